This is an optimization exercise on Yosys and OpenROAD, whose aim is small area, not a production implementation.
RTL that was checked went through simulation tests only; none was proved equivalent to the original.
Runs are listed by start time; runs that overlapped did not see each other's results, and the first one shown may already differ from the original design.
Some runs may be left out. An edit can pass the tests and still lose a function that they never use.
For runs 13 and 14, only the layout was checked, not whether the RTL still works.
No driver is modelled on the clock port, so clocking that relies on it looks cheaper here than on a real chip.
Power figures rest on the tool's default switching activity, not on a simulated workload.

<file path="run.sh">
#!/bin/bash
# synth_recipe.tcl (not shown) runs the flow's synth.tcl, then flattens the netlist and writes it again
# the make line also repeats each setting of config.mk as NAME=value (left out here)
make -C /OpenROAD-flow-scripts/flow DESIGN_CONFIG=/design/flow/config.mk WORK_HOME=/design/flow/orfs CLKGATE_MAP_FILE= SYNTH_SCRIPT=/design/flow/synth_recipe.tcl finish
</file>
<file path="config.mk">
export PLATFORM = sky130hd
export DESIGN_NAME = broadcast_ring_buffer
export DESIGN_NICKNAME = broadcast_ring_buffer
export VERILOG_FILES = /design/flow/design.v
export SDC_FILE = /design/flow/constraint.sdc
export NUM_CORES = 4
export LEC_CHECK = 0
export CAP_MARGIN = 20
export CORE_MARGIN = 3
export CORE_UTILIZATION = 35
export PLACE_DENSITY = 0.5
export SLEW_MARGIN = 20
</file>
<file path="design.v">
`default_nettype none
package brb_pkg;
  localparam int SLOTS_DEF     = 16;
  localparam int CONSUMERS_DEF = 8;
  localparam int DATA_W_DEF    = 16;
  localparam int CNT_W      = 16;
  localparam int CID_W      = 3;
  localparam int SLOTS_CW   = 5;
  localparam int CONS_CW    = 4;
  localparam int APB_AW     = 3;
  localparam int APB_DW     = 32;
  localparam logic [SLOTS_CW-1:0] SLOTS_RST = 5'd16;
  localparam logic [CONS_CW-1:0]  CONS_RST  = 4'd8;
  localparam logic OP_WRITE = 1'b0;
  localparam logic OP_READ  = 1'b1;
  localparam logic REG_SLOTS     = 1'b0;
  localparam logic REG_CONSUMERS = 1'b1;
  typedef enum logic [1:0] {
    ST_DONE        = 2'd0,
    ST_SLOT_BUSY   = 2'd1,
    ST_NOTHING_NEW = 2'd2,
    ST_BAD_ID      = 2'd3
  } status_t;
endpackage
`default_nettype wire
`default_nettype none
module broadcast_ring_buffer #(
  parameter int SLOTS      = brb_pkg::SLOTS_DEF,
  parameter int CONSUMERS  = brb_pkg::CONSUMERS_DEF,
  parameter int DATA_WIDTH = brb_pkg::DATA_W_DEF
) (
  input  wire logic                         clk,
  input  wire logic                         rst,
  input  wire logic                         psel,
  input  wire logic                         penable,
  input  wire logic                         pwrite,
  input  wire logic [brb_pkg::APB_AW-1:0]   paddr,
  input  wire logic [brb_pkg::APB_DW-1:0]   pwdata,
  output logic      [brb_pkg::APB_DW-1:0]   prdata,
  output logic                              pready,
  input  wire logic                         in_valid,
  output logic                              in_stall,
  input  wire logic                         opcode,
  input  wire logic [brb_pkg::CID_W-1:0]    consumer_id,
  input  wire logic [DATA_WIDTH-1:0]        data_in,
  output logic                              out_valid,
  input  wire logic                         out_stall,
  output brb_pkg::status_t                  status,
  output logic      [DATA_WIDTH-1:0]        data_out
);
  localparam int PW  = $clog2(SLOTS);
  localparam int ESW = PW + 1;
  localparam int PCW = $clog2(CONSUMERS + 1);
  localparam int CIW = (CONSUMERS > 1) ? $clog2(CONSUMERS) : 1;
  logic [brb_pkg::SLOTS_CW-1:0] slots_in_use;
  logic [brb_pkg::CONS_CW-1:0]  consumers_in_use;
  logic [DATA_WIDTH-1:0] item_store [SLOTS];
  logic [DATA_WIDTH-1:0] mem_q;
  logic [PCW-1:0]        pending_readers [SLOTS];
  logic [PW-1:0]         write_pointer;
  logic [PW-1:0]         read_pointers [CONSUMERS];
  logic [brb_pkg::CNT_W-1:0]      produced_count;
  logic [brb_pkg::CNT_W-1:0]      consumed_counts [CONSUMERS];
  logic                  rd_ok;
  logic            accept;
  logic            cfg_we;
  logic [ESW-1:0]  eff_slots;
  logic [PCW-1:0]  eff_cons;
  logic [CIW-1:0]  cidx;
  logic [PW-1:0]   rp;
  logic [ESW-1:0]  wp_inc;
  logic [ESW-1:0]  rp_inc;
  logic [PW-1:0]   wp_next;
  logic [PW-1:0]   rp_next;
  logic            do_write;
  logic            do_read;
  brb_pkg::status_t         status_next;
  assign pready = 1'b1;
  assign cfg_we = psel && penable && pwrite && pready;
  always_ff @(posedge clk) begin
    if (rst) begin
      slots_in_use     <= brb_pkg::SLOTS_RST;
      consumers_in_use <= brb_pkg::CONS_RST;
    end else if (cfg_we) begin
      if (paddr[2] == brb_pkg::REG_SLOTS) begin
        slots_in_use <= pwdata[brb_pkg::SLOTS_CW-1:0];
      end else begin
        consumers_in_use <= pwdata[brb_pkg::CONS_CW-1:0];
      end
    end
  end
  always_comb begin
    if (paddr[2] == brb_pkg::REG_CONSUMERS) begin
      prdata = brb_pkg::APB_DW'(consumers_in_use);
    end else begin
      prdata = brb_pkg::APB_DW'(slots_in_use);
    end
  end
  always_comb begin
    if (slots_in_use == '0) begin
      eff_slots = ESW'(1);
    end else if (32'(slots_in_use) > SLOTS) begin
      eff_slots = ESW'(SLOTS);
    end else begin
      eff_slots = ESW'(slots_in_use);
    end
    if (consumers_in_use == '0) begin
      eff_cons = PCW'(1);
    end else if (32'(consumers_in_use) > CONSUMERS) begin
      eff_cons = PCW'(CONSUMERS);
    end else begin
      eff_cons = PCW'(consumers_in_use);
    end
  end
  assign in_stall = out_valid && out_stall;
  assign accept   = in_valid && !in_stall;
  assign cidx     = CIW'(consumer_id);
  assign rp       = read_pointers[cidx];
  assign wp_inc  = {1'b0, write_pointer} + ESW'(1);
  assign rp_inc  = {1'b0, rp} + ESW'(1);
  assign wp_next = (wp_inc >= eff_slots) ? '0 : wp_inc[PW-1:0];
  assign rp_next = (rp_inc >= eff_slots) ? '0 : rp_inc[PW-1:0];
  always_comb begin
    do_write    = 1'b0;
    do_read     = 1'b0;
    status_next = brb_pkg::ST_DONE;
    if (opcode == brb_pkg::OP_WRITE) begin
      if (pending_readers[write_pointer] != '0) begin
        status_next = brb_pkg::ST_SLOT_BUSY;
      end else begin
        do_write = accept;
      end
    end else begin
      if (32'(consumer_id) >= 32'(eff_cons)) begin
        status_next = brb_pkg::ST_BAD_ID;
      end else if (pending_readers[rp] == '0 || consumed_counts[cidx] == produced_count) begin
        status_next = brb_pkg::ST_NOTHING_NEW;
      end else begin
        do_read = accept;
      end
    end
  end
  always_ff @(posedge clk) begin
    if (do_write) begin
      item_store[write_pointer] <= data_in;
    end
    if (do_read) begin
      mem_q <= item_store[rp];
    end
  end
  always_ff @(posedge clk) begin
    if (rst) begin
      for (int i = 0; i < SLOTS; i++) begin
        pending_readers[i] <= '0;
      end
      for (int i = 0; i < CONSUMERS; i++) begin
        read_pointers[i]   <= '0;
        consumed_counts[i] <= '0;
      end
      write_pointer  <= '0;
      produced_count <= '0;
    end else begin
      if (do_write) begin
        pending_readers[write_pointer] <= eff_cons;
        produced_count                 <= produced_count + brb_pkg::CNT_W'(1);
        write_pointer                  <= wp_next;
      end
      if (do_read) begin
        pending_readers[rp]    <= pending_readers[rp] - PCW'(1);
        consumed_counts[cidx]  <= consumed_counts[cidx] + brb_pkg::CNT_W'(1);
        read_pointers[cidx]    <= rp_next;
      end
    end
  end
  always_ff @(posedge clk) begin
    if (rst) begin
      out_valid <= 1'b0;
      rd_ok     <= 1'b0;
      status    <= brb_pkg::ST_DONE;
    end else if (accept) begin
      out_valid <= 1'b1;
      rd_ok     <= do_read;
      status    <= status_next;
    end else if (!out_stall) begin
      out_valid <= 1'b0;
    end
  end
  assign data_out = rd_ok ? mem_q : '0;
endmodule
`default_nettype wire
</file>
<file path="constraint.sdc">
create_clock -name core_clock -period 5.0 [get_ports {clk}]
set_input_delay 1.0000 -clock core_clock [delete_from_list [all_inputs] [get_ports {clk}]]
set_output_delay 1.0000 -clock core_clock [all_outputs]
set_load 0.01 [all_outputs]
</file>
==> flow_metrics.tcl, run 1 <==
set metrics [dict create \
    antenna_found_initial 2 \
    finalHoldViolCount 0 \
    ys_types 74 \
    drt-vias-per-instance 5.26 \
    cts.sinks 533 \
    ys_ff_latch 533 \
    fin_crit_ns 4.47 \
    synth_warnings 1 \
    finalMaxSlewViolations 0 \
    cts-root-buf "clkbuf_16" \
    worst_slack_ns 0.532 \
    grt_max_degree 130 \
    num_vias 16200 \
    path_buf_inv 5 \
    track_usage_pct 18.6 \
    hold_ws_ns 0.462 \
    io_pins 115 \
    tightest_slew_ns 0.925 \
    synth_common_cells "edfxtp_1, nand2_1, nor2_1" \
    clock_path_buffers 3 \
    clk_latency_ns 0.64 \
    max-vdd-ir-drop_mv 0.253 \
    async_flop_share_pct 0 \
    cts.repair.resized 0 \
    drt_iter0_drc 1257 \
    die-area_mm2 0.0716 \
    dieWidth_um 268 \
    critPathSlowestCell "mux4_4" \
    place_congestion 0.897 \
    syn_area_mm2 0.0239 \
    core_area_mm2 0.0675 \
    synth-main-ff-cell "edfxtp_1" \
    cts_max_level 2 \
    cts_buffers 59 \
    worst_path_most_repeated_cell "buf_4" \
    wl_per_cell_um 21.7 \
    p_leak_nw 10.2 \
    rsz0062_at_grt "no" \
    synth_seq_area_share_pct 65.3 \
    crit_required_ns 5.45 \
    initial_utilization_pct 35.5 \
    synth_area_leader_cell "edfxtp_1" \
    maxCapViolCount 0 \
    synth_edf_count 496 \
    drive_gt1_share_pct 15.5 \
    fin_nets 2238 \
    period_share_pct 89.4 \
    grt_overflow 0 \
    drc 0 \
    post-cts-setup-buffers 0 \
    pre_cts_slack_ns -0.0792 \
    clkTransAtPathRegs_ns 0.06 \
    crit_family "buffers and inverters" \
    num_rows 95 \
    end_kind "register" \
    postSynthAreaPerCell_um2 11.9 \
    synthTopCellsByArea "edfxtp_1, nand2_1, nor2_1" \
    hold_class "reg -> reg" \
    grt_pass1_wl_um 99600 \
    port_buffers 57 \
    drt_wl_total_um 66900 \
    outcome "timing/DRC/antenna clean" \
    areaGrowthSynthToFinish_pct 18.4 \
    finalClockSkew_ns 0.0526 \
    setup_viol 0 \
    place_hpwl_um 40200 \
    startpoint_type "input pin" \
    fmax_ghz 0.224 \
    p_per_area_mw_per_mm2 369 \
    grt_pass1_vias 15900 \
    die_h_um 268 \
    cts_tree "built" \
    firstDrtPassIters 5 \
    ant_nets 0 \
    syn-instance-count 2007 \
    slew_headroom_pct 38.3 \
    synth_top_area_share_pct 62.2 \
    critPathKind "in -> reg" \
    crit_path_cell_trace "clkdlybuf4s50_1 -> buf_4 -> mux2i_1 -> mux4_4 -> inv_4 -> buf_4 -> buf_4 -> ha_1 -> ha_1 -> a21oi_1 -> nor2b_1 -> o21ai_0 -> nand2b_1 -> a21oi_1 -> nand2_1 -> nor2_1" \
    postCtsHoldBufs 0 \
    crit_fanout 11 \
    critPathArrivalTime_ns 4.92 \
    synth.most_common_cell "edfxtp_1" \
    max_stage_delay_ns 0.69 \
]
-- sequential cells by signal (all words and copies together), names as in the netlist, named ones only --
| signal | count |
|---|---|
| item_store | 256 |
| consumed_counts | 128 |
| pending_readers | 64 |
| read_pointers | 32 |
| mem_q | 16 |
| produced_count | 16 |
| slots_in_use | 5 |
| consumers_in_use | 4 |
| write_pointer | 4 |
| status | 2 |
| out_valid | 1 |
| rd_ok | 1 |
-- metrics by stage --
step | total power, W | util, % | instance area, um^2 | std cells | setup TNS [ns]
floorplan | 0.00578 | - | 24000 | 2033 | 0
global placement | 0.00627 | 39.2 | 26400 | 2967 | -2.79
detailed placement | 0.00628 | 39.2 | 26400 | 2967 | -4.98
CTS | 0.0106 | 42.0 | 28300 | 3075 | 0
global route | 0.0109 | 42.0 | 28300 | 3075 | 0
finish | 0.0105 | 42.0 | 28300 | 3076 | 0
-- layout make-up --
| class | count | area [um^2] |
|---|---|---|
| multi-input combinational | 1324 | 7580 |
| inverter | 16 | 62.6 |
| tap | 873 | 1090 |
| sequential | 533 | 15600 |
| clock inverter | 31 | 353 |
| fill | 6408 | 39200 |
| timing repair buffer | 221 | 2070 |
| antenna | 1 | 2.50 |
| clock buffer | 77 | 1540 |
-- kinds of logic (layout without fill, tap and decap cells) --
| logic type | count (synthesis) | after routing | share of synthesized area [%] |
|---|---|---|---|
| other | 2 | 29 | 0.0314 |
| and+or+nand+nor | 936 | 936 | 17.2 |
| adders and majority gates | 21 | 21 | 1.10 |
| DFF | 533 | 533 | 65.3 |
| buffers and inverters | 176 | 345 | 3.73 |
| xor gates and xnor gates | 44 | 44 | 1.61 |
| AOI/OAI and AO/OA | 213 | 213 | 6.57 |
| muxes | 82 | 82 | 4.48 |
-- layer usage --
layer / global-route usage [%] / up-vias / part of all wire (%)
li1: - / 7525 / -
met1: 26.2 / 8047 / 45
met2: 29.8 / 501 / 46
met3: 3.15 / 91 / 6.6
met4: 4.76 / 2 / 2.0
met5: 0 / - / 0.019
-- worst register-to-register path, delay by kind of cell, from the launching register on --
| kind | cells | cell delay (ns) |
|---|---|---|
| and+or+nand+nor | 7 | 2.43 |
| buffers and inverters | 1 | 0.25 |
| DFF | 1 | 0.52 |
| AOI/OAI and AO/OA | 2 | 0.45 |
-- placed cells by master (no fill, tap or decap), types with 22 or more instances in the layout --
| master | instances |
|---|---|
| buf_12 | 22 |
| buf_4 | 142 |
| nor2_1 | 248 |
| conb_1 | 28 |
| clkbuf_16 | 59 |
| nor2_2 | 28 |
| dfxtp_1 | 37 |
| xor2_1 | 26 |
| edfxtp_1 | 496 |
| nand3_1 | 119 |
| and3_1 | 47 |
| nand2_1 | 383 |
| a21oi_1 | 68 |
| clkdlybuf4s50_1 | 55 |
| a311oi_1 | 48 |
| mux2i_1 | 41 |
-- report_power, final --
group | total [W] | internal (W) | leakage (nW) | switching, W
logic | 0.00117 | 0.000424 | 4.18 | 0.000745
registers | 0.00501 | 0.00497 | 5.06 | 0.0000406
clock network | 0.00428 | 0.00249 | 0.916 | 0.00179
total | 0.0105 | 0.00788 | 10.2 | 0.00258
-- path summary, 6_finish.rpt --
| path | start | end | slack (ns) | cells past startpoint |
|---|---|---|---|---|
| worst min-delay path | status[0]$_SDFFE_PP0P_ | status[0]$_SDFFE_PP0P_ | 0.46 | 2 |
| worst max register to register | register | pending_readers[13][2]$_SDFFCE_PN0P_ | 1.04 | 10 |
| worst max-delay path | consumer_id[0] | read_pointers[6][1]$_SDFFCE_PN0P_ | 0.53 | 16 |
| worst min register to register | status[0]$_SDFFE_PP0P_ | status[0]$_SDFFE_PP0P_ | 0.46 | 2 |
==> inputs of run 2 (changes only) <==
==> design.v (replaced) <==
`default_nettype none
package brb_pkg;
  localparam int SLOTS_DEF     = 16;
  localparam int CONSUMERS_DEF = 8;
  localparam int DATA_W_DEF    = 16;
  localparam int CNT_W      = 16;
  localparam int CID_W      = 3;
  localparam int SLOTS_CW   = 5;
  localparam int CONS_CW    = 4;
  localparam int APB_AW     = 3;
  localparam int APB_DW     = 32;
  localparam logic [SLOTS_CW-1:0] SLOTS_RST = 5'd16;
  localparam logic [CONS_CW-1:0]  CONS_RST  = 4'd8;
  localparam logic OP_WRITE = 1'b0;
  localparam logic OP_READ  = 1'b1;
  localparam logic REG_SLOTS     = 1'b0;
  localparam logic REG_CONSUMERS = 1'b1;
  typedef enum logic [1:0] {
    ST_DONE        = 2'd0,
    ST_SLOT_BUSY   = 2'd1,
    ST_NOTHING_NEW = 2'd2,
    ST_BAD_ID      = 2'd3
  } status_t;
endpackage
`default_nettype wire
`default_nettype none
module broadcast_ring_buffer #(
  parameter int SLOTS      = brb_pkg::SLOTS_DEF,
  parameter int CONSUMERS  = brb_pkg::CONSUMERS_DEF,
  parameter int DATA_WIDTH = brb_pkg::DATA_W_DEF
) (
  input  wire logic                         clk,
  input  wire logic                         rst,
  input  wire logic                         psel,
  input  wire logic                         penable,
  input  wire logic                         pwrite,
  input  wire logic [brb_pkg::APB_AW-1:0]   paddr,
  input  wire logic [brb_pkg::APB_DW-1:0]   pwdata,
  output logic      [brb_pkg::APB_DW-1:0]   prdata,
  output logic                              pready,
  input  wire logic                         in_valid,
  output logic                              in_stall,
  input  wire logic                         opcode,
  input  wire logic [brb_pkg::CID_W-1:0]    consumer_id,
  input  wire logic [DATA_WIDTH-1:0]        data_in,
  output logic                              out_valid,
  input  wire logic                         out_stall,
  output brb_pkg::status_t                  status,
  output logic      [DATA_WIDTH-1:0]        data_out
);
  localparam int PW  = $clog2(SLOTS);
  localparam int PCW = $clog2(CONSUMERS + 1);
  localparam int CIW = (CONSUMERS > 1) ? $clog2(CONSUMERS) : 1;
  localparam int CW  = brb_pkg::CNT_W;
  logic [brb_pkg::SLOTS_CW-1:0] slots_in_use;
  logic [brb_pkg::CONS_CW-1:0]  consumers_in_use;
  logic [DATA_WIDTH-1:0] item_store [SLOTS];
  logic [PCW-1:0]        pending_readers [SLOTS];
  logic [PW-1:0]         write_pointer;
  logic [PW-1:0]         read_pointers [CONSUMERS];
  logic [CW-1:0]         produced_count;
  logic [CW-1:0]         consumed_counts [CONSUMERS];
  logic                  rd_ok;
  logic [PW-1:0]         rd_slot;
  assign pready = 1'b1;
  wire cfg_we = psel && penable && pwrite;
  always_ff @(posedge clk) begin
    if (rst) begin
      slots_in_use     <= brb_pkg::SLOTS_RST;
      consumers_in_use <= brb_pkg::CONS_RST;
    end else if (cfg_we) begin
      if (paddr[2] == brb_pkg::REG_SLOTS) slots_in_use     <= pwdata[brb_pkg::SLOTS_CW-1:0];
      else                                consumers_in_use <= pwdata[brb_pkg::CONS_CW-1:0];
    end
  end
  assign prdata = paddr[2] ? brb_pkg::APB_DW'(consumers_in_use)
                           : brb_pkg::APB_DW'(slots_in_use);
  logic [PW-1:0]  last_slot;
  logic [PCW-1:0] eff_cons;
  always_comb begin
    if (slots_in_use == '0)                  last_slot = '0;
    else if (32'(slots_in_use) > SLOTS)      last_slot = PW'(SLOTS - 1);
    else                                     last_slot = PW'(slots_in_use - 1'b1);
    if (consumers_in_use == '0)              eff_cons = PCW'(1);
    else if (32'(consumers_in_use) > CONSUMERS) eff_cons = PCW'(CONSUMERS);
    else                                     eff_cons = PCW'(consumers_in_use);
  end
  assign in_stall = out_valid && out_stall;
  wire accept = in_valid && !in_stall;
  logic [CONSUMERS-1:0] csel;      
  always_comb
    for (int k = 0; k < CONSUMERS; k++) csel[k] = (consumer_id == CIW'(k));
  logic [PW-1:0] rp;
  logic [CW-1:0] cc;
  always_comb begin
    rp = '0;
    cc = '0;
    for (int k = 0; k < CONSUMERS; k++) begin
      rp = rp | (read_pointers[k]   & {PW{csel[k]}});
      cc = cc | (consumed_counts[k] & {CW{csel[k]}});
    end
  end
  wire [PW-1:0] addr = opcode ? rp : write_pointer;
  logic [SLOTS-1:0] asel;          
  always_comb
    for (int s = 0; s < SLOTS; s++) asel[s] = (addr == PW'(s));
  logic [PCW-1:0] pend;
  always_comb begin
    pend = '0;
    for (int s = 0; s < SLOTS; s++) pend = pend | (pending_readers[s] & {PCW{asel[s]}});
  end
  wire busy   = (pend != '0);
  wire bad_id = (32'(consumer_id) >= 32'(eff_cons));
  wire caught = (cc == produced_count);
  wire wr_ok    = !opcode && !busy;
  wire rd_go    = opcode && !bad_id && busy && !caught;
  wire do_write = accept && wr_ok;
  wire do_read  = accept && rd_go;
  wire do_acc   = do_write || do_read;
  brb_pkg::status_t status_next;
  always_comb begin
    if (!opcode)      status_next = busy ? brb_pkg::ST_SLOT_BUSY : brb_pkg::ST_DONE;
    else if (bad_id)  status_next = brb_pkg::ST_BAD_ID;
    else if (!rd_go)  status_next = brb_pkg::ST_NOTHING_NEW;
    else              status_next = brb_pkg::ST_DONE;
  end
  wire [PW-1:0]  addr_next = (addr >= last_slot) ? '0 : addr + 1'b1;
  wire [PCW-1:0] pend_next = opcode ? pend - 1'b1 : eff_cons;
  wire [CW-1:0]  cnt_next  = (opcode ? cc : produced_count) + 1'b1;
  always_ff @(posedge clk) begin
    for (int s = 0; s < SLOTS; s++)
      if (do_write && asel[s]) item_store[s] <= data_in;
  end
  always_ff @(posedge clk) begin
    for (int s = 0; s < SLOTS; s++)
      if (rst || (do_acc && asel[s])) pending_readers[s] <= rst ? '0 : pend_next;
    for (int k = 0; k < CONSUMERS; k++)
      if (rst || (do_read && csel[k])) begin
        read_pointers[k]   <= rst ? '0 : addr_next;
        consumed_counts[k] <= rst ? '0 : cnt_next;
      end
    if (rst || do_write) begin
      write_pointer  <= rst ? '0 : addr_next;
      produced_count <= rst ? '0 : cnt_next;
    end
  end
  always_ff @(posedge clk) begin
    if (rst) out_valid <= 1'b0;
    else     out_valid <= in_valid || in_stall;
  end
  always_ff @(posedge clk) begin
    if (accept) begin
      status  <= status_next;
      rd_ok   <= do_read;
      rd_slot <= addr;
    end
  end
  logic [DATA_WIDTH-1:0] dsel;
  always_comb begin
    dsel = '0;
    for (int s = 0; s < SLOTS; s++)
      dsel = dsel | (item_store[s] & {DATA_WIDTH{rd_ok && rd_slot == PW'(s)}});
  end
  assign data_out = dsel;
endmodule
`default_nettype wire
==> flow_metrics.tcl, run 2 <==
set metrics [dict create \
    areaGrowthSynthToFinish_pct 22.4 \
    clockPowerShare_pct 37.4 \
    regMostFlops "item_store" \
    p_per_area_mw_per_mm2 401 \
    drive_gt1_share_pct 21.8 \
    met3_length_um 3220 \
    drc 0 \
    worst_path_most_repeated_cell "buf_4" \
    startpoint_type "input pin" \
    nFillCells 5329 \
    synth_area_leader_cell "edfxtp_1" \
    initial_utilization_pct 35.7 \
    clkTransAtPathRegs_ns 0.06 \
    crit_family "buffers and inverters" \
    wl_met2_um 26100 \
    wl_per_cell_um 23.8 \
    synth_warnings 5 \
    grt_max_degree 38 \
    maxCapViolCount 0 \
    fin_crit_ns 4.80 \
    synth_top_area_share_pct 71.6 \
    r2r_setup_slack_ns 0.83 \
    drt_iter0_drc 1006 \
    grt_overflow 0 \
    async_flop_share_pct 0 \
    cts_tree "built" \
    rsz0062_at_grt "no" \
    place_hpwl_um 33700 \
    dieWidth_um 253 \
    synth_seq_area_share_pct 72.5 \
    finalPower_w 0.0104 \
    synth_edf_count 507 \
    place_congestion 0.791 \
    finalMaxSlewViolations 0 \
    end_kind "register" \
    postCtsHoldBufs 0 \
    ys_ff_latch 517 \
    die_h_um 253 \
    reg_top3 "item_store (256), consumed_counts (128), pending_readers (64)" \
    crit_start "consumer_id[0]" \
    cts_max_level 2 \
    cts_buffers 55 \
    grt_pass1_wl_um 83600 \
    drt_wl_total_um 56100 \
    route.top_layer_used "met4" \
    largest_reg_flops 256 \
    max-vdd-ir-drop_mv 0.277 \
    antenna_found_initial 2 \
    critPathArrivalTime_ns 5.08 \
    hold_class "reg -> reg" \
    syn-instance-count 1323 \
    final_cell_mix "edfxtp_1, buf_4, nor2_1, a221oi_1, a22o_1" \
    switching_share_pct 24.6 \
    critPathSlowestCell "clkdlybuf4s50_1" \
    ys_types 81 \
    ant_nets 0 \
    tightest_slew_ns 1.11 \
    wl_met1_um 25600 \
    clk_latency_ns 0.61 \
    period_share_pct 96.0 \
    setup_viol 0 \
    pwr-share-seq_pct 49.4 \
    syn_area_mm2 0.0213 \
    max_stage_delay_ns 0.46 \
    cts.sinks 517 \
    path_buf_inv 7 \
    clock_path_buffers 3 \
    synth-main-ff-cell "edfxtp_1" \
    fmax_ghz 0.208 \
    port_buffers 57 \
    finalClockSkew_ns 0.0368 \
    slew_headroom_pct 25.8 \
    cts-root-buf "clkbuf_16" \
    drt-vias-per-instance 5.41 \
    firstDrtPassIters 5 \
    num_rows 89 \
    core_area_mm2 0.0596 \
    crit_path_cell_trace "clkdlybuf4s50_1 -> buf_4 -> buf_4 -> nand2b_1 -> a2bb2oi_1 -> o2111ai_1 -> nand2_1 -> inv_1 -> ha_1 -> nand2_1 -> o32ai_1 -> a2111oi_2 -> buf_4 -> o211a_1 -> ha_1 -> and3_1 -> nand2_2 -> buf_4 -> nor4_4 -> buf_12" \
    synth_common_cells "edfxtp_1, nor2_1, a221oi_1" \
    min_from "consumers_in_use[0]$_SDFFE_PP0P_" \
    io_pins 115 \
    crit_fanout 18 \
    switching_power_w 0.00257 \
    r2r_start "read_pointers[3][2]$_DFFE_PP_" \
    p_leak_nw 9.13 \
    die-area_mm2 0.0638 \
    num_vias 12800 \
    synth.most_common_cell "edfxtp_1" \
    outcome "timing/DRC/antenna clean" \
    fin_nets 1621 \
    postSynthAreaPerCell_um2 16.1 \
    p_comb_share_pct 13.2 \
    synthTopCellsByArea "edfxtp_1, a221oi_1, a22o_1" \
    grt_pass1_vias 12900 \
    p_int_w 0.00788 \
    finalHoldViolCount 0 \
    track_usage_pct 17.6 \
    crit_required_ns 5.28 \
    layout_commonest_cell "edfxtp_1" \
    setup_tns_ns 0 \
    critPathKind "in -> reg" \
]
[run 2: changes by cell type in the layout (fill, tap and decap cells not counted), moves of 27 or more]
cell      previous run  this run
and3_1              47         6
a22o_1               1        64
nor2_1             248        72
dfxtp_1             37        10
nor2_2              28         1
a221oi_1             4        65
nand2_1            383        40
a311oi_1            48         0
a21oi_1             68        22
nand3_1            119        44
[run 2: final cells by class]
cell class	count	area, um^2	area share (%)
flip-flops and latches	517	15400	59.2
multi-input cells	716	5600	21.5
repair buffers	236	2250	8.65
clock buffers	65	1410	5.43
well taps	773	967	3.71
clock inverters	36	293	1.12
inverters	20	77.6	0.298
diodes	1	2.50	0.00961
[run 2: path summary, 6_finish.rpt]
path,end,cells past startpoint
worst min register to register,consumers_in_use[0]$_SDFFE_PP0P_,2
worst max register to register,item_store[8][14]$_DFFE_PP_,15
worst max-delay path,item_store[8][14]$_DFFE_PP_,20
worst min-delay path,consumers_in_use[0]$_SDFFE_PP0P_,2
[run 2: per-stage QoR]
stage / hold slack [ns] / setup slack, ns / cells / utilization, % / area (um^2)
after global placement: 0.540 / -0.495 / 2262 / 40.8 / 24300
after floorplan: 0.487 / -0.313 / 1349 / - / 21600
after detailed placement: 0.572 / -0.675 / 2262 / 40.8 / 24300
after CTS: 0.580 / 0.0294 / 2363 / 43.7 / 26000
final: 0.567 / 0.200 / 2364 / 43.7 / 26000
after global routing: 0.611 / 0.00238 / 2364 / 43.7 / 26000
[run 2: power by group through the flow]
stage	combinational [W]	sequential [W]	clock (W)
final	0.00138	0.00516	0.00390
after global routing	0.00150	0.00518	0.00419
after CTS	0.00139	0.00516	0.00401
after detailed placement	0.00138	0.00525	0
after global placement	0.00137	0.00524	0
after floorplan	0.000754	0.00523	0
[run 2: per-layer routing]
metal,vias up,global-route usage [%]
met5,-,0
met4,0,4.94
met3,73,2.73
met2,396,27.8
met1,6537,25.2
li1,5779,-
[run 2: logic make-up after synthesis]
family	Yosys count	share of synthesized area (%)
flops	517	72.5
simple gates	297	7.45
compound gates	267	9.95
buf+inv	116	2.88
mux	84	5.29
xor+xnor	26	1.07
fa+ha+maj	14	0.812
other cells	2	0.0353
[run 2: timing repair]
action,in CTS,in global routing
hold endpoints to repair,0,0
gates resized for setup,1,4
setup buffers,0,0
setup endpoints to repair,4,400
[run 2: worst register-to-register path, delay by kind of cell, from the launching register on]
kind | cells | cell delay, ns
DFF | 1 | 0.36
buffers and inverters | 4 | 0.80
and+or+nand+nor | 3 | 0.54
muxes | 3 | 0.99
adders and majority gates | 1 | 0.19
AOI/OAI and AO/OA | 4 | 0.98
==> inputs of run 3 (changes only) <==
--- a/config.mk
+++ b/config.mk
@@ -8,5 +8,6 @@
 export CAP_MARGIN = 20
 export CORE_MARGIN = 3
 export CORE_UTILIZATION = 35
+export GPL_TIMING_DRIVEN = 0
 export PLACE_DENSITY = 0.5
 export SLEW_MARGIN = 20
==> flow_metrics.tcl, run 3 <==
set metrics [dict create \
    io_pins 115 \
    finalMaxSlewViolations 0 \
    hold_ws_ns 0.548 \
    max-vdd-ir-drop_mv 0.256 \
    critPathArrivalTime_ns 3.95 \
    ys_types 81 \
    min_from "consumers_in_use[0]$_SDFFE_PP0P_" \
    cts_max_level 2 \
    synth_edf_count 507 \
    startpoint_type "register" \
    r2r_cells 17 \
    r2r_start "read_pointers[7][2]$_DFFE_PP_" \
    outcome "timing/DRC/antenna clean" \
    place_hpwl_um 38300 \
    setup_viol 0 \
    largest_reg_flops 256 \
    syn-instance-count 1323 \
    wl_per_cell_um 25.8 \
    period_share_pct 99.1 \
    layout_commonest_cell "edfxtp_1" \
    finalClockSkew_ns 0.0180 \
    synth_top_area_share_pct 71.6 \
    seq_area_mm2 0.0154 \
    synth.most_common_cell "edfxtp_1" \
    p_per_area_mw_per_mm2 391 \
    clockPowerShare_pct 36.1 \
    synthTopCellsByArea "edfxtp_1, a221oi_1, a22o_1" \
    reg_top3 "item_store (256), consumed_counts (128), pending_readers (64)" \
    place_congestion 0.894 \
    slew_headroom_pct 24.4 \
    cts.sinks 517 \
    grt_overflow 0 \
    pre_cts_slack_ns -2.51 \
    cts-root-buf "clkbuf_16" \
    switching_share_pct 25.1 \
    track_usage_pct 18.9 \
    firstDrtPassIters 5 \
    grt_pass1_wl_um 88500 \
    tightest_slew_ns 1.13 \
    initial_utilization_pct 35.7 \
    clock_path_buffers 3 \
    finalHoldViolCount 0 \
    worst_slack_ns 0.0451 \
    crit_start "rd_slot[3]$_DFFE_PP_" \
    nFillCells 5263 \
    fin_crit_ns 4.95 \
    hold_class "reg -> reg" \
    place_area_mm2 0.0236 \
    synth-main-ff-cell "edfxtp_1" \
    ys_ff_latch 517 \
    holdPathEnd "consumers_in_use[0]$_SDFFE_PP0P_" \
    dieWidth_um 253 \
    num_vias 13100 \
    drc 0 \
    fmax_ghz 0.202 \
    synth_common_cells "edfxtp_1, nor2_1, a221oi_1" \
    p_comb_share_pct 13.6 \
    crit_path_cell_trace "or3b_2 -> nor2_1 -> clkbuf_2 -> a22o_1 -> a221oi_1 -> nand4_1 -> clkdlybuf4s50_1" \
    port_buffers 53 \
    drt-vias-per-instance 5.56 \
    synth_seq_area_share_pct 72.5 \
    p_int_w 0.00768 \
    cts_buffers 53 \
    grt_pass1_vias 13000 \
    setup_tns_ns 0 \
    crit_fanout 10 \
    grt_max_degree 21 \
    diodes 0 \
    end_kind "primary output" \
    drt_iter0_drc 1372 \
    critPathKind "reg -> out" \
    regMostFlops "item_store" \
    die_h_um 253 \
    fin_area_mm2 0.0263 \
    postSynthAreaPerCell_um2 16.1 \
    core_area_mm2 0.0596 \
    areaGrowthSynthToFinish_pct 23.4 \
    ant_nets 0 \
    utilization_pct 44.1 \
    synth_area_leader_cell "edfxtp_1" \
    cts_tree "built" \
    p_leak_nw 9.15 \
    timing.rr.end "item_store[15][8]$_DFFE_PP_" \
    max_stage_delay_ns 0.78 \
    pwr-share-seq_pct 50.3 \
    drive_gt1_share_pct 22.0 \
    r2r_setup_slack_ns 0.58 \
    antenna_found_initial 0 \
    num_rows 89 \
    crit_required_ns 4.00 \
    min_path_cells 2 \
    syn_area_mm2 0.0213 \
    fin_nets 1625 \
    clk_latency_ns 0.61 \
    async_flop_share_pct 0 \
    drt_wl_total_um 61100 \
    maxCapViolCount 0 \
    multi_input_area_mm2 0.00592 \
    critPathSlowestCell "nor2_1" \
    final_cell_mix "edfxtp_1, buf_4, nor2_1, a221oi_1, a22o_1" \
    switching_power_w 0.00258 \
    clkTransAtPathRegs_ns 0.06 \
    synth_warnings 5 \
    die-area_mm2 0.0638 \
]
[run 3: cell types whose count changed in the layout (fill, tap and decap cells not counted), sizes merged, moves of 2 or more]
cell           previous run  this run
clkdlybuf4s50            54        51
buf                     182       147
clkinvlp                  5         0
clkinv                   25        17
clkdlybuf4s15             0         2
clkbuf                   65       111
bufinv                    4         2
[run 3: layer usage]
metal | share of wire, % | track usage, % | vias up | wire (um)
li1 | - | - | 5791 | -
met1 | 44 | 26.7 | 6723 | 27100
met2 | 47 | 30.1 | 499 | 28500
met3 | 6.0 | 2.69 | 118 | 3650
met4 | 3.0 | 6.76 | 0 | 1850
met5 | 0 | 0 | - | 0
[run 3: worst max-delay path by stage]
stage,end,slack [ns]
after CTS,item_store[8][2]$_DFFE_PP_,0.001
after floorplan,consumed_counts[4][0]$_DFFE_PP_,-0.31
after global placement,consumed_counts[4][2]$_DFFE_PP_,-3.73
final,data_out[15],0.05
after detailed placement,item_store[8][2]$_DFFE_PP_,-2.51
after global routing,item_store[15][6]$_DFFE_PP_,-0.05
[run 3: layout make-up]
cell class / instances / share of cell area (%)
Tap cell: 773 / 3.68
Timing Repair Buffer: 142 / 6.02
Clock buffer: 74 / 5.43
Clock inverter: 20 / 0.624
Sequential cell: 517 / 58.8
Multi-Input combinational cell: 720 / 22.6
Inverter: 20 / 0.295
Buffer: 96 / 2.62
[run 3: worst max-delay path, delay by kind of cell, from the launching register on]
family	cells	cell delay, ns
AOI/OAI and AO/OA	2	0.26
DFF	1	0.41
buffers and inverters	2	1.10
and+or+nand+nor	3	1.58
[run 3: cells by family (layout without fill, tap and decap cells)]
kind of cell	after synthesis	in the layout	synth area share (%)
flops	517	517	72.5
buf+inv	116	352	2.88
compound gates	267	271	9.95
other cells	2	28	0.0353
mux	84	84	5.29
fa+ha+maj	14	14	0.812
simple gates	297	297	7.45
xor+xnor	26	26	1.07
[run 3: repair_timing]
item,CTS,global route
hold buffers,0,0
setup buffers,42,13
pin swaps,26,14
gates cloned,3,3
hold endpoints to repair,0,0
setup endpoints to repair,618,501
resized for setup,85,31
[run 3: per-stage QoR]
step / power (W) / instances
floorplan: 0.00598 / 1349
global placement: 0.00642 / 2175
detailed placement: 0.00646 / 2206
CTS: 0.0103 / 2345
global route: 0.0106 / 2362
finish: 0.0103 / 2362
[run 3: power groups by stage]
stage / Sequential [W] / Clock, W / Combinational (W)
after detailed placement: 0.00525 / 0 / 0.00121
after floorplan: 0.00523 / 0 / 0.000754
after global placement: 0.00525 / 0 / 0.00117
after global routing: 0.00518 / 0.00395 / 0.00149
after CTS: 0.00516 / 0.00379 / 0.00134
final: 0.00516 / 0.00371 / 0.00139
==> inputs of run 4 (changes only) <==
==> flow/run.sh (new file) <==
#!/bin/bash
# Own layout flow: the standard synthesis, then an area-oriented ABC
# re-mapping of the combinational logic only (registers, their names and cell
# types are left as synthesis made them), then the standard layout steps
# with leaner buffering and clock-tree settings.
set -euo pipefail
W=$(pwd)
R=$W/orfs/results/$FLOW_PLATFORM/broadcast_ring_buffer/base
LIB=$FLOW_HOME/platforms/$FLOW_PLATFORM/lib/sky130_fd_sc_hd__tt_025C_1v80.lib

bash standard.sh synth > synth.log 2>&1

# area re-mapping of the combinational logic
cp $R/1_2_yosys.v $R/1_2_yosys_std.v
sed -e "s|@LIB@|$LIB|g" -e "s|@IN@|$R/1_2_yosys_std.v|g" -e "s|@OUT@|$R/1_2_yosys.v|g" \
    -e "s|@SCR@|$W/flow/area.abc|g" flow/remap.ys > remap_run.ys
yosys -s remap_run.ys > remap.log 2>&1
rm -f $R/1_synth.odb

# layout: no floorplan resizing of the synthesized netlist, small port
# buffers, no timing-driven placement buffering, no dummy clock loads
export REMOVE_ABC_BUFFERS=1
export BUFFER_PORTS_ARGS="-buffer_cell sky130_fd_sc_hd__buf_1"
export CTS_ARGS="-sink_clustering_enable -repair_clock_nets -dont_use_dummy_load ${CTS_EXTRA:-}"
bash standard.sh finish > layout.log 2>&1
==> flow/area.abc (new file) <==
&get -n
&st
&syn2
&dch -f
&nf -a -R 1000
&put
==> flow/remap.ys (new file) <==
read_liberty -ignore_miss_func @LIB@
blackbox *__df* *__edf* *__sdf* *__dl* sky130_fd_sc_hd__conb_1
read_verilog -overwrite @IN@
hierarchy -top broadcast_ring_buffer
flatten
opt_clean -purge
abc -script @SCR@ -liberty @LIB@ -dont_use *probe* -dont_use *lpflow*
opt_clean -purge
hilomap -singleton -hicell sky130_fd_sc_hd__conb_1 HI -locell sky130_fd_sc_hd__conb_1 LO
splitnets
opt_clean -purge
stat -liberty @LIB@
write_verilog -noattr -nohex -nodec -selected @OUT@
==> standard.sh (new file) <==
#!/bin/bash
# synth_recipe.tcl (not shown) runs the flow's synth.tcl, then flattens the netlist and writes it again
# the make line also repeats each setting of config.mk as NAME=value (left out here)
make -C /OpenROAD-flow-scripts/flow DESIGN_CONFIG=/design/flow/config.mk WORK_HOME=/design/flow/orfs CLKGATE_MAP_FILE= SYNTH_SCRIPT=/design/flow/synth_recipe.tcl "${@:-finish}"
--- a/config.mk
+++ b/config.mk
@@ -5,9 +5,9 @@
 export SDC_FILE = /design/flow/constraint.sdc
 export NUM_CORES = 4
 export LEC_CHECK = 0
-export CAP_MARGIN = 20
+export CAP_MARGIN = 0
 export CORE_MARGIN = 3
 export CORE_UTILIZATION = 35
 export GPL_TIMING_DRIVEN = 0
 export PLACE_DENSITY = 0.5
-export SLEW_MARGIN = 20
+export SLEW_MARGIN = 0
removed: run.sh
==> flow_metrics.tcl, run 4 <==
set metrics [dict create \
    drive_gt1_share_pct 17.6 \
    p_leak_nw 7.92 \
    critPathKind "in -> reg" \
    max-vdd-ir-drop_mv 0.266 \
    grt_overflow 0 \
    postSynthAreaPerCell_um2 16.4 \
    fin_crit_ns 4.86 \
    critPathArrivalTime_ns 5.12 \
    firstDrtPassIters 5 \
    track_usage_pct 18.1 \
    dp.cells 2077 \
    cts_tree "built" \
    r2r_cells 17 \
    layout_commonest_cell "edfxtp_1" \
    synth_warnings 5 \
    num_vias 12100 \
    fin_area_mm2 0.0241 \
    maxCapViolCount 0 \
    clkTransAtPathRegs_ns 0.05 \
    crit_fanout 27 \
    crit_required_ns 5.26 \
    final_cell_mix "edfxtp_1, nor2_1, nand2_1, clkbuf_16" \
    cts-root-buf "clkbuf_16" \
    fmax_ghz 0.206 \
    crit_path_cell_trace "buf_6 -> buf_12 -> inv_4 -> nor2_4 -> a22oi_1 -> nand2_1 -> a221o_1 -> o21ai_2 -> buf_4 -> mux2i_1 -> o22ai_1 -> a31oi_1 -> o211ai_1 -> a21oi_1 -> o31ai_4 -> nor4_4 -> buf_4 -> nand2_1 -> nor2_4 -> buf_8" \
    ant_nets 0 \
    finalHoldViolCount 0 \
    cts.sinks 517 \
    worst_slack_ns 0.143 \
    critPathSlowestCell "nor2_4" \
    hold_class "reg -> reg" \
    reg_top3 "item_store (256), consumed_counts (128), pending_readers (64)" \
    end_kind "register" \
    crit_family "compound AO/OA/AOI/OAI gates" \
    initial_utilization_pct 35.6 \
    period_share_pct 97.1 \
    drt_iter0_drc 1381 \
    finalClockSkew_ns 0.0762 \
    drt_wl_total_um 54400 \
    dieWidth_um 244 \
    outcome "timing/DRC/antenna clean" \
    syn-instance-count 1201 \
    grt_pass1_vias 12100 \
    setup_tns_ns 0 \
    syn_area_mm2 0.0198 \
    clock_path_buffers 3 \
    clk_latency_ns 0.62 \
    num_rows 86 \
    wl_per_cell_um 25.1 \
    cts_buffers 54 \
    io_pins 115 \
    grt_pass1_wl_um 80500 \
    min_path_cells 2 \
    core_area_mm2 0.0554 \
    p_per_area_mw_per_mm2 395 \
    finalMaxSlewViolations 0 \
    antenna_found_initial 0 \
    max_stage_delay_ns 0.41 \
    place_area_mm2 0.0218 \
    slew_headroom_pct 24.7 \
    stdcell_count 2169 \
    tightest_slew_ns 1.10 \
    port_buffers 57 \
    largest_reg_flops 256 \
    grt_max_degree 47 \
    areaGrowthSynthToFinish_pct 22.1 \
    pre_cts_slack_ns -3.86 \
    hold_ws_ns 0.568 \
    drc 0 \
    path_buf_inv 6 \
    die_h_um 244 \
    place_hpwl_um 33400 \
    drt-vias-per-instance 5.60 \
    regMostFlops "item_store" \
    setup_viol 0 \
    place_congestion 0.790 \
    startpoint_type "input pin" \
    die-area_mm2 0.0593 \
    fin_nets 1484 \
    cts_max_level 2 \
    cp.depth 20 \
]
run 4: layout make-up:
type	count	area, um^2
Antenna cell	1	2.50
Clock buffer	54	1350
Fill cell	4944	31300
Inverter	12	68.8
Multi-Input combinational cell	702	5120
Sequential cell	517	15400
Tap cell	748	936
Timing Repair Buffer	135	1220
run 4: path summary, 6_finish.rpt:
path	startpoint	to	slack, ns
setup / recovery	consumer_id[1]	item_store[3][13]$_DFFE_PP_	0.14
hold / removal	slots_in_use[3]$_SDFFE_PP0P_	slots_in_use[3]$_SDFFE_PP0P_	0.57
setup reg to reg	read_pointers[7][0]$_DFFE_PP_	read_pointers[2][0]$_DFFE_PP_	0.72
hold reg to reg	slots_in_use[3]$_SDFFE_PP0P_	slots_in_use[3]$_SDFFE_PP0P_	0.57
run 4: per-stage QoR:
stage | total power, W | util (%)
floorplan | 0.00567 | -
global placement | 0.00601 | 37.9
detailed placement | 0.00606 | 39.4
CTS | 0.00957 | 43.3
global route | 0.00987 | 43.5
finish | 0.00952 | 43.5
run 4: per-layer routing:
metal | vias up | wire length (um) | track usage (%)
met1 | 6250 | 24700 | 25.8
met2 | 407 | 25100 | 28.8
met5 | - | 0 | 0
met3 | 99 | 3290 | 2.85
met4 | 0 | 1340 | 5.22
li1 | 5389 | - | -
run 4: power by group:
| part | internal (W) | switching [W] |
|---|---|---|
| clock | 0.00188 | 0.00150 |
| combinational | 0.000321 | 0.000680 |
| sequential | 0.00507 | 0.0000714 |
run 4: timing repair:
item,4_1_cts,5_1_grt
setup buffers,28,5
hold buffers,0,0
pin swaps,15,9
gates resized for setup,131,22
setup endpoints to repair,666,523
gates cloned,3,1
run 4: tightest hold or removal path: cells and delay by family, from the launching register on:
kind,cells,cell delay [ns]
flip-flops,1,0.35
AND/OR/NAND/NOR,1,0.12
AO/OA/AOI/OAI,1,0.05
==> inputs of run 5 (changes only) <==
--- a/flow/run.sh
+++ b/flow/run.sh
@@ -21,5 +21,7 @@
 # buffers, no timing-driven placement buffering, no dummy clock loads
 export REMOVE_ABC_BUFFERS=1
 export BUFFER_PORTS_ARGS="-buffer_cell sky130_fd_sc_hd__buf_1"
-export CTS_ARGS="-sink_clustering_enable -repair_clock_nets -dont_use_dummy_load ${CTS_EXTRA:-}"
+CTS_EXTRA=""
+[ -f flow/knobs.sh ] && source flow/knobs.sh
+export CTS_ARGS="-sink_clustering_enable -repair_clock_nets -dont_use_dummy_load $CTS_EXTRA"
 bash standard.sh finish > layout.log 2>&1
==> flow/knobs.sh (new file) <==
CTS_EXTRA="-buf_list {sky130_fd_sc_hd__clkbuf_4 sky130_fd_sc_hd__clkbuf_8} -sink_clustering_size 12 -sink_clustering_max_diameter 40"
==> flow_metrics.tcl, run 5 <==
set metrics [dict create \
    outcome "timing/DRC/antenna clean" \
    port_buffers 57 \
    num_vias 12200 \
    synth_warnings 5 \
    place_hpwl_um 33400 \
    reg_top3 "item_store (256), consumed_counts (128), pending_readers (64)" \
    period_share_pct 96.5 \
    cts_tree "built" \
    diodes 0 \
    num_rows 86 \
    drive_gt1_share_pct 18.3 \
    place_congestion 0.790 \
    max-vdd-ir-drop_mv 0.193 \
    place_area_mm2 0.0218 \
    postCtsHoldBufs 0 \
    setup_tns_ns 0 \
    wl_per_cell_um 24.7 \
    antenna_found_initial 0 \
    crit_required_ns 5.32 \
    largest_reg_flops 256 \
    switching_power_w 0.00219 \
    core_area_mm2 0.0554 \
    finalHoldViolCount 0 \
    syn-instance-count 1201 \
    finalClockSkew_ns 0.0921 \
    pwr-share-seq_pct 57.5 \
    drc 0 \
    critPathKind "in -> reg" \
    holdPathEnd "slots_in_use[3]$_SDFFE_PP0P_" \
    track_usage_pct 18.1 \
    io_pins 115 \
    layout_commonest_cell "edfxtp_1" \
    startpoint_type "input pin" \
    ant_nets 0 \
    fin_crit_ns 4.82 \
    fmax_ghz 0.207 \
    timing.rr.end "item_store[5][5]$_DFFE_PP_" \
    drt_wl_total_um 54300 \
    grt_pass1_vias 12200 \
    switching_share_pct 24.5 \
    p_int_w 0.00674 \
    die-area_mm2 0.0593 \
    min_path_cells 2 \
    fin_area_mm2 0.0237 \
    tightest_slew_ns 0.896 \
    grt_overflow 0 \
    critPathArrivalTime_ns 5.15 \
    regMostFlops "item_store" \
    cts_buffers 78 \
    initial_utilization_pct 35.6 \
    cts_max_level 3 \
    clockPowerShare_pct 31.7 \
    drt_iter0_drc 1265 \
    cts-root-buf "clkbuf_8" \
    r2r_setup_slack_ns 0.73 \
    end_kind "register" \
    final_cell_mix "edfxtp_1, nor2_1, clkbuf_8, nand2_1" \
    maxCapViolCount 0 \
    setup_viol 0 \
    pre_cts_slack_ns -3.86 \
    grt_max_degree 45 \
    grt_pass1_wl_um 79900 \
    finalMaxSlewViolations 0 \
    postSynthAreaPerCell_um2 16.4 \
    cts.sinks 517 \
    syn_area_mm2 0.0198 \
    hold_class "reg -> reg" \
    finalPower_w 0.00893 \
    critPathSlowestCell "or4_4" \
    slew_headroom_pct 39.8 \
    dieWidth_um 244 \
    r2r_start "read_pointers[7][2]$_DFFE_PP_" \
    fin_nets 1510 \
    max_stage_delay_ns 0.59 \
    clk_latency_ns 0.67 \
    drt-vias-per-instance 5.56 \
    min_from "slots_in_use[3]$_SDFFE_PP0P_" \
    firstDrtPassIters 6 \
    clkTransAtPathRegs_ns 0.06 \
    p_comb_share_pct 10.8 \
    areaGrowthSynthToFinish_pct 20.2 \
    worst_slack_ns 0.175 \
    r2r_cells 15 \
    p_leak_nw 7.81 \
    crit_fanout 27 \
    die_h_um 244 \
    crit_path_cell_trace "buf_6 -> buf_12 -> inv_6 -> nor2_4 -> buf_4 -> a32oi_1 -> nand2_1 -> o32a_4 -> and2_1 -> a32oi_1 -> o21ai_0 -> or4_4 -> nor4_4 -> nand2_2 -> buf_4 -> nor2_4 -> buf_16" \
    p_per_area_mw_per_mm2 376 \
    clock_path_buffers 3 \
]
-- run 5: critical path, delay by kind of cell --
family / cells / cell delay [ns]
buffers and inverters: 6 / 1.00
AOI/OAI and AO/OA: 4 / 1.11
and+or+nand+nor: 7 / 1.97
-- run 5: per-layer routing --
layer,GRT usage (%),vias to the layer above,share of wire [%]
li1,-,5423,-
met5,0,-,0
met3,3.61,114,5.7
met2,28.5,381,46
met4,5.40,0,2.7
met1,25.4,6273,45
-- run 5: timing repair --
item	in CTS	in global routing
setup endpoints to repair	659	484
setup buffers	14	21
pin swaps	10	18
gates cloned	1	3
gates resized for setup	103	24
-- run 5: layout make-up --
type	count	area [um^2]
Fill cell	5001	31700
Sequential cell	517	15400
Multi-Input combinational cell	702	4970
Timing Repair Buffer	137	1260
Clock buffer	78	1070
Tap cell	748	936
Inverter	12	71.3
-- run 5: how the worst max path moves through the flow --
stage / startpoint / to / slack (ns) / cells after the start
2_1_floorplan: consumer_id[2] / item_store[2][0]$_DFFE_PP_ / -1.62 / 15
3_3_place_gp: consumer_id[1] / item_store[2][12]$_DFFE_PP_ / -8.36 / 15
3_5_place_dp: consumer_id[0] / item_store[14][5]$_DFFE_PP_ / -3.86 / 16
4_1_cts: consumer_id[0] / item_store[4][15]$_DFFE_PP_ / -0.03 / 18
5_1_grt: consumer_id[1] / consumed_counts[6][15]$_DFFE_PP_ / -0.004 / 19
6_report: consumer_id[1] / item_store[5][5]$_DFFE_PP_ / 0.18 / 17
-- run 5: metrics by stage --
stage	cells	util (%)	hold slack, ns
3_3_place_gp	2032	37.9	0.529
2_1_floorplan	1227	-	0.483
5_1_grt	2194	42.8	0.581
6_report	2194	42.8	0.572
3_5_place_dp	2077	39.4	0.544
4_1_cts	2170	42.3	0.531
-- run 5: power groups by stage --
stage	Clock (W)	Combinational, W	Sequential (W)
6_report	0.00283	0.000960	0.00514
5_1_grt	0.00310	0.00104	0.00515
4_1_cts	0.00290	0.000928	0.00514
3_5_place_dp	0	0.000829	0.00523
3_3_place_gp	0	0.000783	0.00522
2_1_floorplan	0	0.000464	0.00520
==> inputs of run 6 (changes only) <==
==> flow/knobs.sh (replaced) <==
CTS_EXTRA="-buf_list sky130_fd_sc_hd__clkbuf_8 -sink_clustering_size 20 -sink_clustering_max_diameter 50"
==> flow_metrics.tcl, run 6 <==
set metrics [dict create \
    dp.cells 2077 \
    diodes 0 \
    worst_slack_ns 0.121 \
    critPathKind "in -> reg" \
    crit_required_ns 5.29 \
    clk_latency_ns 0.65 \
    synth_warnings 5 \
    io_pins 115 \
    cts_buffers 51 \
    largest_reg_flops 256 \
    end_kind "register" \
    fmax_ghz 0.205 \
    fin_crit_ns 4.88 \
    fin_area_mm2 0.0233 \
    finalMaxSlewViolations 0 \
    maxCapViolCount 0 \
    final_cell_mix "edfxtp_1, nor2_1, nand2_1, a222oi_1, buf_1" \
    areaGrowthSynthToFinish_pct 18.1 \
    cts_max_level 2 \
    grt_overflow 0 \
    port_buffers 57 \
    drt-vias-per-instance 5.57 \
    outcome "timing/DRC/antenna clean" \
    clock_path_buffers 3 \
    finalHoldViolCount 0 \
    reg_top3 "item_store (256), consumed_counts (128), pending_readers (64)" \
    clkTransAtPathRegs_ns 0.07 \
    finalClockSkew_ns 0.0992 \
    core_area_mm2 0.0554 \
    period_share_pct 97.6 \
    num_vias 12000 \
    utilization_pct 42.1 \
    nFillCells 5025 \
    wl_per_cell_um 24.8 \
    grt_pass1_wl_um 79500 \
    syn_area_mm2 0.0198 \
    ant_nets 0 \
    firstDrtPassIters 6 \
    slew_headroom_pct 33.0 \
    track_usage_pct 17.8 \
    syn-instance-count 1201 \
    drt_iter0_drc 1289 \
    drt_wl_total_um 53600 \
    place_area_mm2 0.0218 \
    p_leak_nw 7.60 \
    place_hpwl_um 33400 \
    startpoint_type "input pin" \
    stdcell_count 2162 \
    layout_commonest_cell "edfxtp_1" \
    setup_viol 0 \
    hold_class "reg -> reg" \
    die-area_mm2 0.0593 \
    dieWidth_um 244 \
    num_rows 86 \
    pre_cts_slack_ns -3.86 \
    initial_utilization_pct 35.6 \
    drive_gt1_share_pct 16.7 \
    cts.sinks 517 \
    drc 0 \
    tightest_slew_ns 0.980 \
    finalPower_w 0.00832 \
    antenna_found_initial 0 \
    critPathArrivalTime_ns 5.17 \
    fin_nets 1478 \
    place_congestion 0.790 \
    crit_fanout 27 \
    cts-root-buf "clkbuf_8" \
    grt_max_degree 45 \
    p_per_area_mw_per_mm2 357 \
    cts_tree "built" \
    die_h_um 244 \
    regMostFlops "item_store" \
    grt_pass1_vias 12000 \
    postSynthAreaPerCell_um2 16.4 \
    max-vdd-ir-drop_mv 0.253 \
]
## run 6: path summary, 6_finish.rpt
kind | start | endpoint | slack, ns | cells past startpoint
hold reg to reg | slots_in_use[3]$_SDFFE_PP0P_ | slots_in_use[3]$_SDFFE_PP0P_ | 0.57 | 2
hold / removal | slots_in_use[3]$_SDFFE_PP0P_ | slots_in_use[3]$_SDFFE_PP0P_ | 0.57 | 2
setup / recovery | consumer_id[1] | item_store[6][5]$_DFFE_PP_ | 0.12 | 18
setup reg to reg | read_pointers[7][0]$_DFFE_PP_ | consumed_counts[0][5]$_DFFE_PP_ | 0.60 | 17
## run 6: worst max-delay path, stage by stage
cell and delay (ns):
buf_6 0.15, buf_12 0.19, inv_4 0.15, nor2_4 0.06, buf_4 0.18, a32oi_1 0.21, nand2_1 0.17, o32a_4 0.47
and2_1 0.32, a22o_1 0.23, a21oi_1 0.10, o21ai_0 0.11, or4_4 0.59, nor4_4 0.37, nand2_2 0.21, nor3_4 0.25
buf_6 0.19, buf_6 0.17
## run 6: repair_timing
action / CTS / global route
resized for setup: 106 / 25
pin swaps: 18 / 8
hold endpoints to repair: 0 / 0
hold buffers: 0 / 0
setup buffers: 20 / 12
setup endpoints to repair: 657 / 497
cloned: 1 / 1
## run 6: layout make-up
cell class | instances | area, um^2 | area share [%]
flip-flops and latches | 517 | 15400 | 66.1
multi-input cells | 700 | 4970 | 21.3
repair buffers | 134 | 1230 | 5.29
clock buffers | 51 | 702 | 3.01
inverters | 12 | 65.1 | 0.279
well taps | 748 | 936 | 4.01
## run 6: layer usage
metal  track usage (%)  share of wire (%)  vias up
li1                  -                  -     5359
met1              25.5                 45     6200
met2              28.7                 47      408
met3              2.63                5.9       65
met4              4.45                1.8        0
met5                 0                  0        -
## run 6: power by group
part / total, W / internal [W] / switching, W
logic: 0.000951 / 0.000295 / 0.000656
registers: 0.00513 / 0.00506 / 0.0000709
clock network: 0.00224 / 0.000904 / 0.00134
total: 0.00832 / 0.00626 / 0.00206
## run 6: metrics by stage
stage               setup TNS (ns)  hold slack [ns]
floorplan                  -543.50            0.483
global placement          -4176.40            0.529
detailed placement        -2078.35            0.544
CTS                       -0.00326            0.538
global route               -0.0193            0.583
finish                           0            0.571
==> inputs of run 7 (changes only) <==
--- a/design.v
+++ b/design.v
@@ -90,33 +90,39 @@
   logic [CONSUMERS-1:0] csel;      
   always_comb
     for (int k = 0; k < CONSUMERS; k++) csel[k] = (consumer_id == CIW'(k));
+  logic [CONSUMERS*(PW+CW)-1:0] cons_flat;
+  always_comb
+    for (int k = 0; k < CONSUMERS; k++)
+      cons_flat[k*(PW+CW) +: PW+CW] = {read_pointers[k], consumed_counts[k]};
   logic [PW-1:0] rp;
   logic [CW-1:0] cc;
-  always_comb begin
-    rp = '0;
-    cc = '0;
-    for (int k = 0; k < CONSUMERS; k++) begin
-      rp = rp | (read_pointers[k]   & {PW{csel[k]}});
-      cc = cc | (consumed_counts[k] & {CW{csel[k]}});
+  brb_onehot_mux #(.N(CONSUMERS), .W(PW+CW)) u_cons_mux (
+    .sel(csel), .d(cons_flat), .y({rp, cc})
+  );
+  logic [SLOTS-1:0] wsel, rsel;
+  always_comb
+    for (int s = 0; s < SLOTS; s++) begin
+      wsel[s] = (write_pointer == PW'(s));
+      rsel[s] = (rp == PW'(s));
     end
-  end
-  wire [PW-1:0] addr = opcode ? rp : write_pointer;
-  logic [SLOTS-1:0] asel;          
+  logic [SLOTS-1:0] nz;
   always_comb
-    for (int s = 0; s < SLOTS; s++) asel[s] = (addr == PW'(s));
-  logic [PCW-1:0] pend;
-  always_comb begin
-    pend = '0;
-    for (int s = 0; s < SLOTS; s++) pend = pend | (pending_readers[s] & {PCW{asel[s]}});
-  end
-  wire busy   = (pend != '0);
+    for (int s = 0; s < SLOTS; s++) nz[s] = (pending_readers[s] != '0);
+  logic [SLOTS*PCW-1:0] pend_flat;
+  always_comb
+    for (int s = 0; s < SLOTS; s++) pend_flat[s*PCW +: PCW] = pending_readers[s];
+  logic [PCW-1:0] pend;            
+  brb_onehot_mux #(.N(SLOTS), .W(PCW)) u_pend_mux (
+    .sel(rsel), .d(pend_flat), .y(pend)
+  );
+  wire busy   = |(nz & wsel);      
+  wire avail  = |(nz & rsel);      
   wire bad_id = (32'(consumer_id) >= 32'(eff_cons));
   wire caught = (cc == produced_count);
-  wire wr_ok    = !opcode && !busy;
-  wire rd_go    = opcode && !bad_id && busy && !caught;
-  wire do_write = accept && wr_ok;
-  wire do_read  = accept && rd_go;
-  wire do_acc   = do_write || do_read;
+  wire rd_go    = !bad_id && avail && !caught;
+  wire do_write = accept && !opcode && !busy;
+  wire do_read  = accept && opcode && rd_go;
+  wire [PW-1:0] addr = opcode ? rp : write_pointer;
   brb_pkg::status_t status_next;
   always_comb begin
     if (!opcode)      status_next = busy ? brb_pkg::ST_SLOT_BUSY : brb_pkg::ST_DONE;
@@ -129,11 +135,11 @@
   wire [CW-1:0]  cnt_next  = (opcode ? cc : produced_count) + 1'b1;
   always_ff @(posedge clk) begin
     for (int s = 0; s < SLOTS; s++)
-      if (do_write && asel[s]) item_store[s] <= data_in;
+      if (do_write && wsel[s]) item_store[s] <= data_in;
   end
   always_ff @(posedge clk) begin
     for (int s = 0; s < SLOTS; s++)
-      if (rst || (do_acc && asel[s])) pending_readers[s] <= rst ? '0 : pend_next;
+      if (rst || (do_write && wsel[s]) || (do_read && rsel[s])) pending_readers[s] <= rst ? '0 : pend_next;
     for (int k = 0; k < CONSUMERS; k++)
       if (rst || (do_read && csel[k])) begin
         read_pointers[k]   <= rst ? '0 : addr_next;
@@ -155,12 +161,29 @@
       rd_slot <= addr;
     end
   end
-  logic [DATA_WIDTH-1:0] dsel;
-  always_comb begin
-    dsel = '0;
-    for (int s = 0; s < SLOTS; s++)
-      dsel = dsel | (item_store[s] & {DATA_WIDTH{rd_ok && rd_slot == PW'(s)}});
-  end
-  assign data_out = dsel;
+  logic [SLOTS-1:0] osel;
+  always_comb
+    for (int s = 0; s < SLOTS; s++) osel[s] = rd_ok && (rd_slot == PW'(s));
+  logic [SLOTS*DATA_WIDTH-1:0] items_flat;
+  always_comb
+    for (int s = 0; s < SLOTS; s++) items_flat[s*DATA_WIDTH +: DATA_WIDTH] = item_store[s];
+  brb_onehot_mux #(.N(SLOTS), .W(DATA_WIDTH)) u_data_mux (
+    .sel(osel), .d(items_flat), .y(data_out)
+  );
 endmodule
 `default_nettype wire
+`default_nettype none
+module brb_onehot_mux #(
+  parameter int N = 16,
+  parameter int W = 16
+) (
+  input  wire logic [N-1:0]   sel,
+  input  wire logic [N*W-1:0] d,
+  output logic      [W-1:0]   y
+);
+  always_comb begin
+    y = '0;
+    for (int i = 0; i < N; i++) y = y | (d[i*W +: W] & {W{sel[i]}});
+  end
+endmodule
+`default_nettype wire
==> flow/run.sh (replaced) <==
#!/bin/bash
# Own layout flow for this design.
#  3. a flat area re-mapping of the combinational logic (registers untouched),
#     kept only if it is smaller.
#  4. the standard layout steps, with small port buffers, no floorplan
#     resizing of the synthesized netlist and no dummy clock-tree loads.
# Each tool's output goes to a log file in this folder.
set -euo pipefail
W=$(pwd)
R=$W/orfs/results/$FLOW_PLATFORM/broadcast_ring_buffer/base
LIB=$FLOW_HOME/platforms/$FLOW_PLATFORM/lib/sky130_fd_sc_hd__tt_025C_1v80.lib
HIER_SYNTH=1
REMAP=1
CTS_EXTRA=""
PORT_BUF=sky130_fd_sc_hd__buf_1
[ -f flow/knobs.sh ] && source flow/knobs.sh

regs() {  # sequential cell instances (type and name) of a netlist
  grep -E '^\s*sky130_fd_sc_hd__(df|edf|sdf|dl|sedf)[a-z]*_[0-9]+ ' "$1" | awk '{print $1, $2}' | sed -E 's/_[0-9]+ / /' | sort
}
area() {  # total cell area of a flat netlist
  sed -e "s|@LIB@|$LIB|g" -e "s|@IN@|$1|g" flow/area.ys > area_run.ys
  yosys -q -s area_run.ys -l "$2" > /dev/null 2>&1 || true
  grep "Chip area" "$2" | tail -1 | awk '{print $NF}'
}

bash standard.sh synth > synth_std.log 2>&1
cp $R/1_2_yosys.v $W/netlist_std.v
regs $W/netlist_std.v > regs_std.txt
BEST=$W/netlist_std.v
BEST_AREA=$(area $W/netlist_std.v area_std.log)
echo "standard synthesis: $BEST_AREA" > choice.log

if [ "$HIER_SYNTH" = 1 ]; then
  rm -rf $W/scripts_area
  cp -r $FLOW_HOME/scripts $W/scripts_area
  cp flow/area.abc $W/scripts_area/abc_speed.script
  rm -f $R/1_* $R/mem*.json
  if bash standard.sh SCRIPTS_DIR=$W/scripts_area SYNTH_HIERARCHICAL=1 synth > synth_area.log 2>&1; then
    cp $R/1_2_yosys.v $W/netlist_area.v
    regs $W/netlist_area.v > regs_area.txt
    A=$(area $W/netlist_area.v area_area.log)
    echo "area synthesis: $A" >> choice.log
    if cmp -s regs_std.txt regs_area.txt; then
      if awk "BEGIN{exit !($A < $BEST_AREA)}"; then BEST=$W/netlist_area.v; BEST_AREA=$A; fi
    else
      echo "area synthesis registers differ; not used" >> choice.log
    fi
  else
    echo "area synthesis failed; not used" >> choice.log
  fi
fi

if [ "$REMAP" = 1 ]; then
  sed -e "s|@LIB@|$LIB|g" -e "s|@IN@|$BEST|g" -e "s|@OUT@|$W/netlist_remap.v|g" \
      -e "s|@SCR@|$W/flow/area.abc|g" flow/remap.ys > remap_run.ys
  if yosys -s remap_run.ys > remap.log 2>&1; then
    regs $W/netlist_remap.v > regs_remap.txt
    A=$(area $W/netlist_remap.v area_remap.log)
    echo "re-mapped: $A" >> choice.log
    if cmp -s regs_std.txt regs_remap.txt && awk "BEGIN{exit !($A < $BEST_AREA)}"; then
      BEST=$W/netlist_remap.v; BEST_AREA=$A
    fi
  fi
fi
echo "using $BEST ($BEST_AREA)" >> choice.log

# restore the standard synthesis results, then swap in the chosen netlist
rm -f $R/1_* $R/mem*.json
bash standard.sh synth > synth_std2.log 2>&1
cp $BEST $R/1_2_yosys.v
rm -f $R/1_synth.odb

export REMOVE_ABC_BUFFERS=1
export BUFFER_PORTS_ARGS="-buffer_cell $PORT_BUF"
export CTS_ARGS="-sink_clustering_enable -repair_clock_nets -dont_use_dummy_load $CTS_EXTRA"
bash standard.sh finish > layout.log 2>&1
==> flow/area.ys (new file) <==
read_liberty -lib @LIB@
read_verilog @IN@
hierarchy -top broadcast_ring_buffer
stat -liberty @LIB@
==> flow/knobs.sh (replaced) <==
CTS_EXTRA="-buf_list sky130_fd_sc_hd__clkbuf_8 -sink_clustering_size 18 -sink_clustering_max_diameter 50"
--- a/config.mk
+++ b/config.mk
@@ -7,7 +7,8 @@
 export LEC_CHECK = 0
 export CAP_MARGIN = 0
 export CORE_MARGIN = 3
-export CORE_UTILIZATION = 35
+export CORE_UTILIZATION = 50
 export GPL_TIMING_DRIVEN = 0
-export PLACE_DENSITY = 0.5
+export PLACE_DENSITY = 0.65
+export SETUP_SLACK_MARGIN = 0.1
 export SLEW_MARGIN = 0
==> flow_metrics.tcl, run 7 <==
set metrics [dict create \
    outcome "timing/DRC/antenna clean" \
    postSynthAreaPerCell_um2 16.5 \
    track_usage_pct 22.9 \
    r2r_cells 16 \
    crit_start "consumer_id[1]" \
    initial_utilization_pct 51.2 \
    worst_slack_ns 0.233 \
    multi_input_area_mm2 0.00507 \
    grt_overflow 0 \
    clkTransAtPathRegs_ns 0.06 \
    largest_reg_flops 256 \
    grt_pass1_vias 11700 \
    grt_max_degree 51 \
    num_vias 12100 \
    cts_buffers 44 \
    clk_latency_ns 0.64 \
    finalClockSkew_ns 0.0561 \
    critPathArrivalTime_ns 5.09 \
    finalMaxSlewViolations 0 \
    port_buffers 57 \
    tightest_slew_ns 1.05 \
    r2r_start "read_pointers[7][3]$_DFFE_PP_" \
    dieWidth_um 206 \
    max-vdd-ir-drop_mv 0.263 \
    cts-root-buf "clkbuf_8" \
    pre_cts_slack_ns -2.07 \
    critPathKind "in -> reg" \
    grt_pass1_wl_um 72100 \
    crit_fanout 20 \
    wl_per_cell_um 25.4 \
    timing.rr.end "pending_readers[2][0]$_DFFE_PP_" \
    min_path_cells 2 \
    reg_top3 "item_store (256), consumed_counts (128), pending_readers (64)" \
    final_cell_mix "edfxtp_1, mux2i_1, nor2_1, buf_1, nand2_1" \
    crit_end "pending_readers[2][0]$_DFFE_PP_" \
    drt_wl_total_um 48400 \
    hold_ws_ns 0.456 \
    switching_power_w 0.00204 \
    crit_required_ns 5.32 \
    layout_commonest_cell "edfxtp_1" \
    ant_nets 0 \
    rsz0062_at_grt "yes" \
    cts_max_level 2 \
    die-area_mm2 0.0425 \
    fin_crit_ns 4.77 \
    p_per_area_mw_per_mm2 363 \
    fin_nets 1452 \
    place_congestion 0.903 \
    io_pins 115 \
    firstDrtPassIters 5 \
    slew_headroom_pct 30.3 \
    finalHoldViolCount 0 \
    antenna_found_initial 1 \
    pwr-share-seq_pct 63.1 \
    drt-vias-per-instance 6.32 \
    crit_path_cell_trace "buf_2 -> clkinvlp_4 -> nand2_8 -> o22ai_2 -> nor2_4 -> nor3_2 -> o21ai_0 -> nor2_1 -> a221oi_1 -> o21ai_0 -> or3_1 -> nor2_1 -> and2_0 -> nand2_1 -> nand3_4 -> nor2_4 -> buf_4 -> a211o_1" \
    p_int_w 0.00621 \
    p_comb_share_pct 12.0 \
    cts.sinks 517 \
    clock_path_buffers 3 \
    maxCapViolCount 0 \
    critPathSlowestCell "or3_1" \
    p_leak_nw 7.53 \
    die_h_um 206 \
    areaGrowthSynthToFinish_pct 13.6 \
    cts_tree "built" \
    drt_iter0_drc 1116 \
    num_rows 72 \
    max_stage_delay_ns 0.47 \
    fmax_ghz 0.210 \
    setup_viol 0 \
    clockPowerShare_pct 24.8 \
    nFillCells 2980 \
    regMostFlops "item_store" \
    period_share_pct 95.3 \
    place_hpwl_um 30800 \
    r2r_setup_slack_ns 1.04 \
    synth_warnings 8 \
    seq_area_mm2 0.0154 \
    core_area_mm2 0.0391 \
    switching_share_pct 24.7 \
    drive_gt1_share_pct 12.1 \
    syn_area_mm2 0.0200 \
    syn-instance-count 1212 \
    startpoint_type "input pin" \
    end_kind "register" \
    drc 0 \
    hold_class "reg -> reg" \
]
run 7: worst min path at each step:
stage	slack [ns]	startpoint	to
after CTS	0.46	consumers_in_use[0]$_SDFFE_PP0P_	consumers_in_use[0]$_SDFFE_PP0P_
after floorplan	0.43	consumers_in_use[0]$_SDFFE_PP0P_	consumers_in_use[0]$_SDFFE_PP0P_
after global routing	0.48	consumers_in_use[0]$_SDFFE_PP0P_	consumers_in_use[0]$_SDFFE_PP0P_
final	0.46	consumers_in_use[0]$_SDFFE_PP0P_	consumers_in_use[0]$_SDFFE_PP0P_
after global placement	0.45	consumers_in_use[0]$_SDFFE_PP0P_	consumers_in_use[0]$_SDFFE_PP0P_
after detailed placement	0.45	consumers_in_use[0]$_SDFFE_PP0P_	consumers_in_use[0]$_SDFFE_PP0P_
run 7: critical path: cells and delay by family:
kind | cells | cell delay, ns
buf+inv | 3 | 0.83
simple gates | 10 | 2.05
compound gates | 5 | 1.18
run 7: through the flow:
stage / cells / setup TNS (ns) / total power, W / util, % / cell area (um^2)
5_1_grt: 1907 / 0 / 0.00856 / 58.2 / 22800
3_5_place_dp: 1851 / -526.44 / 0.00622 / 55.6 / 21700
3_3_place_gp: 1813 / -2721.95 / 0.00616 / 53.7 / 21000
2_1_floorplan: 1238 / -138.50 / 0.00581 / - / 20100
4_1_cts: 1900 / 0 / 0.00826 / 57.7 / 22600
6_report: 1907 / 0 / 0.00825 / 58.2 / 22800
run 7: metal layers:
metal  wire length, um  up-vias  track usage (%)
li1                  -     5333                -
met1             20100     6083             31.8
met2             23200      546             37.0
met3              3940       92             4.22
met4              1180        0             7.39
met5                 0        -                0
run 7: timing repair:
| action | CTS | global route |
|---|---|---|
| hold buffers | 0 | 0 |
| pin swaps | 4 | 4 |
| resized for setup | 50 | 22 |
| setup buffers | 4 | 5 |
| endpoints found under the setup margin | 332 | 273 |
| gates cloned | 1 | 1 |
run 7: power by group through the flow:
stage	Clock [W]	Sequential (W)	Combinational [W]
CTS	0.00209	0.00521	0.000957
floorplan	0	0.00527	0.000542
global route	0.00224	0.00524	0.00108
global placement	0	0.00530	0.000864
finish	0.00205	0.00521	0.000993
detailed placement	0	0.00531	0.000910
run 7: cell type report:
type	count	share of cell area [%]
Sequential cell	517	67.8
Antenna cell	1	0.0110
Inverter	11	0.203
Clock buffer	44	2.66
Tap cell	518	2.85
Timing Repair Buffer	105	4.23
Multi-Input combinational cell	711	22.3
==> inputs of run 8 (changes only) <==
--- a/flow/run.sh
+++ b/flow/run.sh
@@ -1,7 +1,7 @@
 #!/bin/bash
 # Own layout flow for this design.
-#  3. a flat area re-mapping of the combinational logic (registers untouched),
-#     kept only if it is smaller.
+#  3. flat area re-mappings of the combinational logic (registers untouched)
+#     with a few ABC scripts (flow/*.abc); the smallest netlist is kept.
 #  4. the standard layout steps, with small port buffers, no floorplan
 #     resizing of the synthesized netlist and no dummy clock-tree loads.
 # Each tool's output goes to a log file in this folder.
@@ -37,12 +37,12 @@
   cp flow/area.abc $W/scripts_area/abc_speed.script
   rm -f $R/1_* $R/mem*.json
   if bash standard.sh SCRIPTS_DIR=$W/scripts_area SYNTH_HIERARCHICAL=1 synth > synth_area.log 2>&1; then
-    cp $R/1_2_yosys.v $W/netlist_area.v
-    regs $W/netlist_area.v > regs_area.txt
-    A=$(area $W/netlist_area.v area_area.log)
+    cp $R/1_2_yosys.v $W/netlist_hier.v
+    regs $W/netlist_hier.v > regs_hier.txt
+    A=$(area $W/netlist_hier.v area_hier.log)
     echo "area synthesis: $A" >> choice.log
-    if cmp -s regs_std.txt regs_area.txt; then
-      if awk "BEGIN{exit !($A < $BEST_AREA)}"; then BEST=$W/netlist_area.v; BEST_AREA=$A; fi
+    if cmp -s regs_std.txt regs_hier.txt; then
+      if awk "BEGIN{exit !($A < $BEST_AREA)}"; then BEST=$W/netlist_hier.v; BEST_AREA=$A; fi
     else
       echo "area synthesis registers differ; not used" >> choice.log
     fi
@@ -52,16 +52,19 @@
 fi
 
 if [ "$REMAP" = 1 ]; then
-  sed -e "s|@LIB@|$LIB|g" -e "s|@IN@|$BEST|g" -e "s|@OUT@|$W/netlist_remap.v|g" \
-      -e "s|@SCR@|$W/flow/area.abc|g" flow/remap.ys > remap_run.ys
-  if yosys -s remap_run.ys > remap.log 2>&1; then
-    regs $W/netlist_remap.v > regs_remap.txt
-    A=$(area $W/netlist_remap.v area_remap.log)
-    echo "re-mapped: $A" >> choice.log
-    if cmp -s regs_std.txt regs_remap.txt && awk "BEGIN{exit !($A < $BEST_AREA)}"; then
-      BEST=$W/netlist_remap.v; BEST_AREA=$A
+  SRC=$BEST
+  for SCR in area area_deep area_amap; do
+    sed -e "s|@LIB@|$LIB|g" -e "s|@IN@|$SRC|g" -e "s|@OUT@|$W/netlist_$SCR.v|g" \
+        -e "s|@SCR@|$W/flow/$SCR.abc|g" flow/remap.ys > remap_$SCR.ys
+    if yosys -s remap_$SCR.ys > remap_$SCR.log 2>&1; then
+      regs $W/netlist_$SCR.v > regs_$SCR.txt
+      A=$(area $W/netlist_$SCR.v area_$SCR.log)
+      echo "re-mapped ($SCR): $A" >> choice.log
+      if cmp -s regs_std.txt regs_$SCR.txt && awk "BEGIN{exit !($A < $BEST_AREA)}"; then
+        BEST=$W/netlist_$SCR.v; BEST_AREA=$A
+      fi
     fi
-  fi
+  done
 fi
 echo "using $BEST ($BEST_AREA)" >> choice.log
 
==> flow/area_amap.abc (new file) <==
&get -n
&st
&deepsyn -T 30
&put
strash
dch -f
amap
topo
==> flow/area_deep.abc (new file) <==
&get -n
&st
&deepsyn -T 30
&dch -f
&nf -a -R 1000
&put
--- a/config.mk
+++ b/config.mk
@@ -7,8 +7,8 @@
 export LEC_CHECK = 0
 export CAP_MARGIN = 0
 export CORE_MARGIN = 3
-export CORE_UTILIZATION = 50
+export CORE_UTILIZATION = 60
 export GPL_TIMING_DRIVEN = 0
-export PLACE_DENSITY = 0.65
-export SETUP_SLACK_MARGIN = 0.1
+export PLACE_DENSITY = 0.75
+export SETUP_SLACK_MARGIN = 0.25
 export SLEW_MARGIN = 0
==> flow_metrics.tcl, run 8 <==
set metrics [dict create \
    outcome "timing/DRC/antenna clean" \
    clk_latency_ns 0.60 \
    layout_commonest_cell "edfxtp_1" \
    finalMaxSlewViolations 0 \
    critPathSlowestCell "xor2_1" \
    areaGrowthSynthToFinish_pct 12.3 \
    syn_area_mm2 0.0194 \
    cts_buffers 38 \
    crit_family "simple AND/OR/NAND/NOR gates" \
    firstDrtPassIters 6 \
    syn-instance-count 1124 \
    drt_iter0_drc 1940 \
    initial_utilization_pct 61.2 \
    grt_pass1_wl_um 71400 \
    fin_crit_ns 4.49 \
    maxCapViolCount 0 \
    antenna_found_initial 0 \
    final_cell_mix "edfxtp_1, a222oi_1, nor2_1, a22oi_1, buf_1" \
    finalClockSkew_ns 0.0744 \
    cts_tree "built" \
    drive_gt1_share_pct 11.7 \
    clkTransAtPathRegs_ns 0.09 \
    r2r_start "write_pointer[1]$_DFFE_PP_" \
    postCtsHoldBufs 0 \
    nFillCells 2053 \
    reg_top3 "item_store (256), consumed_counts (128), pending_readers (64)" \
    io_pins 115 \
    startpoint_type "input pin" \
    place_hpwl_um 30900 \
    finalPower_w 0.00795 \
    drt_wl_total_um 48100 \
    clock_path_buffers 3 \
    cts_max_level 2 \
    drt-vias-per-instance 7.02 \
    fmax_ghz 0.223 \
    postSynthAreaPerCell_um2 17.3 \
    grt_max_degree 43 \
    fin_area_mm2 0.0218 \
    ant_nets 0 \
    num_vias 12000 \
    p_leak_nw 7.03 \
    rsz0062_at_grt "no" \
    wl_per_cell_um 28.3 \
    hold_class "reg -> reg" \
    cts-root-buf "clkbuf_8" \
    path_buf_inv 3 \
    worst_path_most_repeated_cell "and3_1" \
    crit_required_ns 5.29 \
    min_from "slots_in_use[4]$_SDFFE_PP1P_" \
    hold_ws_ns 0.504 \
    setup_viol 0 \
    place_congestion 0.943 \
    dieWidth_um 186 \
    grt_overflow 0 \
    die-area_mm2 0.0345 \
    finalHoldViolCount 0 \
    core_area_mm2 0.0317 \
    cts.sinks 517 \
    slew_headroom_pct 31.9 \
    crit_fanout 11 \
    max-vdd-ir-drop_mv 0.308 \
    largest_reg_flops 256 \
    tightest_slew_ns 1.02 \
    seq_area_mm2 0.0154 \
    fin_nets 1363 \
    place_area_mm2 0.0211 \
    drc 0 \
    synth_warnings 8 \
    critPathKind "in -> reg" \
    regMostFlops "item_store" \
    max_stage_delay_ns 0.29 \
    end_kind "register" \
    p_per_area_mw_per_mm2 365 \
    track_usage_pct 27.9 \
    multi_input_area_mm2 0.00431 \
    critPathArrivalTime_ns 4.78 \
    num_rows 65 \
    crit_path_cell_trace "clkbuf_2 -> clkinv_2 -> nor3_4 -> buf_6 -> a22oi_1 -> and4_1 -> a21oi_2 -> and3_1 -> and3_1 -> and3_1 -> and3_1 -> and3_1 -> and3_1 -> and2_1 -> nor2b_1 -> xor2_1 -> o21ai_1" \
    die_h_um 186 \
    crit_start "consumer_id[1]" \
    port_buffers 57 \
    grt_pass1_vias 11700 \
    period_share_pct 89.8 \
]
-- run 8: cell count changes in the layout (fill, tap and decap cells not counted), sizes merged, moves of 8 or more --
cell    change
and3       +25
a221oi      +8
mux2i      -97
a222oi     +47
o22ai      -41
a22o       +14
a22oi      +15
a21oi      -16
nor2       -17
-- run 8: worst paths after layout --
path	to	slack, ns	cells past startpoint
hold / removal	slots_in_use[4]$_SDFFE_PP1P_	0.50	2
setup reg to reg	item_store[0][0]$_DFFE_PP_	1.19	10
hold reg to reg	slots_in_use[4]$_SDFFE_PP1P_	0.50	2
setup / recovery	consumed_counts[6][15]$_DFFE_PP_	0.51	17
-- run 8: layer usage --
layer	up-vias	global-route usage, %	wire length (um)
li1	5119	-	-
met4	0	9.98	1620
met2	760	44.9	23300
met3	129	5.20	5050
met1	5948	38.9	18200
met5	-	0	0
-- run 8: tightest hold or removal path: cells and delay by family (launching register included) --
| family | cells | cell delay [ns] |
|---|---|---|
| buffers and inverters | 1 | 0.07 |
| flip-flops | 1 | 0.34 |
| AO/OA/AOI/OAI | 1 | 0.05 |
-- run 8: repair_timing --
item | 4_1_cts | 5_1_grt
pin swaps | 3 | 1
resized for setup | 34 | 6
cloned | 0 | 1
setup buffers | 7 | 0
setup endpoints to repair | 328 | 310
endpoints found under the hold margin | 0 | 0
-- run 8: per-stage QoR --
step | setup TNS [ns] | cells | setup slack (ns) | util [%]
CTS | 0 | 1700 | 0.344 | 68.6
detailed placement | -326.12 | 1655 | -1.39 | 66.4
finish | 0 | 1702 | 0.512 | 68.7
floorplan | -144.07 | 1150 | -0.736 | -
global route | 0 | 1701 | 0.211 | 68.7
global placement | -1365.27 | 1609 | -4.06 | 63.7
-- run 8: final cells by class --
| cell class | count | area share [%] |
|---|---|---|
| timing repair buffer | 110 | 4.51 |
| antenna | 1 | 0.0115 |
| sequential | 517 | 70.8 |
| multi-input combinational | 626 | 19.8 |
| tap | 402 | 2.31 |
| clock buffer | 38 | 2.40 |
| inverter | 8 | 0.149 |
-- run 8: power by group --
| part | switching [W] | internal (W) |
|---|---|---|
| sequential | 0.000129 | 0.00511 |
| combinational | 0.000567 | 0.000258 |
| clock | 0.00121 | 0.000685 |
| total | 0.00190 | 0.00605 |
==> inputs of run 9 (changes only) <==
--- a/flow/run.sh
+++ b/flow/run.sh
@@ -13,6 +13,9 @@
 REMAP=1
 CTS_EXTRA=""
 PORT_BUF=sky130_fd_sc_hd__buf_1
+REMAP_SCRIPTS="area area_deep area_amap"
+FORCE_SCRIPT=""
+TIE_SHARE=0
 [ -f flow/knobs.sh ] && source flow/knobs.sh
 
 regs() {  # sequential cell instances (type and name) of a netlist
@@ -53,19 +56,23 @@
 
 if [ "$REMAP" = 1 ]; then
   SRC=$BEST
-  for SCR in area area_deep area_amap; do
+  for SCR in $REMAP_SCRIPTS; do
+    ABCX=""
+    case $SCR in *_sz) printf 'set_driving_cell sky130_fd_sc_hd__buf_1\nset_load 5\n' > abc_sz.constr; ABCX="-constr $W/abc_sz.constr -D 4000";; esac
     sed -e "s|@LIB@|$LIB|g" -e "s|@IN@|$SRC|g" -e "s|@OUT@|$W/netlist_$SCR.v|g" \
-        -e "s|@SCR@|$W/flow/$SCR.abc|g" flow/remap.ys > remap_$SCR.ys
+        -e "s|@SCR@|$W/flow/$SCR.abc|g" -e "s|@ABCX@|$ABCX|g" flow/remap.ys > remap_$SCR.ys
     if yosys -s remap_$SCR.ys > remap_$SCR.log 2>&1; then
       regs $W/netlist_$SCR.v > regs_$SCR.txt
       A=$(area $W/netlist_$SCR.v area_$SCR.log)
       echo "re-mapped ($SCR): $A" >> choice.log
-      if cmp -s regs_std.txt regs_$SCR.txt && awk "BEGIN{exit !($A < $BEST_AREA)}"; then
-        BEST=$W/netlist_$SCR.v; BEST_AREA=$A
+      if cmp -s regs_std.txt regs_$SCR.txt; then
+        if [ "$SCR" = "$FORCE_SCRIPT" ]; then FORCED=$W/netlist_$SCR.v; FORCED_AREA=$A; fi
+        if awk "BEGIN{exit !($A < $BEST_AREA)}"; then BEST=$W/netlist_$SCR.v; BEST_AREA=$A; fi
       fi
     fi
   done
 fi
+if [ -n "${FORCED:-}" ]; then BEST=$FORCED; BEST_AREA=$FORCED_AREA; fi
 echo "using $BEST ($BEST_AREA)" >> choice.log
 
 # restore the standard synthesis results, then swap in the chosen netlist
@@ -75,6 +82,7 @@
 rm -f $R/1_synth.odb
 
 export REMOVE_ABC_BUFFERS=1
+if [ "$TIE_SHARE" = 1 ]; then export SKIP_REPAIR_TIE_FANOUT=1; fi
 export BUFFER_PORTS_ARGS="-buffer_cell $PORT_BUF"
 export CTS_ARGS="-sink_clustering_enable -repair_clock_nets -dont_use_dummy_load $CTS_EXTRA"
 bash standard.sh finish > layout.log 2>&1
==> flow/area_deep_sz.abc (new file) <==
&get -n
&st
&deepsyn -T 30
&dch -f
&nf -a -R 1000
&put
topo
stime -c
buffer -c
upsize -c
dnsize -c
stime -c
==> flow/knobs.sh (replaced) <==
CTS_EXTRA="-buf_list sky130_fd_sc_hd__clkbuf_8 -sink_clustering_size 18 -sink_clustering_max_diameter 50"
TIE_SHARE=1
--- a/flow/remap.ys
+++ b/flow/remap.ys
@@ -4,7 +4,7 @@
 hierarchy -top broadcast_ring_buffer
 flatten
 opt_clean -purge
-abc -script @SCR@ -liberty @LIB@ -dont_use *probe* -dont_use *lpflow*
+abc -script @SCR@ @ABCX@ -liberty @LIB@ -dont_use *probe* -dont_use *lpflow*
 opt_clean -purge
 hilomap -singleton -hicell sky130_fd_sc_hd__conb_1 HI -locell sky130_fd_sc_hd__conb_1 LO
 splitnets
--- a/config.mk
+++ b/config.mk
@@ -10,5 +10,5 @@
 export CORE_UTILIZATION = 60
 export GPL_TIMING_DRIVEN = 0
 export PLACE_DENSITY = 0.75
-export SETUP_SLACK_MARGIN = 0.25
+export SETUP_SLACK_MARGIN = 0.15
 export SLEW_MARGIN = 0
==> flow_metrics.tcl, run 9 <==
set metrics [dict create \
    outcome "timing/DRC/antenna clean" \
    rsz0062_at_grt "no" \
    finalHoldViolCount 0 \
    final_cell_mix "edfxtp_1, a222oi_1, nor2_1, a22oi_1, buf_1" \
    reg_top3 "item_store (256), consumed_counts (128), pending_readers (64)" \
    r2r_start "write_pointer[1]$_DFFE_PP_" \
    clk_latency_ns 0.57 \
    fin_crit_ns 4.64 \
    postSynthAreaPerCell_um2 17.3 \
    synth_warnings 8 \
    clkTransAtPathRegs_ns 0.08 \
    drt_wl_total_um 48500 \
    drt-vias-per-instance 7.08 \
    p_per_area_mw_per_mm2 368 \
    finalClockSkew_ns 0.0587 \
    io_pins 115 \
    cts-root-buf "clkbuf_8" \
    max-vdd-ir-drop_mv 0.326 \
    antenna_found_initial 0 \
    finalMaxSlewViolations 0 \
    r2r_cells 9 \
    cts_max_level 2 \
    critPathArrivalTime_ns 4.89 \
    r2r_setup_slack_ns 1.20 \
    grt_max_degree 43 \
    multi_input_area_mm2 0.00422 \
    tightest_slew_ns 1.10 \
    nFillCells 2089 \
    largest_reg_flops 256 \
    areaGrowthSynthToFinish_pct 12.0 \
    drc 0 \
    met3_length_um 5140 \
    core_area_mm2 0.0317 \
    timing.rr.end "pending_readers[14][0]$_DFFE_PP_" \
    pre_cts_slack_ns -1.30 \
    setup_viol 0 \
    drive_gt1_share_pct 12.5 \
    grt_pass1_wl_um 71800 \
    grt_overflow 0 \
    place_hpwl_um 30700 \
    die-area_mm2 0.0345 \
    diodes 0 \
    wl_per_cell_um 28.9 \
    layout_commonest_cell "edfxtp_1" \
    startpoint_type "input pin" \
    wl_met2_um 23700 \
    track_usage_pct 28.1 \
    dieWidth_um 186 \
    worst_slack_ns 0.364 \
    crit_start "consumer_id[1]" \
    maxCapViolCount 0 \
    regMostFlops "item_store" \
    crit_end "pending_readers[11][0]$_DFFE_PP_" \
    syn_area_mm2 0.0194 \
    num_rows 65 \
    p_leak_nw 6.97 \
    port_buffers 57 \
    hold_class "reg -> reg" \
    syn-instance-count 1124 \
    period_share_pct 92.7 \
    die_h_um 186 \
    initial_utilization_pct 61.2 \
    seq_area_mm2 0.0154 \
    clock_path_buffers 3 \
    fin_nets 1341 \
    slew_headroom_pct 26.0 \
    num_vias 11900 \
    cts.sinks 517 \
    crit_fanout 16 \
    route.top_layer_used "met4" \
    cts_buffers 39 \
    utilization_pct 68.5 \
    drt_iter0_drc 1732 \
    end_kind "register" \
    firstDrtPassIters 7 \
    place_congestion 0.932 \
    crit_required_ns 5.25 \
    wl_met1_um 18200 \
    ant_nets 0 \
    postCtsHoldBufs 0 \
    critPathKind "in -> reg" \
    grt_pass1_vias 11700 \
    cts_tree "built" \
    fmax_ghz 0.216 \
]
[run 9: power breakdown]
| part | switching (W) | internal, W | total [W] |
|---|---|---|---|
| Clock | 0.00122 | 0.000703 | 0.00192 |
| Combinational | 0.000571 | 0.000259 | 0.000830 |
| Sequential | 0.000132 | 0.00511 | 0.00524 |
| Total | 0.00192 | 0.00607 | 0.00799 |
[run 9: how the worst min path moves through the flow]
stage                                        end                         start  depth (start not counted)
floorplan           slots_in_use[4]$_SDFFE_PP1P_  slots_in_use[4]$_SDFFE_PP1P_                          2
CTS                 slots_in_use[4]$_SDFFE_PP1P_  slots_in_use[4]$_SDFFE_PP1P_                          2
global route        slots_in_use[4]$_SDFFE_PP1P_  slots_in_use[4]$_SDFFE_PP1P_                          2
global placement    slots_in_use[4]$_SDFFE_PP1P_  slots_in_use[4]$_SDFFE_PP1P_                          2
finish              slots_in_use[4]$_SDFFE_PP1P_  slots_in_use[4]$_SDFFE_PP1P_                          2
detailed placement  slots_in_use[4]$_SDFFE_PP1P_  slots_in_use[4]$_SDFFE_PP1P_                          2
[run 9: per-layer routing]
metal	vias up	global-route usage [%]
met5	-	0
met4	0	9.56
met3	123	4.65
met2	791	46.3
met1	5870	38.9
li1	5108	-
[run 9: critical path: stages]
cell and delay [ns]:
clkbuf_2 0.17, clkinvlp_4 0.20, nor3_4 0.07, buf_4 0.15, buf_4 0.18, a222oi_1 0.37, and3_1 0.32, or2_0 0.30
nor2_1 0.17, a222oi_1 0.38, nand3_1 0.16, nor3_2 0.36, nand4_1 0.14, nand3_1 0.20, nor2b_4 0.14, buf_8 0.18
a211o_1 0.38
[run 9: timing repair]
item,in CTS,in global routing
gates resized for setup,30,12
pin swaps,3,0
setup endpoints to repair,270,298
setup buffers,13,0
[run 9: final cells by class]
| class | count | share of cell area (%) |
|---|---|---|
| flip-flops and latches | 517 | 71.0 |
| multi-input cells | 599 | 19.4 |
| repair buffers | 114 | 4.64 |
| clock buffers | 39 | 2.47 |
| well taps | 402 | 2.32 |
| inverters | 8 | 0.161 |
[run 9: per-stage QoR]
step	power (W)	instances	hold slack (ns)	instance area (um^2)	setup TNS (ns)
after floorplan	0.00573	1124	0.447	19400	-144.07
after global placement	0.00603	1583	0.480	20100	-1363.05
after detailed placement	0.00612	1627	0.494	20900	-295.67
after CTS	0.00798	1679	0.507	21700	0
after global routing	0.00824	1679	0.549	21700	0
final	0.00799	1679	0.505	21700	0
==> inputs of run 10 (changes only) <==
==> flow/knobs.sh (replaced) <==
CTS_EXTRA="-buf_list sky130_fd_sc_hd__clkbuf_4 -sink_clustering_size 10 -sink_clustering_max_diameter 35"
TIE_SHARE=1
==> flow_metrics.tcl, run 10 <==
set metrics [dict create \
    outcome "timing/DRC/antenna clean" \
    max-vdd-ir-drop_mv 0.263 \
    utilization_pct 68.4 \
    drt-vias-per-instance 7.08 \
    initial_utilization_pct 61.2 \
    ant_nets 0 \
    cts_max_level 3 \
    worst_slack_ns 0.360 \
    tightest_slew_ns 1.08 \
    finalPower_w 0.00799 \
    reg_top3 "item_store (256), consumed_counts (128), pending_readers (64)" \
    layout_commonest_cell "edfxtp_1" \
    hold_class "reg -> reg" \
    critPathArrivalTime_ns 5.03 \
    drt_iter0_drc 1836 \
    place_congestion 0.932 \
    fin_nets 1370 \
    clock_path_buffers 3 \
    wl_per_cell_um 28.5 \
    fmax_ghz 0.216 \
    syn-instance-count 1124 \
    multi_input_area_mm2 0.00420 \
    finalMaxSlewViolations 0 \
    grt_pass1_vias 11900 \
    clkTransAtPathRegs_ns 0.07 \
    drive_gt1_share_pct 14.0 \
    io_pins 115 \
    hold_ws_ns 0.504 \
    die-area_mm2 0.0345 \
    finalHoldViolCount 0 \
    p_per_area_mw_per_mm2 369 \
    end_kind "register" \
    seq_area_mm2 0.0154 \
    num_vias 12100 \
    port_buffers 57 \
    fin_crit_ns 4.64 \
    clk_latency_ns 0.73 \
    track_usage_pct 28.3 \
    regMostFlops "item_store" \
    nFillCells 2132 \
    startpoint_type "input pin" \
    period_share_pct 92.8 \
    dieWidth_um 186 \
    grt_overflow 0 \
    drc 0 \
    cts_buffers 72 \
    postSynthAreaPerCell_um2 17.3 \
    core_area_mm2 0.0317 \
    grt_max_degree 43 \
    synth_warnings 8 \
    cts_tree "built" \
    die_h_um 186 \
    dp.cells 1627 \
    p_leak_nw 6.99 \
    rsz0062_at_grt "no" \
    place_hpwl_um 30700 \
    syn_area_mm2 0.0194 \
    pre_cts_slack_ns -1.30 \
    antenna_found_initial 2 \
    drt_wl_total_um 48700 \
    setup_viol 0 \
    cts-root-buf "clkbuf_4" \
    grt_pass1_wl_um 72000 \
    crit_fanout 21 \
    maxCapViolCount 0 \
    finalClockSkew_ns 0.141 \
    firstDrtPassIters 6 \
    critPathKind "in -> reg" \
    stdcell_count 1711 \
    crit_required_ns 5.39 \
    largest_reg_flops 256 \
    final_cell_mix "edfxtp_1, a222oi_1, nor2_1, clkbuf_4" \
    cts.sinks 517 \
    slew_headroom_pct 27.5 \
    areaGrowthSynthToFinish_pct 11.7 \
    num_rows 65 \
]
run 10: area by class of cell:
class	count	area share [%]
Multi-Input combinational cell	599	19.4
Timing Repair Buffer	110	4.50
Antenna cell	3	0.0346
Tap cell	402	2.32
Sequential cell	517	71.1
Inverter	8	0.139
Clock buffer	72	2.49
run 10: final timing paths:
kind | start | end | slack (ns) | cells past startpoint
hold / removal | slots_in_use[4]$_SDFFE_PP1P_ | slots_in_use[4]$_SDFFE_PP1P_ | 0.50 | 2
setup / recovery | consumer_id[2] | pending_readers[0][0]$_DFFE_PP_ | 0.36 | 16
hold reg to reg | slots_in_use[4]$_SDFFE_PP1P_ | slots_in_use[4]$_SDFFE_PP1P_ | 0.50 | 2
setup reg to reg | read_pointers[2][2]$_DFFE_PP_ | pending_readers[0][0]$_DFFE_PP_ | 1.10 | 13
run 10: where the power goes:
| part | switching [W] | leakage, nW | internal [W] | total, W |
|---|---|---|---|---|
| Combinational | 0.000568 | 1.72 | 0.000255 | 0.000823 |
| Clock | 0.00127 | 0.331 | 0.000663 | 0.00193 |
| Sequential | 0.000132 | 4.95 | 0.00511 | 0.00524 |
run 10: worst max-delay path, cell delays in order:
cell and delay [ns]:
buf_1 0.30, inv_2 0.16, and3_4 0.31, a22o_1 0.22, a221oi_1 0.22, and3_1 0.28
or2_0 0.24, nor2_1 0.16, a222oi_1 0.45, nand3_1 0.13, nor3_1 0.47, nand4_1 0.16
nand3_1 0.20, nor2b_4 0.14, buf_8 0.18, a211o_1 0.38
run 10: through the flow:
stage | TNS (ns) | area [um^2]
detailed placement | -295.67 | 20900
floorplan | -144.07 | 19400
global placement | -1363.05 | 20100
CTS | 0 | 21600
global route | 0 | 21700
finish | 0 | 21700
run 10: repair_timing:
item,4_1_cts,5_1_grt
setup endpoints to repair,253,289
setup buffers,3,6
hold buffers,0,0
pin swaps,1,2
resized for setup,28,9
run 10: routing by layer:
layer,GRT usage (%),wire [um],share of wire (%),vias up
met5,0,0,0,-
met1,38.8,18000,37,5968
met2,46.1,23800,49,825
met4,9.92,1450,3.0,0
li1,-,-,-,5200
met3,5.92,5560,11,121
==> inputs of run 11 (changes only) <==
==> flow/knobs.sh (replaced) <==
CTS_EXTRA="-buf_list sky130_fd_sc_hd__clkbuf_8 -sink_clustering_size 18 -sink_clustering_max_diameter 50"
TIE_SHARE=1
export RECOVER_POWER=100
==> flow_metrics.tcl, run 11 <==
set metrics [dict create \
    outcome "complete, but fails checks" \
    so_faults "max-capacitance violations, max-slew violations" \
    final_cell_mix "edfxtp_1, a222oi_1, nor2_1, a22oi_1, nand2_1" \
    end_kind "register" \
    setup_viol 0 \
    num_rows 65 \
    rsz0062_at_grt "no" \
    clk_latency_ns 0.59 \
    grt_max_degree 43 \
    synth_warnings 8 \
    track_usage_pct 28.1 \
    cts_buffers 39 \
    largest_reg_flops 256 \
    cts_tree "built" \
    clkTransAtPathRegs_ns 0.08 \
    finalHoldViolCount 0 \
    areaGrowthSynthToFinish_pct 10.0 \
    layout_commonest_cell "edfxtp_1" \
    antenna_found_initial 0 \
    drt_wl_total_um 48700 \
    place_hpwl_um 30700 \
    drt-vias-per-instance 7.13 \
    initial_utilization_pct 61.2 \
    ant_nets 0 \
    io_pins 115 \
    syn_area_mm2 0.0194 \
    utilization_pct 67.3 \
    hold_class "reg -> reg" \
    grt_overflow 0 \
    postSynthAreaPerCell_um2 17.3 \
    drive_gt1_share_pct 9.01 \
    dieWidth_um 186 \
    critPathArrivalTime_ns 4.94 \
    crit_fanout 16 \
    fin_nets 1341 \
    p_per_area_mw_per_mm2 373 \
    syn-instance-count 1124 \
    finalMaxSlewViolations 82 \
    drc 0 \
    core_area_mm2 0.0317 \
    wl_per_cell_um 29.0 \
    cts_max_level 2 \
    slew_headroom_pct -71.1 \
    tightest_slew_ns 2.56 \
    diodes 0 \
    place_congestion 0.932 \
    clock_path_buffers 3 \
    max-vdd-ir-drop_mv 0.327 \
    regMostFlops "item_store" \
    period_share_pct 94.5 \
    setup_tns_ns 0 \
    startpoint_type "input pin" \
    grt_pass1_wl_um 71800 \
    dp.cells 1627 \
    p_leak_nw 6.80 \
    grt_pass1_vias 11700 \
    postCtsHoldBufs 0 \
    fin_crit_ns 4.72 \
    cts-root-buf "clkbuf_8" \
    firstDrtPassIters 6 \
    reg_top3 "item_store (256), consumed_counts (128), pending_readers (64)" \
    stdcell_count 1679 \
    maxCapViolCount 4 \
    drt_iter0_drc 1832 \
    die_h_um 186 \
    cts.sinks 517 \
    critPathKind "in -> reg" \
    hold_ws_ns 0.507 \
    finalClockSkew_ns 0.0652 \
    fmax_ghz 0.212 \
    die-area_mm2 0.0345 \
    crit_required_ns 5.22 \
    port_buffers 57 \
    num_vias 12000 \
]
==> run 11: repair_timing <==
item | CTS | global route
gates cloned | 0 | 0
pin swaps | 3 | 0
endpoints found under the setup margin | 270 | 298
resized for setup | 30 | 12
setup buffers | 13 | 0
==> run 11: metrics by stage <==
stage	area (um^2)	power (W)	setup WS (ns)
after floorplan	19400	0.00573	-0.736
after global placement	20100	0.00603	-4.06
after detailed placement	20900	0.00612	-1.30
after CTS	21700	0.00798	0.0880
after global routing	21400	0.00822	0.104
final	21400	0.00797	0.276
==> run 11: final cells by class <==
type	instances	area, um^2
Sequential cell	517	15400
Fill cell	2152	10400
Multi-Input combinational cell	599	4140
Timing Repair Buffer	114	708
Clock buffer	39	537
Tap cell	402	503
Inverter	8	35.0
==> run 11: power by group <==
group          internal, W  total [W]  switching [W]
sequential         0.00511    0.00524       0.000132
combinational     0.000246   0.000808       0.000562
clock             0.000703    0.00192        0.00122
total              0.00606    0.00797        0.00191
==> run 11: metal layers <==
layer  wire [um]  up-vias  part of all wire [%]  global-route usage, %
met4        1530        0                   3.1                   9.56
met3        5360      137                    11                   4.65
met1       18000     5882                    37                   38.9
li1            -     5103                     -                      -
met2       23800      841                    49                   46.3
met5           0        -                     0                      0
==> run 11: worst max-delay path, stage by stage <==
cell	delay, ns
clkbuf_2	0.21
clkinvlp_4	0.24
nor3_4	0.24
clkbuf_1	0.18
buf_4	0.23
a222oi_1	0.13
and3_1	0.25
or2_0	0.27
nor2_1	0.46
a22o_1	0.23
a221oi_1	0.07
nand3_1	0.12
nor2_1	0.09
nand4_1	0.10
nand3_1	0.17
nor2b_4	0.44
buf_8	0.24
a211o_1	0.25
==> run 11: path summary, 6_finish.rpt <==
kind	start	end	slack, ns	cells after the start
hold / removal	slots_in_use[4]$_SDFFE_PP1P_	slots_in_use[4]$_SDFFE_PP1P_	0.51	2
setup reg to reg	write_pointer[1]$_DFFE_PP_	pending_readers[3][0]$_DFFE_PP_	0.28	9
setup / recovery	consumer_id[1]	pending_readers[12][1]$_DFFE_PP_	0.28	18
hold reg to reg	slots_in_use[4]$_SDFFE_PP1P_	slots_in_use[4]$_SDFFE_PP1P_	0.51	2
==> inputs of run 12 (changes only) <==
--- a/flow/run.sh
+++ b/flow/run.sh
@@ -16,6 +16,7 @@
 REMAP_SCRIPTS="area area_deep area_amap"
 FORCE_SCRIPT=""
 TIE_SHARE=0
+UPSIZE_MIN_FANOUT=""
 [ -f flow/knobs.sh ] && source flow/knobs.sh
 
 regs() {  # sequential cell instances (type and name) of a netlist
@@ -83,6 +84,10 @@
 
 export REMOVE_ABC_BUFFERS=1
 if [ "$TIE_SHARE" = 1 ]; then export SKIP_REPAIR_TIE_FANOUT=1; fi
+if [ -n "$UPSIZE_MIN_FANOUT" ]; then
+  export FLOW_UPSIZE_MIN_FANOUT=$UPSIZE_MIN_FANOUT
+  export PRE_RESIZE_TCL=$W/flow/upsize.tcl
+fi
 export BUFFER_PORTS_ARGS="-buffer_cell $PORT_BUF"
 export CTS_ARGS="-sink_clustering_enable -repair_clock_nets -dont_use_dummy_load $CTS_EXTRA"
 bash standard.sh finish > layout.log 2>&1
==> flow/knobs.sh (replaced) <==
CTS_EXTRA="-buf_list sky130_fd_sc_hd__clkbuf_4 -sink_clustering_size 10 -sink_clustering_max_diameter 35"
TIE_SHARE=1
UPSIZE_MIN_FANOUT=12
==> flow/upsize.tcl (new file) <==
# PRE_RESIZE hook: before repair_design, give combinational drivers of
# high-fanout nets a stronger size of the same cell (_4, else _2), which fixes
# their slew more cheaply than the buffers repair_design would add.
proc my_upsize_weak_drivers { min_fanout } {
  set block [ord::get_db_block]
  set n 0
  foreach net [$block getNets] {
    if {[$net getSigType] ne "SIGNAL"} continue
    set loads 0
    set drv ""
    foreach it [$net getITerms] {
      if {[$it isOutputSignal]} { set drv $it } elseif {[$it isInputSignal]} { incr loads }
    }
    if {$drv eq "" || $loads < $min_fanout} continue
    set inst [$drv getInst]
    set m [[$inst getMaster] getName]
    if {![regexp {^(sky130_fd_sc_hd__[a-z0-9]+)_(0|1|2)$} $m -> base sz]} continue
    if {[string match "*df*" $base] || [string match "*conb*" $base]} continue
    foreach try {4 2} {
      set nm [[ord::get_db] findMaster ${base}_$try]
      if {$nm ne "NULL" && $try > $sz} {
        $inst swapMaster $nm
        incr n
        break
      }
    }
  }
  puts "my_upsize_weak_drivers: upsized $n drivers"
}
my_upsize_weak_drivers $::env(FLOW_UPSIZE_MIN_FANOUT)
==> flow_metrics.tcl, run 12 <==
set metrics [dict create \
    pre_cts_slack_ns -1.27 \
    largest_reg_flops 256 \
    postSynthAreaPerCell_um2 17.3 \
    seq_area_mm2 0.0154 \
    finalHoldViolCount 0 \
    cts-root-buf "clkbuf_4" \
    fin_crit_ns 4.62 \
    port_buffers 57 \
    areaGrowthSynthToFinish_pct 10.2 \
    place_congestion 0.932 \
    track_usage_pct 28.4 \
    grt_max_degree 52 \
    utilization_pct 67.4 \
    grt_pass1_wl_um 72100 \
    finalPower_w 0.00800 \
    clock_path_buffers 3 \
    regMostFlops "item_store" \
    firstDrtPassIters 8 \
    final_cell_mix "edfxtp_1, a222oi_1, nor2_1, clkbuf_4, a22oi_1" \
    synth_warnings 8 \
    grtUsageMet3_pct 6.00 \
    end_kind "register" \
    finalClockSkew_ns 0.144 \
    clockPowerShare_pct 24.1 \
    io_pins 115 \
    syn-instance-count 1124 \
    grt_pass1_vias 11800 \
    setup_tns_ns 0 \
    die-area_mm2 0.0345 \
    hold_class "reg -> reg" \
    p_leak_nw 6.80 \
    die_h_um 186 \
    met2_usage_pct 45.3 \
    rsz0062_at_grt "no" \
    fin_nets 1335 \
    setup_viol 0 \
    use_met1_pct 39.6 \
    cts_buffers 71 \
    switching_power_w 0.00200 \
    grt_overflow 0 \
    finalMaxSlewViolations 0 \
    layout_commonest_cell "edfxtp_1" \
    hold_ws_ns 0.514 \
    maxCapViolCount 0 \
    grt.busiest_layer "met2" \
    syn_area_mm2 0.0194 \
    cts_tree "built" \
    clkTransAtPathRegs_ns 0.08 \
    startpoint_type "input pin" \
    ant_nets 0 \
    antenna_found_initial 1 \
    worst_slack_ns 0.378 \
    p_comb_share_pct 10.4 \
    outcome "timing/DRC/antenna clean" \
    drt-vias-per-instance 7.17 \
    reg_top3 "item_store (256), consumed_counts (128), pending_readers (64)" \
    cts.sinks 517 \
    period_share_pct 92.4 \
    p_per_area_mw_per_mm2 374 \
    crit_fanout 21 \
    pwr-share-seq_pct 65.5 \
    num_rows 65 \
    cts_max_level 3 \
    drc 0 \
    nFillCells 2135 \
    drt_wl_total_um 48800 \
    slew_headroom_pct 7.68 \
    switching_share_pct 25.0 \
    place_hpwl_um 26800 \
    fmax_ghz 0.216 \
    wl_per_cell_um 29.1 \
    core_area_mm2 0.0317 \
    initial_utilization_pct 61.2 \
    r2r_setup_slack_ns 0.51 \
    min_path_cells 2 \
    p_int_w 0.00600 \
    dieWidth_um 186 \
    crit_required_ns 5.39 \
    tightest_slew_ns 1.38 \
    critPathKind "in -> reg" \
    max-vdd-ir-drop_mv 0.236 \
    num_vias 12000 \
    drt_iter0_drc 2016 \
    critPathArrivalTime_ns 5.02 \
    r2r_cells 9 \
    multi_input_area_mm2 0.00447 \
    clk_latency_ns 0.77 \
    drive_gt1_share_pct 13.4 \
]
-- run 12: worst max-delay path, cell delays in order --
cell,delay (ns)
buf_2,0.25
clkinv_2,0.26
and3_4,0.35
a22o_1,0.21
a221oi_1,0.20
and3_1,0.28
or2_0,0.25
nor2_1,0.18
a222oi_1,0.42
nand3_1,0.14
nor3_1,0.48
nand4_1,0.19
nand3_2,0.20
nor2b_2,0.19
a211o_1,0.42
-- run 12: cell type report --
cell class	instances	area share (%)
Timing Repair Buffer	70	1.94
Clock buffer	71	2.49
Sequential cell	517	72.2
Antenna cell	1	0.0117
Tap cell	402	2.35
Inverter	8	0.152
Multi-Input combinational cell	605	20.9
-- run 12: final timing paths --
path | startpoint | endpoint
hold / removal | slots_in_use[4]$_SDFFE_PP1P_ | slots_in_use[4]$_SDFFE_PP1P_
setup reg to reg | write_pointer[1]$_DFFE_PP_ | pending_readers[4][3]$_DFFE_PP_
setup / recovery | consumer_id[2] | pending_readers[11][0]$_DFFE_PP_
hold reg to reg | slots_in_use[4]$_SDFFE_PP1P_ | slots_in_use[4]$_SDFFE_PP1P_
-- run 12: layer usage --
metal / vias up / share of wire, %
li1: 5142 / -
met1: 5933 / 38
met2: 792 / 48
met3: 129 / 11
met4: 0 / 3.2
met5: - / 0
-- run 12: metrics by stage --
step	cell area, um^2	instances
floorplan	19400	1124
global placement	20100	1583
detailed placement	20600	1583
CTS	21400	1673
global route	21400	1674
finish	21400	1674
-- run 12: power groups by stage --
stage / combinational, W / clock, W / sequential [W]
final: 0.000831 / 0.00193 / 0.00524
after global routing: 0.000894 / 0.00212 / 0.00527
after CTS: 0.000818 / 0.00194 / 0.00524
after detailed placement: 0.000792 / 0 / 0.00534
after global placement: 0.000710 / 0 / 0.00532
after floorplan: 0.000451 / 0 / 0.00528
-- run 12: repair_timing --
item / CTS / global route
gates cloned: 6 / 0
endpoints found under the setup margin: 307 / 159
hold buffers: 0 / 0
setup buffers: 13 / 0
pin swaps: 4 / 0
gates resized for setup: 7 / 3
==> inputs of run 13 (changes only) <==
--- a/design.v
+++ b/design.v
@@ -158,7 +158,7 @@
     if (accept) begin
       status  <= status_next;
       rd_ok   <= do_read;
-      rd_slot <= addr;
+      rd_slot <= rp;
     end
   end
   logic [SLOTS-1:0] osel;
--- a/flow/run.sh
+++ b/flow/run.sh
@@ -17,6 +17,7 @@
 FORCE_SCRIPT=""
 TIE_SHARE=0
 UPSIZE_MIN_FANOUT=""
+RECOVER=""
 [ -f flow/knobs.sh ] && source flow/knobs.sh
 
 regs() {  # sequential cell instances (type and name) of a netlist
@@ -88,6 +89,10 @@
   export FLOW_UPSIZE_MIN_FANOUT=$UPSIZE_MIN_FANOUT
   export PRE_RESIZE_TCL=$W/flow/upsize.tcl
 fi
+if [ -n "$RECOVER" ]; then
+  export FLOW_RECOVER=$RECOVER
+  export POST_CTS_TCL=$W/flow/recover.tcl
+fi
 export BUFFER_PORTS_ARGS="-buffer_cell $PORT_BUF"
 export CTS_ARGS="-sink_clustering_enable -repair_clock_nets -dont_use_dummy_load $CTS_EXTRA"
 bash standard.sh finish > layout.log 2>&1
==> flow/recover.tcl (new file) <==
# POST_CTS hook: downsize gates that have timing slack to spare (area
# recovery); the global-route stage's repair_design and repair_timing then fix
# any slew, capacitance or setup violation this leaves, with route parasitics.
estimate_parasitics -placement
repair_timing -recover_power $::env(FLOW_RECOVER) -verbose
repair_design -slew_margin 0 -cap_margin 0 -verbose
detailed_placement
estimate_parasitics -placement
report_design_area
==> flow_metrics.tcl, run 13 <==
set metrics [dict create \
    clockPowerShare_pct 24.3 \
    finalMaxSlewViolations 0 \
    pre_cts_slack_ns -1.20 \
    critPathArrivalTime_ns 5.21 \
    utilization_pct 67.5 \
    setup_viol 0 \
    stdcell_count 1689 \
    fin_crit_ns 4.79 \
    finalHoldViolCount 0 \
    drt_iter0_drc 1765 \
    grt_pass1_wl_um 72100 \
    drt_wl_total_um 48900 \
    p_leak_nw 6.81 \
    slew_headroom_pct 6.03 \
    cts_tree "built" \
    reg_top3 "item_store (256), consumed_counts (128), pending_readers (64)" \
    setup_tns_ns 0 \
    met2_usage_pct 44.8 \
    synth_warnings 8 \
    num_rows 65 \
    wl_per_cell_um 28.9 \
    end_kind "register" \
    io_pins 115 \
    grtUsageMet3_pct 5.75 \
    layout_commonest_cell "edfxtp_1" \
    fin_nets 1349 \
    core_area_mm2 0.0317 \
    initial_utilization_pct 61.3 \
    critPathSlowestCell "nor3_2" \
    clkTransAtPathRegs_ns 0.09 \
    regMostFlops "item_store" \
    p_per_area_mw_per_mm2 377 \
    syn-instance-count 1136 \
    max_stage_delay_ns 1.08 \
    die_h_um 186 \
    grt_max_degree 55 \
    ant_nets 0 \
    use_met1_pct 39.3 \
    period_share_pct 95.7 \
    place_hpwl_um 26300 \
    cts.sinks 517 \
    grt_overflow 0 \
    crit_required_ns 5.42 \
    drive_gt1_share_pct 13.3 \
    switching_power_w 0.00205 \
    dp.cells 1595 \
    antenna_found_initial 1 \
    outcome "timing/DRC/antenna clean" \
    finalClockSkew_ns 0.0700 \
    startpoint_type "input pin" \
    rsz0062_at_grt "yes" \
    drt-vias-per-instance 7.15 \
    hold_class "reg -> reg" \
    p_int_w 0.00602 \
    port_buffers 57 \
    place_congestion 0.968 \
    fmax_ghz 0.209 \
    pwr-share-seq_pct 65.0 \
    dieWidth_um 186 \
    nFillCells 2123 \
    syn_area_mm2 0.0194 \
    num_vias 12100 \
    switching_share_pct 25.4 \
    tightest_slew_ns 1.40 \
    drc 0 \
    final_cell_mix "edfxtp_1, a222oi_1, nor2_1, clkbuf_4, a22oi_1" \
    postSynthAreaPerCell_um2 17.1 \
    p_comb_share_pct 10.6 \
    crit_fanout 12 \
    worst_slack_ns 0.215 \
    grt.busiest_layer "met2" \
    critPathKind "in -> reg" \
    areaGrowthSynthToFinish_pct 10.2 \
    firstDrtPassIters 9 \
    path_buf_inv 2 \
    die-area_mm2 0.0346 \
    maxCapViolCount 0 \
    crit_family "simple AND/OR/NAND/NOR gates" \
    clk_latency_ns 0.73 \
    max-vdd-ir-drop_mv 0.355 \
    finalPower_w 0.00807 \
    grt_pass1_vias 11900 \
    track_usage_pct 28.4 \
    crit_path_cell_trace "buf_2 -> clkinv_2 -> nor3_2 -> a222oi_1 -> and3_1 -> xnor2_1 -> nor4_1 -> nand4_1 -> o211ai_1 -> nor2b_2 -> a211o_1" \
    largest_reg_flops 256 \
]
run 13: power groups by stage:
| stage | combinational (W) | clock (W) | sequential (W) |
|---|---|---|---|
| floorplan | 0.000467 | 0 | 0.00529 |
| global placement | 0.000737 | 0 | 0.00533 |
| detailed placement | 0.000822 | 0 | 0.00534 |
| global route | 0.000919 | 0.00215 | 0.00527 |
| finish | 0.000860 | 0.00196 | 0.00525 |
run 13: through the flow:
step                      hold WS, ns  area, um^2
after floorplan                 0.447       19400
after global placement          0.477       20100
after detailed placement        0.490       20700
after global routing            0.523       21400
final                           0.505       21400
run 13: final cells by class:
cell class | instances | area (um^2) | share of cell area (%)
clock buffers | 72 | 541 | 2.53
repair buffers | 72 | 404 | 1.89
multi-input cells | 614 | 4490 | 21.0
inverters | 10 | 40.0 | 0.187
diodes | 2 | 5.00 | 0.0234
well taps | 402 | 503 | 2.35
flip-flops and latches | 517 | 15400 | 72.1
run 13: path summary, 6_finish.rpt:
path / depth (start not counted) / slack (ns) / end / startpoint
worst min-delay path: 2 / 0.51 / slots_in_use[4]$_SDFFE_PP1P_ / slots_in_use[4]$_SDFFE_PP1P_
worst max-delay path: 11 / 0.21 / pending_readers[9][3]$_DFFE_PP_ / consumer_id[2]
worst max register to register: 9 / 0.39 / pending_readers[0][2]$_DFFE_PP_ / write_pointer[1]$_DFFE_PP_
worst min register to register: 2 / 0.51 / slots_in_use[4]$_SDFFE_PP1P_ / slots_in_use[4]$_SDFFE_PP1P_
run 13: worst min-delay path, cell delays in order (launching register included):
cell,delay [ns]
dfxtp_1,0.35
clkinv_1,0.06
a21oi_1,0.05
run 13: layer usage:
layer  vias up  wire (um)
li1       5164          -
met1      5936      18800
met3       137       5420
met2       844      23000
met4         0       1600
met5         -          0
==> inputs of run 14 (changes only) <==
--- a/config.mk
+++ b/config.mk
@@ -7,8 +7,8 @@
 export LEC_CHECK = 0
 export CAP_MARGIN = 0
 export CORE_MARGIN = 3
-export CORE_UTILIZATION = 60
+export CORE_UTILIZATION = 70
 export GPL_TIMING_DRIVEN = 0
-export PLACE_DENSITY = 0.75
+export PLACE_DENSITY = 0.85
 export SETUP_SLACK_MARGIN = 0.15
 export SLEW_MARGIN = 0
==> flow_metrics.tcl, run 14 <==
set metrics [dict create \
    outcome "timing/DRC/antenna clean" \
    drive_gt1_share_pct 13.3 \
    cts_tree "built" \
    setup_tns_ns 0 \
    crit_family "simple AND/OR/NAND/NOR gates" \
    initial_utilization_pct 71.7 \
    syn_area_mm2 0.0194 \
    maxCapViolCount 0 \
    wl_met2_um 23300 \
    areaGrowthSynthToFinish_pct 10.0 \
    reg_top3 "item_store (256), consumed_counts (128), pending_readers (64)" \
    final_cell_mix "edfxtp_1, a222oi_1, nor2_1, clkbuf_4, a22oi_1" \
    seq_area_mm2 0.0154 \
    num_vias 12600 \
    crit_fanout 21 \
    grt_overflow 0 \
    fin_crit_ns 4.77 \
    p_leak_nw 6.81 \
    antenna_found_initial 2 \
    postSynthAreaPerCell_um2 17.1 \
    critPathKind "in -> reg" \
    utilization_pct 78.9 \
    crit_required_ns 5.32 \
    ant_nets 0 \
    clk_latency_ns 0.73 \
    drc 0 \
    num_rows 60 \
    critPathSlowestCell "a21o_4" \
    critPathArrivalTime_ns 5.09 \
    regMostFlops "item_store" \
    die-area_mm2 0.0298 \
    slew_headroom_pct 14.5 \
    wl_per_cell_um 29.5 \
    finalPower_w 0.00802 \
    finalHoldViolCount 0 \
    finalClockSkew_ns 0.0755 \
    io_pins 115 \
    synth_warnings 8 \
    multi_input_area_mm2 0.00450 \
    firstDrtPassIters 6 \
    layout_commonest_cell "edfxtp_1" \
    period_share_pct 95.4 \
    grt_max_degree 55 \
    rsz0062_at_grt "no" \
    port_buffers 57 \
    tightest_slew_ns 1.27 \
    route.top_layer_used "met4" \
    grt_pass1_wl_um 72500 \
    end_kind "register" \
    fin_nets 1348 \
    p_per_area_mw_per_mm2 375 \
    wl_met1_um 16500 \
    largest_reg_flops 256 \
    place_area_mm2 0.0206 \
    max-vdd-ir-drop_mv 0.280 \
    max_stage_delay_ns 0.44 \
    track_usage_pct 32.4 \
    crit_path_cell_trace "buf_2 -> clkinv_2 -> and3_4 -> a222oi_1 -> and4_1 -> nand2_1 -> nor2_1 -> a22o_1 -> a221oi_1 -> nand3_1 -> nor2_2 -> nand4_1 -> o211ai_1 -> buf_4 -> nor2b_4 -> a21o_4" \
    place_hpwl_um 26700 \
    syn-instance-count 1136 \
    cp.depth 16 \
    die_h_um 173 \
    drt_iter0_drc 2490 \
    finalMaxSlewViolations 0 \
    grt_pass1_vias 12500 \
    path_buf_inv 3 \
    nFillCells 1416 \
    drt-vias-per-instance 7.60 \
    dieWidth_um 173 \
    fmax_ghz 0.210 \
    cts.sinks 517 \
    r2r_cells 9 \
    startpoint_type "input pin" \
    clkTransAtPathRegs_ns 0.07 \
    min_path_cells 2 \
    drt_wl_total_um 48900 \
    hold_class "reg -> reg" \
    place_congestion 0.958 \
    fin_area_mm2 0.0214 \
    core_area_mm2 0.0271 \
    setup_viol 0 \
    met3_length_um 6780 \
]
==> run 14: cell count changes in the layout (fill, tap and decap cells not counted) <==
cell	before	now
clkinv_2	2	1
nor2b_4	1	2
inv_4	0	1
nor3_2	5	6
diode_2	2	1
nor3_1	25	24
buf_12	0	1
clkbuf_4	72	69
nor2b_2	1	0
and3_2	0	1
==> run 14: cell type report <==
cell class | instances | area share, %
Multi-Input combinational cell | 615 | 21.1
Sequential cell | 517 | 72.1
Timing Repair Buffer | 73 | 1.98
Tap cell | 372 | 2.18
Inverter | 10 | 0.193
Clock buffer | 69 | 2.42
Antenna cell | 1 | 0.0117
==> run 14: routing by layer <==
layer  vias up  track usage (%)
met5         -                0
met4         0             15.2
met3       218             7.05
met2      1197             50.8
met1      6006             44.5
li1       5169                -
==> run 14: power by group <==
group	leakage (nW)	total, W	switching [W]	internal [W]
clock network	0.317	0.00188	0.00125	0.000638
registers	4.95	0.00526	0.000144	0.00511
logic	1.55	0.000882	0.000629	0.000252
total	6.81	0.00802	0.00202	0.00600
==> run 14: final timing paths <==
kind	end	from	slack, ns
min	slots_in_use[4]$_SDFFE_PP1P_	slots_in_use[4]$_SDFFE_PP1P_	0.48
min reg2reg	slots_in_use[4]$_SDFFE_PP1P_	slots_in_use[4]$_SDFFE_PP1P_	0.48
max	consumed_counts[5][2]$_DFFE_PP_	consumer_id[1]	0.23
max reg2reg	pending_readers[8][3]$_DFFE_PP_	write_pointer[1]$_DFFE_PP_	0.36
==> run 14: metrics by stage <==
step	hold WS (ns)	cells	worst slack, ns
after floorplan	0.447	1136	-0.606
after global placement	0.465	1565	-3.93
after detailed placement	0.473	1565	-1.24
after global routing	0.512	1657	0.108
final	0.485	1657	0.232
==> run 14: tightest hold or removal path, stage by stage, from the launching register on <==
cell and delay (ns):
dfxtp_1 0.33, clkinv_1 0.06, a21oi_1 0.05
==> inputs of run 15 (changes only) <==
--- a/design.v
+++ b/design.v
@@ -158,7 +158,7 @@
     if (accept) begin
       status  <= status_next;
       rd_ok   <= do_read;
-      rd_slot <= rp;
+      rd_slot <= addr;
     end
   end
   logic [SLOTS-1:0] osel;
--- a/flow/run.sh
+++ b/flow/run.sh
@@ -17,7 +17,6 @@
 FORCE_SCRIPT=""
 TIE_SHARE=0
 UPSIZE_MIN_FANOUT=""
-RECOVER=""
 [ -f flow/knobs.sh ] && source flow/knobs.sh
 
 regs() {  # sequential cell instances (type and name) of a netlist
@@ -89,10 +88,6 @@
   export FLOW_UPSIZE_MIN_FANOUT=$UPSIZE_MIN_FANOUT
   export PRE_RESIZE_TCL=$W/flow/upsize.tcl
 fi
-if [ -n "$RECOVER" ]; then
-  export FLOW_RECOVER=$RECOVER
-  export POST_CTS_TCL=$W/flow/recover.tcl
-fi
 export BUFFER_PORTS_ARGS="-buffer_cell $PORT_BUF"
 export CTS_ARGS="-sink_clustering_enable -repair_clock_nets -dont_use_dummy_load $CTS_EXTRA"
 bash standard.sh finish > layout.log 2>&1
==> flow/upsize.tcl (replaced) <==
# PRE_RESIZE hook: before repair_design, give combinational drivers of
# high-fanout nets a stronger size of the same cell, which fixes their slew
# more cheaply than the buffers repair_design would add: first the _2 size,
# then, for drivers whose output still violates max slew or capacitance, _4.
proc my_swap_size { inst sizes } {
  set m [[$inst getMaster] getName]
  if {![regexp {^(sky130_fd_sc_hd__[a-z0-9]+)_([0-9]+)$} $m -> base sz]} { return 0 }
  if {[string match "*df*" $base] || [string match "*conb*" $base] || [string match "*clkbuf*" $base]} { return 0 }
  foreach try $sizes {
    set nm [[ord::get_db] findMaster ${base}_$try]
    if {$nm ne "NULL" && $try > $sz} { $inst swapMaster $nm; return 1 }
  }
  return 0
}
proc my_upsize_weak_drivers { min_fanout } {
  set block [ord::get_db_block]
  set n 0
  foreach net [$block getNets] {
    if {[$net getSigType] ne "SIGNAL"} continue
    set loads 0
    set drv ""
    foreach it [$net getITerms] {
      if {[$it isOutputSignal]} { set drv $it } elseif {[$it isInputSignal]} { incr loads }
    }
    if {$drv eq "" || $loads < $min_fanout} continue
    if {![regexp {_(0|1)$} [[[$drv getInst] getMaster] getName]]} continue
    incr n [my_swap_size [$drv getInst] {2 4}]
  }
  puts "my_upsize_weak_drivers: upsized $n drivers"
  estimate_parasitics -placement
  with_output_to_variable rpt { report_check_types -max_slew -max_capacitance -violators }
  set m 0
  set seen {}
  foreach line [split $rpt "\n"] {
    if {![regexp {^\s*(\S+)/(\w+)\s.*VIOLATED} $line -> iname pname]} continue
    if {[lsearch -exact $seen $iname] >= 0} continue
    set inst [$block findInst $iname]
    if {$inst eq "NULL"} continue
    set it [$inst findITerm $pname]
    if {$it eq "NULL" || ![$it isOutputSignal]} continue
    lappend seen $iname
    incr m [my_swap_size $inst {4 8}]
  }
  puts "my_upsize_weak_drivers: upsized $m still-violating drivers further"
}
my_upsize_weak_drivers $::env(FLOW_UPSIZE_MIN_FANOUT)
==> config.mk (replaced) <==
export PLATFORM = sky130hd
export DESIGN_NAME = broadcast_ring_buffer
export DESIGN_NICKNAME = broadcast_ring_buffer
export VERILOG_FILES = /design/flow/design.v
export SDC_FILE = /design/flow/constraint.sdc
export NUM_CORES = 4
export LEC_CHECK = 0
export CAP_MARGIN = 10
export CORE_MARGIN = 3
export CORE_UTILIZATION = 60
export GPL_TIMING_DRIVEN = 0
export PLACE_DENSITY = 0.75
export SETUP_SLACK_MARGIN = 0.15
export SLEW_MARGIN = 5
removed: flow/recover.tcl
==> flow_metrics.tcl, run 15 <==
set metrics [dict create \
    io_pins 115 \
    rsz0062_at_grt "no" \
    areaGrowthSynthToFinish_pct 9.96 \
    critPathSlowestCell "nor2_1" \
    layout_commonest_cell "edfxtp_1" \
    wl_met1_um 18800 \
    die_h_um 186 \
    dieWidth_um 186 \
    r2r_start "write_pointer[0]$_DFFE_PP_" \
    core_area_mm2 0.0317 \
    ant_nets 0 \
    end_kind "register" \
    num_rows 65 \
    crit_start "consumer_id[2]" \
    antenna_found_initial 1 \
    switching_power_w 0.00199 \
    tightest_slew_ns 1.22 \
    startpoint_type "input pin" \
    crit_fanout 21 \
    grt_max_degree 52 \
    fin_crit_ns 4.71 \
    p_per_area_mw_per_mm2 374 \
    crit_family "simple AND/OR/NAND/NOR gates" \
    regMostFlops "item_store" \
    finalClockSkew_ns 0.111 \
    crit_path_cell_trace "buf_2 -> clkinv_2 -> and3_4 -> a222oi_1 -> and3_1 -> nand2b_1 -> nor2_1 -> a222oi_1 -> nand4_1 -> nor2_1 -> nand4_1 -> nand3_2 -> nor2b_2 -> a21o_4" \
    num_vias 12000 \
    grt_pass1_vias 11800 \
    stdcell_count 1682 \
    switching_share_pct 25.0 \
    hold_ws_ns 0.508 \
    max-vdd-ir-drop_mv 0.271 \
    p_leak_nw 6.82 \
    port_buffers 57 \
    cts.sinks 517 \
    finalHoldViolCount 0 \
    clkTransAtPathRegs_ns 0.10 \
    fmax_ghz 0.212 \
    grt_pass1_wl_um 72900 \
    pwr-share-seq_pct 65.7 \
    min_from "in_valid" \
    cts_buffers 71 \
    final_cell_mix "edfxtp_1, a222oi_1, nor2_1, clkbuf_4, a22oi_1" \
    place_hpwl_um 27200 \
    clockPowerShare_pct 24.1 \
    fin_nets 1342 \
    met3_length_um 5520 \
    postSynthAreaPerCell_um2 17.3 \
    outcome "timing/DRC/antenna clean" \
    cts_max_level 3 \
    clock_path_buffers 3 \
    p_comb_share_pct 10.2 \
    die-area_mm2 0.0345 \
    initial_utilization_pct 61.2 \
    clk_latency_ns 0.74 \
    cts-root-buf "clkbuf_4" \
    maxCapViolCount 0 \
    nFillCells 2140 \
    route.top_layer_used "met4" \
    slew_headroom_pct 18.6 \
    drive_gt1_share_pct 13.9 \
    p_int_w 0.00599 \
    synth_warnings 8 \
    crit_required_ns 5.35 \
    drt_wl_total_um 49400 \
    drt_iter0_drc 1955 \
    max_stage_delay_ns 0.52 \
    period_share_pct 94.2 \
    setup_viol 0 \
    dp.cells 1587 \
    wl_met2_um 23500 \
    drc 0 \
    syn-instance-count 1124 \
    grt_overflow 0 \
    cts_tree "built" \
    finalMaxSlewViolations 0 \
    path_buf_inv 2 \
    critPathArrivalTime_ns 5.06 \
    firstDrtPassIters 6 \
    largest_reg_flops 256 \
    wl_per_cell_um 29.4 \
    critPathKind "in -> reg" \
    place_congestion 0.932 \
    syn_area_mm2 0.0194 \
    drt-vias-per-instance 7.16 \
    postCtsHoldBufs 0 \
    hold_class "in -> reg" \
    reg_top3 "item_store (256), consumed_counts (128), pending_readers (64)" \
    track_usage_pct 28.7 \
]
run 15: worst register-to-register path, stage by stage (launching register included):
cell and delay [ns]:
edfxtp_1 0.71, nand2b_1 0.61, o22ai_1 0.21, nor3_1 0.16
nor4_1 0.09, nor3_1 0.21, and2_0 0.32, nand2_1 0.30
nor3_4 0.98, a211o_1 0.30
run 15: worst paths after layout:
check | cells after the start | to | slack [ns]
worst max-delay path | 14 | read_pointers[0][0]$_DFFE_PP_ | 0.29
worst min-delay path | 3 | out_valid$_SDFF_PP0_ | 0.51
worst max register to register | 9 | pending_readers[0][1]$_DFFE_PP_ | 0.77
worst min register to register | 2 | slots_in_use[4]$_SDFFE_PP1P_ | 0.51
run 15: cell type report:
class / count / area [um^2] / share of cell area (%)
flip-flops and latches: 517 / 15400 / 72.3
multi-input cells: 607 / 4380 / 20.5
clock buffers: 71 / 533 / 2.50
well taps: 402 / 503 / 2.36
repair buffers: 75 / 459 / 2.15
inverters: 8 / 32.5 / 0.152
diodes: 2 / 5.00 / 0.0235
run 15: what timing repair did:
action                                  4_1_cts  5_1_grt
setup buffers                                11        0
gates cloned                                  6        2
pin swaps                                     4        1
hold endpoints to repair                      0        0
resized for setup                            21        5
endpoints found under the setup margin      303      245
run 15: power groups by stage:
stage | clock network (W) | registers (W) | logic [W]
floorplan | 0 | 0.00528 | 0.000451
global placement | 0 | 0.00532 | 0.000710
detailed placement | 0 | 0.00534 | 0.000756
CTS | 0.00195 | 0.00524 | 0.000797
global route | 0.00213 | 0.00527 | 0.000879
finish | 0.00193 | 0.00524 | 0.000817
run 15: routing by layer:
| layer | global-route usage, % | up-vias |
|---|---|---|
| li1 | - | 5164 |
| met1 | 40.5 | 5907 |
| met2 | 45.7 | 838 |
| met3 | 5.63 | 129 |
| met4 | 10.1 | 0 |
| met5 | 0 | - |
run 15: metrics by stage:
step	utilization, %	setup TNS (ns)	area [um^2]	power (W)	worst slack, ns
3_3_place_gp	63.4	-1363.05	20100	0.00603	-4.06
5_1_grt	67.3	0	21300	0.00827	0.213
6_report	67.3	0	21300	0.00799	0.288
4_1_cts	67.0	0	21300	0.00798	0.201
3_5_place_dp	64.5	-402.09	20500	0.00609	-1.58
2_1_floorplan	-	-144.07	19400	0.00573	-0.736
==> inputs of run 16 (changes only) <==
--- a/config.mk
+++ b/config.mk
@@ -11,4 +11,4 @@
 export GPL_TIMING_DRIVEN = 0
 export PLACE_DENSITY = 0.75
 export SETUP_SLACK_MARGIN = 0.15
-export SLEW_MARGIN = 5
+export SLEW_MARGIN = 0
==> flow_metrics.tcl, run 16 <==
set metrics [dict create \
    initial_utilization_pct 61.2 \
    finalPower_w 0.00804 \
    syn-instance-count 1124 \
    worst_slack_ns 0.279 \
    finalMaxSlewViolations 0 \
    antenna_found_initial 1 \
    r2r_setup_slack_ns 0.73 \
    die_h_um 186 \
    min_path_cells 2 \
    clockPowerShare_pct 24.6 \
    wl_per_cell_um 29.3 \
    startpoint_type "input pin" \
    p_leak_nw 6.85 \
    drt-vias-per-instance 7.21 \
    outcome "timing/DRC/antenna clean" \
    drive_gt1_share_pct 14.2 \
    cts_max_level 3 \
    final_cell_mix "edfxtp_1, a222oi_1, clkbuf_4, nor2_1, a22oi_1" \
    drc 0 \
    period_share_pct 94.4 \
    fmax_ghz 0.212 \
    clock_path_buffers 3 \
    postSynthAreaPerCell_um2 17.3 \
    syn_area_mm2 0.0194 \
    p_int_w 0.00603 \
    areaGrowthSynthToFinish_pct 10.2 \
    critPathArrivalTime_ns 5.16 \
    pre_cts_slack_ns -1.57 \
    hold_class "reg -> reg" \
    fin_nets 1347 \
    crit_fanout 21 \
    max-vdd-ir-drop_mv 0.228 \
    setup_tns_ns 0 \
    place_hpwl_um 27400 \
    regMostFlops "item_store" \
    cts_tree "built" \
    fin_area_mm2 0.0214 \
    crit_start "consumer_id[2]" \
    cts_buffers 75 \
    holdPathEnd "slots_in_use[4]$_SDFFE_PP1P_" \
    place_area_mm2 0.0205 \
    ant_nets 0 \
    maxCapViolCount 0 \
    reg_top3 "item_store (256), consumed_counts (128), pending_readers (64)" \
    end_kind "register" \
    switching_power_w 0.00201 \
    utilization_pct 67.4 \
    finalHoldViolCount 0 \
    fin_crit_ns 4.72 \
    grt_pass1_wl_um 73000 \
    firstDrtPassIters 10 \
    grt_pass1_vias 12000 \
    pwr-share-seq_pct 65.3 \
    critPathKind "in -> reg" \
    num_rows 65 \
    postCtsHoldBufs 0 \
    setup_viol 0 \
    p_comb_share_pct 10.1 \
    largest_reg_flops 256 \
    cts-root-buf "clkbuf_4" \
    timing.rr.end "pending_readers[11][1]$_DFFE_PP_" \
    layout_commonest_cell "edfxtp_1" \
    synth_warnings 8 \
    drt_wl_total_um 49400 \
    clk_latency_ns 0.76 \
    cts.sinks 517 \
    grt_overflow 0 \
    die-area_mm2 0.0345 \
    slew_headroom_pct 12.4 \
    drt_iter0_drc 1873 \
    rsz0062_at_grt "no" \
    core_area_mm2 0.0317 \
    min_from "slots_in_use[4]$_SDFFE_PP1P_" \
    place_congestion 0.932 \
    r2r_cells 9 \
    grt_max_degree 52 \
    p_per_area_mw_per_mm2 376 \
    port_buffers 57 \
    clkTransAtPathRegs_ns 0.07 \
    dieWidth_um 186 \
    finalClockSkew_ns 0.0752 \
    crit_required_ns 5.44 \
    switching_share_pct 25.0 \
    r2r_start "write_pointer[1]$_DFFE_PP_" \
    tightest_slew_ns 1.31 \
    track_usage_pct 28.9 \
    num_vias 12200 \
    io_pins 115 \
]
-- run 16: worst max-delay path by stage --
stage / to / slack (ns) / cells past startpoint
6_report: pending_readers[2][0]$_DFFE_PP_ / 0.28 / 15
5_1_grt: pending_readers[2][0]$_DFFE_PP_ / 0.20 / 15
4_1_cts: consumed_counts[6][15]$_DFFE_PP_ / 0.37 / 15
3_5_place_dp: consumed_counts[7][4]$_DFFE_PP_ / -1.57 / 16
3_3_place_gp: consumed_counts[7][4]$_DFFE_PP_ / -4.06 / 14
2_1_floorplan: consumed_counts[0][0]$_DFFE_PP_ / -0.74 / 15
-- run 16: critical path, cell delays in order --
cell and delay [ns]:
buf_2 0.26, clkinv_2 0.27, and3_4 0.35, a22o_1 0.21
a221oi_1 0.19, and3_1 0.28, or2_0 0.25, nor2_1 0.17
a222oi_1 0.46, nand3_1 0.14, nor3_1 0.48, nand4_1 0.16
nand3_1 0.29, nor2b_2 0.22, a211o_1 0.41
-- run 16: timing repair --
item / CTS / global route
gates resized for setup: 20 / 4
endpoints found under the setup margin: 284 / 83
setup buffers: 10 / 3
cloned: 6 / 1
pin swaps: 4 / 2
-- run 16: cell type report --
class	instances	area, um^2
antenna	1	2.50
clock buffer	75	563
fill	2168	10300
inverter	8	32.5
multi-input combinational	606	4350
sequential	517	15400
tap	402	503
timing repair buffer	77	512
-- run 16: power groups by stage --
stage	Clock, W	Sequential [W]	Combinational (W)
finish	0.00198	0.00524	0.000813
global route	0.00217	0.00527	0.000871
CTS	0.00200	0.00524	0.000795
detailed placement	0	0.00534	0.000756
global placement	0	0.00532	0.000710
floorplan	0	0.00528	0.000451
-- run 16: metal layers --
metal	wire (um)	GRT usage, %	vias up
li1	-	-	5176
met4	1780	12.8	0
met1	18400	39.6	5987
met3	5660	6.16	160
met5	0	0	-
met2	23500	45.5	836
-- run 16: through the flow --
stage,instances,hold WS (ns)
after floorplan,1124,0.447
after global placement,1583,0.480
after detailed placement,1589,0.491
after CTS,1680,0.458
after global routing,1686,0.493
final,1686,0.495

separate check: timing with driven ports:
How much do the figures lean on ideal ports? The routed layouts below were timed once more, with nothing changed but the port constraints. Step 1, drivers: a clkbuf_16 drives clk and a buf_2 each remaining input, both assumed. Step 2 also shifts input and output timing later by t, the mid clock arrival at the registers, as if the neighbouring blocks saw the same clock. Three values: ideal ports, drivers, drivers and shift; two values: the first two.
| run | shift t [ns] | slack for setup (ns) | clock arrival spread, ns | worst register clock-pin slew, ns |
|---|---|---|---|---|
| run 1 | 0.682 | 0.532 / 0.566 / -0.117 | 0.053 / 0.053 | 0.06 / 0.06 |
| run 2 | 0.645 | 0.200 / 0.228 / -0.417 | 0.037 / 0.036 | 0.07 / 0.07 |
| run 3 | 0.657 | 0.045 / -0.011 / -0.539 | 0.019 / 0.019 | 0.06 / 0.06 |
| run 4 | 0.632 | 0.143 / 0.166 / -0.466 | 0.076 / 0.076 | 0.07 / 0.07 |
| run 5 | 0.682 | 0.175 / 0.197 / -0.485 | 0.092 / 0.092 | 0.08 / 0.08 |
| run 6 | 0.661 | 0.121 / 0.139 / -0.523 | 0.124 / 0.125 | 0.11 / 0.11 |
| run 7 | 0.659 | 0.233 / 0.262 / -0.397 | 0.060 / 0.060 | 0.11 / 0.11 |
| run 8 | 0.609 | 0.512 / 0.529 / -0.080 | 0.075 / 0.074 | 0.11 / 0.11 |
| run 9 | 0.593 | 0.364 / 0.386 / -0.207 | 0.058 / 0.058 | 0.11 / 0.11 |
| run 10 | 0.713 | 0.360 / 0.372 / -0.340 | 0.151 / 0.151 | 0.11 / 0.11 |
| run 11 | 0.601 | 0.276 / 0.283 / -0.306 | 0.065 / 0.065 | 0.11 / 0.11 |
| run 12 | 0.745 | 0.378 / 0.399 / -0.346 | 0.144 / 0.144 | 0.12 / 0.12 |
| run 13 | 0.729 | 0.215 / 0.240 / -0.489 | 0.094 / 0.094 | 0.12 / 0.12 |
| run 14 | 0.732 | 0.232 / 0.248 / -0.484 | 0.088 / 0.088 | 0.11 / 0.11 |
| run 15 | 0.728 | 0.288 / 0.312 / -0.416 | 0.111 / 0.111 | 0.11 / 0.11 |
| run 16 | 0.772 | 0.279 / 0.306 / -0.466 | 0.075 / 0.075 | 0.11 / 0.11 |
For run 16, which loses most, drivers alone change the setup slack by +0.027 ns; drivers and shift together by -0.745 ns.
